This is an optimization exercise on Yosys and OpenROAD, whose aim is small area, a short achievable clock period and few clock cycles, not a production implementation. In this exercise RTL edits were held to simulation tests only and were not proved equivalent to the original. Runs are listed by start time; runs that overlapped did not see each other's results, and the first one shown may already differ from the original design. The series may have gaps, and a smaller design here may also do less where the tests do not look.

`flow/config.mk`:
```
export PLATFORM = sky130hd
export DESIGN_NAME = line_clear_ctrl_module
export DESIGN_NICKNAME = line_clear_ctrl_module
export VERILOG_FILES = /design/flow/design.v
export SDC_FILE = /design/flow/constraint.sdc
export NUM_CORES = 4
export LEC_CHECK = 0
export CAP_MARGIN = 20
export CORE_AREA = 5 5 295 295
export DIE_AREA = 0 0 300 300
export PLACE_DENSITY = 0.6
export SLEW_MARGIN = 20
```
`flow/constraint.sdc`:
```
create_clock -name core_clock -period 5.0 [get_ports {clk}]
set_input_delay 1.0000 -clock core_clock [delete_from_list [all_inputs] [get_ports {clk}]]
set_output_delay 1.0000 -clock core_clock [all_outputs]
set_load 0.01 [all_outputs]
```
`flow/design.v`:
```
package tetris_map_pkg;
    localparam int ROWS       = 14;
    localparam int COLS       = 10;
    localparam int COL_OFS    = 5;
    localparam int ROW_STRIDE = 20;
    localparam int MAP_W      = 360;
    localparam int IDX_W      = $clog2(MAP_W);
    localparam int PTR_W      = 4;
    localparam int LC_W       = 4;
    typedef enum logic [1:0] {
        IDLE,
        SCAN,
        SHIFT,
        COMMIT
    } clear_state_t;
    function automatic [IDX_W-1:0] idx(input integer r, input integer c);
        idx = COL_OFS + ROW_STRIDE * r + c;
    endfunction
endpackage
module row_full_detect
(
    input  logic [tetris_map_pkg::MAP_W-1:0] map,
    input  logic [tetris_map_pkg::PTR_W-1:0] row_ptr,
    output logic             row_full
);
    logic [tetris_map_pkg::COLS-1:0] row_bits;
    always_comb begin
        row_bits = tetris_map_pkg::COLS'(map >> tetris_map_pkg::idx(int'(row_ptr), 0));
        row_full = &row_bits;
    end
endmodule
module line_clear_ctrl_module
(
    input  logic                   clk,
    input  logic                   rst,
    input  logic                   start,
    input  logic                   vblank,
    input  logic [tetris_map_pkg::MAP_W-1:0]       fixed_square_map,
    output logic                   busy,
    output logic [tetris_map_pkg::MAP_W-1:0]       map_out,
    output logic                   map_we,
    output logic                   done,
    output logic [tetris_map_pkg::LC_W-1:0]        lines_cleared
);
    tetris_map_pkg::clear_state_t     state;
    tetris_map_pkg::clear_state_t     state_next;
    logic [tetris_map_pkg::MAP_W-1:0] work;
    logic [tetris_map_pkg::MAP_W-1:0] shifted;
    logic [tetris_map_pkg::MAP_W-1:0] map_out_q;
    logic [tetris_map_pkg::PTR_W-1:0] row_ptr;
    logic [tetris_map_pkg::LC_W-1:0]  cnt;
    logic [tetris_map_pkg::LC_W-1:0]  lines_q;
    logic             busy_q;
    logic             done_q;
    logic             we_q;
    logic             row_full;
    logic             load;
    logic             dec_ptr;
    logic             do_shift;
    logic             commit;
    logic             finish;
    row_full_detect u_detect (
        .map      (work),
        .row_ptr  (row_ptr),
        .row_full (row_full)
    );
    always_ff @(posedge clk or posedge rst) begin
        if (rst) begin
            state <= tetris_map_pkg::IDLE;
        end else begin
            state <= state_next;
        end
    end
    always_comb begin
        state_next = state;
        load       = 1'b0;
        dec_ptr    = 1'b0;
        do_shift   = 1'b0;
        commit     = 1'b0;
        finish     = 1'b0;
        case (state)
            tetris_map_pkg::IDLE: begin
                if (start) begin
                    load       = 1'b1;
                    state_next = tetris_map_pkg::SCAN;
                end
            end
            tetris_map_pkg::SCAN: begin
                if (row_full) begin
                    state_next = tetris_map_pkg::SHIFT;
                end else if (row_ptr == '0) begin
                    state_next = tetris_map_pkg::COMMIT;
                end else begin
                    dec_ptr = 1'b1;
                end
            end
            tetris_map_pkg::SHIFT: begin
                do_shift   = 1'b1;
                state_next = tetris_map_pkg::SCAN;
            end
            tetris_map_pkg::COMMIT: begin
                if (cnt == '0) begin
                    finish     = 1'b1;
                    state_next = tetris_map_pkg::IDLE;
                end else if (vblank) begin
                    finish     = 1'b1;
                    commit     = 1'b1;
                    state_next = tetris_map_pkg::IDLE;
                end
            end
            default: state_next = tetris_map_pkg::IDLE;
        endcase
    end
    always_comb begin
        shifted = work;
        shifted[tetris_map_pkg::idx(0, 0) +: tetris_map_pkg::COLS] = '0;
        for (int r = 1; r < tetris_map_pkg::ROWS; r++) begin
            if (r <= int'(row_ptr)) begin
                shifted[tetris_map_pkg::idx(r, 0) +: tetris_map_pkg::COLS] = work[tetris_map_pkg::idx(r - 1, 0) +: tetris_map_pkg::COLS];
            end
        end
    end
    always_ff @(posedge clk or posedge rst) begin
        if (rst) begin
            work      <= '0;
            row_ptr   <= '0;
            cnt       <= '0;
            lines_q   <= '0;
            busy_q    <= 1'b0;
            done_q    <= 1'b0;
            we_q      <= 1'b0;
            map_out_q <= '0;
        end else begin
            done_q <= finish;
            we_q   <= commit;
            if (load) begin
                work    <= fixed_square_map;
                row_ptr <= tetris_map_pkg::PTR_W'(tetris_map_pkg::ROWS - 1);
                cnt     <= '0;
                busy_q  <= 1'b1;
            end
            if (dec_ptr) begin
                row_ptr <= row_ptr - 1'b1;
            end
            if (do_shift) begin
                work <= shifted;
                cnt  <= cnt + 1'b1;
            end
            if (commit) begin
                map_out_q <= work;
            end
            if (finish) begin
                busy_q  <= 1'b0;
                lines_q <= (cnt > tetris_map_pkg::LC_W'(tetris_map_pkg::ROWS)) ? tetris_map_pkg::LC_W'(tetris_map_pkg::ROWS) : cnt;
            end
        end
    end
    assign busy          = busy_q;
    assign done          = done_q;
    assign map_we        = we_q;
    assign map_out       = map_out_q;
    assign lines_cleared = lines_q;
endmodule
```
`flow/run.sh`:
```
#!/bin/bash
# synth_recipe.tcl (not shown) runs the flow's synth.tcl, then flattens the netlist and writes it again
# the make line also repeats each setting of config.mk as NAME=value (left out here)
make -C /OpenROAD-flow-scripts/flow DESIGN_CONFIG=/design/flow/config.mk WORK_HOME=/design/flow/orfs CLKGATE_MAP_FILE= SYNTH_SCRIPT=/design/flow/synth_recipe.tcl finish
```
==> results of run 1 <==
## sequential cells by signal, summed over array words and instances, names as in the netlist
signal / flops
done_q: 1
map_out_q: 360
work: 360
state: 2
lines_q: 4
busy_q: 1
we_q: 1
cnt: 4
row_ptr: 4
## metrics by stage
step                      cell area (sq um)  cells  hold WS, ns
final                                 43800   5581        0.470
after global routing                  43800   5578        0.489
after CTS                             43700   5555        0.476
after detailed placement              41000   5401        0.461
after global placement                41000   5401        0.447
after floorplan                       32700   3773        0.439
## area by class of cell
class,count,area (sq um)
Antenna cell,25,62.6
Timing Repair Buffer,786,7890
Sequential cell,737,18400
Tap cell,1080,1350
Fill cell,7823,39800
Multi-Input combinational cell,2786,13200
Clock buffer,130,2470
Inverter,13,60.1
Clock inverter,24,273
## final timing paths
path	from	end	slack [ns]	cells past startpoint
max	row_ptr[1]$_DFFE_PP0P_	state[0]$_DFFE_PP0P_	0.71	12
min	map_out_q[210]$_DFFE_PP0P_	map_out_q[210]$_DFFE_PP0P_	0.47	2
max reg2reg	row_ptr[1]$_DFFE_PP0P_	state[0]$_DFFE_PP0P_	0.71	12
min reg2reg	map_out_q[210]$_DFFE_PP0P_	map_out_q[210]$_DFFE_PP0P_	0.47	2
max in group asynchronous	rst	work[33]$_DFFE_PP0P_	2.97	3
min in group asynchronous	rst	work[161]$_DFFE_PP0P_	0.75	2
## logic make-up after synthesis
family,share of synthesized area
compound gates,0.0889
xor+xnor,0.00460
fa+ha+maj,0.00483
buf+inv,0.0311
flops,0.565
mux,0.0280
simple gates,0.278
## worst reg2reg max path, delay by kind of cell (launching register included)
| family | cells | cell delay, ns |
|---|---|---|
| AO/OA/AOI/OAI | 7 | 1.39 |
| AND/OR/NAND/NOR | 2 | 1.10 |
| buffers and inverters | 2 | 0.71 |
| flip-flops | 1 | 0.59 |
| adder cells (fa/ha/maj) | 1 | 0.32 |
## cells in the final DEF, fill, tap and decap left out, drive strengths merged, types with 30 or more instances in the layout
cell type | Yosys | final
nand2 | 1929 | 1929
dfrtp | 737 | 737
clkdlybuf4s50 | 0 | 730
clkbuf | 181 | 130
a22oi | 102 | 102
nor2 | 101 | 101
a21oi | 101 | 101
nand3 | 92 | 92
o21ai | 89 | 89
nand4 | 56 | 56
buf | 56 | 56
and3 | 37 | 37
a221o | 30 | 30
mux4 | 30 | 30
## routing by layer
metal / GRT usage / share of wire / vias up
met5: 0 / 0.00020 / -
met4: 0.102 / 0.034 / 4
met3: 0.0620 / 0.072 / 193
met2: 0.474 / 0.48 / 1101
met1: 0.382 / 0.41 / 14700
li1: - / - / 13700
==> summary.md, run 1 <==
| Metric | Value |
|---|---|
| Outcome | complete, no violations |
| # IOs | 731 |
| CTS tree | built |
| Maximum clock rate | 0.233 GHz |
| Die X | 300 microns |
| Crit. End Element | flop |
| Grt total ovfl | 0 |
| Root Driver | clkbuf_16 |
| Placer Congestion | 0.868 |
| Gr usage total | 0.289 |
| Syn. warnings | 2 |
| Final core occ | 0.524 |
| Setup violations, final | 0 |
| Max-slew violations | 0 |
| Crit path DAT | 4.74 ns |
| Most used DFF post-synth | dfrtp_1 |
| P&R area growth vs syn | 34.1% |
| Synth top area share | 0.565 |
| Core Area | 0.0836 sq mm |
| # H-tree levels | 3 |
| Worst-path clk slew | 0.06 ns |
| Final setup margin | 0.715 ns |
| Setup WS pre-CTS | 0.659 ns |
| Unrepaired setup endpoints after global routing | false |
| Initial DRC Count | 2814 |
| Nets | 4784 |
| Asr flop ratio synth | 1.00 |
| Most instantiated cells after synthesis | nand2_1, dfrtp_1, clkbuf_1 |
| # DRC | 0 |
| Mapped Nets | 4149 |
| IO buf count | 730 |
| Hold crit path type | flop to flop |
| Synthesized area | 0.0327 sq mm |
| Final period utilization | 0.857 |
| Min cycle time layout | 4.29 ns |
| Clock latency on the worst-skew pair | 0.63 ns |
| Startpoint Class | flop |
| Dpl hpwl | 96800 microns |
| CTS max path bufs | 3 |
| Via count | 29.7k |
| Syn Inst Count | 3773 |
| Vias per cell | 5.33 |
| Req. time, crit path | 5.45 ns |
| Clock sinks | 737 |
| Cell taking the most area after synthesis | dfrtp_1 |
| Chip height | 300 microns |
| Flop and latch count out of synthesis | 737 |
| Crit-path cells | inv_1, ha_4, buf_4, nand2b_1, o22ai_1, o21ai_0, a211o_1, a21oi_1, nor4b_1, o211ai_2, a21oi_1, o21ai_0 |
| First-pass iteration count of the detailed router | 6 |
| Bufs and invs on worst path | 2 |
| Initial core utilization | 0.391 |
| Slowest CP cell | dfrtp_1 |
| Number of CTS-inserted buffers | 84 |
| Worst-margin pin slew | 1.00 ns |
| Post-synth EDFFs | 0 |
| Initial antenna violation count | 28 |
| Vias in the first global route | 29.3k |
| Top cells by area, synth | dfrtp_1, nand2_1, a22oi_1 |
| WL/cell | 24.0 microns |
| CP top delay family | compound AO/OA/AOI/OAI gates |
| First-pass GRT wire length | 198000 microns |
| Setup Skew | 0.0158 ns |
| Rows | 106 |
| Relative slew slack | 0.333 |
| Final ANT Viol Nets | 0 |
| Worst-path fanout max | 57 |
| Layout cell share with drive strength beyond 1 | 0.0536 |
| Post-synthesis cell type count | 72 |
| Sequential fraction of the synthesis area | 0.565 |
| Hold Buf Count CTS | 0 |
| Syn avg cell area | 8.66 sq um |
| Critical path class | flop to flop |
| Post-cts sizing count | 0 |
| Total wire length | 134000 microns |
| Pin count of the biggest net entering global routing | 212 |
| CP peak stage delay | 0.59 ns |
| Hold Fails Final Rpt | 0 |
| Die area | 0.0900 sq mm |
| Max-cap violations | 0 |
| Setup bufs post-CTS | 0 |
| Setup_tns | 0 ns |
| Cell with the most instances after synthesis | nand2_1 |
Testbench counts, summed over its fixed seeds: cycles 7,336.
Power of run 1 is not shown: the default activity estimate is doubtful for this run.
==> run 2, diff against run 1 <==
==> flow/design.v (replaced) <==
package tetris_map_pkg;
    localparam int ROWS       = 14;
    localparam int COLS       = 10;
    localparam int COL_OFS    = 5;
    localparam int ROW_STRIDE = 20;
    localparam int MAP_W      = 360;
    localparam int IDX_W      = $clog2(MAP_W);
    localparam int PTR_W      = 4;
    localparam int LC_W       = 4;
    function automatic [IDX_W-1:0] idx(input integer r, input integer c);
        idx = COL_OFS + ROW_STRIDE * r + c;
    endfunction
endpackage
module row_full_detect
(
    input  logic [tetris_map_pkg::COLS-1:0] row_bits,
    output logic                            row_full
);
    assign row_full = &row_bits;
endmodule
module line_clear_ctrl_module
(
    input  logic                   clk,
    input  logic                   rst,
    input  logic                   start,
    input  logic                   vblank,
    input  logic [tetris_map_pkg::MAP_W-1:0]       fixed_square_map,
    output logic                   busy,
    output logic [tetris_map_pkg::MAP_W-1:0]       map_out,
    output logic                   map_we,
    output logic                   done,
    output logic [tetris_map_pkg::LC_W-1:0]        lines_cleared
);
    localparam int ROWS = tetris_map_pkg::ROWS;
    localparam int COLS = tetris_map_pkg::COLS;
    logic [ROWS-1:0]  full;
    logic [3:0]       d     [ROWS];
    logic [COLS-1:0]  row_d [5][ROWS];
    logic             vld   [5][ROWS];
    logic [3:0]       sh    [5][ROWS];
    logic [3:0]       k;
    logic [tetris_map_pkg::MAP_W-1:0] result;
    logic                             busy_q;
    logic                             done_q;
    logic                             we_q;
    logic [tetris_map_pkg::LC_W-1:0]  lines_q;
    logic [tetris_map_pkg::MAP_W-1:0] map_out_q;
    logic                             accept;
    for (genvar r = 0; r < ROWS; r++) begin : g_det
        row_full_detect u_detect (
            .row_bits (fixed_square_map[tetris_map_pkg::idx(r, 0) +: COLS]),
            .row_full (full[r])
        );
    end
    always_comb begin
        d[ROWS-1] = '0;
        for (int r = ROWS - 2; r >= 0; r--) d[r] = d[r+1] + 4'(full[r+1]);
        k = d[0] + 4'(full[0]);
    end
    always_comb begin
        for (int r = 0; r < ROWS; r++) begin
            row_d[0][r] = fixed_square_map[tetris_map_pkg::idx(r, 0) +: COLS];
            vld[0][r]   = ~full[r];
            sh[0][r]    = d[r];
        end
        for (int b = 0; b < 4; b++) begin
            for (int p = 0; p < ROWS; p++) begin
                logic mv_in, stay;
                mv_in = (p >= (1 << b)) ? (vld[b][p - (1 << b)] & sh[b][p - (1 << b)][b]) : 1'b0;
                stay  = vld[b][p] & ~sh[b][p][b];
                row_d[b+1][p] = ({COLS{mv_in}} & ((p >= (1 << b)) ? row_d[b][p - (1 << b)] : '0))
                              | ({COLS{stay}}  & row_d[b][p]);
                vld[b+1][p]   = mv_in | stay;
                sh[b+1][p]    = mv_in ? sh[b][p - (1 << b)] : sh[b][p];
            end
        end
        result = fixed_square_map;
        for (int r = 0; r < ROWS; r++) result[tetris_map_pkg::idx(r, 0) +: COLS] = row_d[4][r];
    end
    assign accept = start & ~busy_q;
    always_ff @(posedge clk or posedge rst) begin
        if (rst) begin
            busy_q <= 1'b0;
            done_q <= 1'b0;
            we_q   <= 1'b0;
        end else if (accept) begin
            busy_q <= (k != '0) & ~vblank;
            done_q <= (k == '0) | vblank;
            we_q   <= (k != '0) & vblank;
        end else if (busy_q) begin
            busy_q <= ~vblank;
            done_q <= vblank;
            we_q   <= vblank;
        end else begin
            done_q <= 1'b0;
            we_q   <= 1'b0;
        end
    end
    always_ff @(posedge clk) begin
        if (accept) begin
            map_out_q <= result;
            lines_q   <= k;
        end
    end
    assign busy          = busy_q;
    assign done          = done_q;
    assign map_we        = we_q;
    assign map_out       = map_out_q;
    assign lines_cleared = lines_q;
endmodule
==> run 2 against run 1 <==
Effect of this change:
- the layout now fails its checks (negative setup slack)
- global-route usage fell by 5.0 points
- utilization shrank 11 points
- clock skew up 0.00078 ns
- maximum frequency decreased by 34%
- sequential cell count is 370 lower
- worst setup slack worse by 2.2 ns
- count of clock-buffer cells in the layout is 82 lower
- final cell count is 32% lower
- critical endpoint is now map_out_q[234]$_DFFE_PP_
==> summary.md, run 2 <==
| Metric | Value |
|---|---|
| Post-synthesis cell type count | 69 (-4.2%) |
| Top cells by area, synth | edfxtp_1, a22oi_1, ha_1 |
| Initial core utilization | 0.219 (-0.172) |
| Number of CTS-inserted buffers | 39 (-54%) |
| Asr flop ratio synth | 0.00817 (-0.992) |
| Final period utilization | 1.30 (+0.440) |
| Largest regs | map_out_q x360, lines_q x4 |
| IO buf count | 730 (unchanged) |
| Vias per cell | 4.98 (-6.5%) |
| Grt total ovfl | 0 (unchanged) |
| Commonest non-fill, non-tap cell in the layout | clkdlybuf4s50_1 |
| WL/cell | 30.2 microns (+26%) |
| Crit. End Element | flop |
| Pin count of the biggest net entering global routing | 101 (-52%) |
| Via count | 19.0k (-36%) |
| Initial DRC Count | 2115 (-25%) |
| Clock sinks | 367 (-50%) |
| Post-Layout Cell Count | 3821 (-32%) |
| Sequential fraction of the synthesis area | 0.601 (+0.0366) |
| CTS max path bufs | 3 (unchanged) |
| Final setup margin | -1.48 ns (-2.20 ns) |
| Compound-Gate Fraction of Synth Area | 0.188 (+0.0994) |
| Syn Inst Count | 1439 (-62%) |
| Syn avg cell area | 12.7 sq um (+47%) |
| Most instantiated cells after synthesis | edfxtp_1, a22oi_1, nor2_1 |
| Die X | 300 microns (unchanged) |
| Min cycle time layout | 6.48 ns (+2.20 ns) |
| Rows | 106 (unchanged) |
| Syn. warnings | 5 (+3) |
| Synthesized area | 0.0183 sq mm (-44%) |
| P&R area growth vs syn | 88.4% |
| Unrepaired setup endpoints after global routing | true |
| Req. time, crit path | 5.36 ns (-0.09 ns) |
| Adder-Cell Fraction of Synth Area | 0.0466 (+0.0418) |
| Failing Checks | negative setup slack |
| Critical path class | input pin to flop |
| # IOs | 731 (unchanged) |
| Post-synth EDFFs | 364 (+364) |
| Flop and latch count out of synthesis | 367 (-50%) |
| Maximum clock rate | 0.154 GHz (-34%) |
| Inst Count DP | 3688 (-32%) |
| Simple-gate area share of the yosys netlist | 0.0910 (-0.187) |
| Total wire length | 115000 microns (-14%) |
| Cell taking the most area after synthesis | edfxtp_1 |
| Hold Fails Final Rpt | 0 (unchanged) |
| # H-tree levels | 2 (-1) |
| Main combinational cell family by area after synthesis | compound AO/OA/AOI/OAI gates |
| Synth top area share | 0.597 (+0.0325) |
| Vias in the first global route | 19.3k (-34%) |
| CTS tree | built |
| Die area | 0.0900 sq mm (unchanged) |
| Max-cap violations | 0 (unchanged) |
| Worst-path clk slew | 0.06 ns (about the same) |
| Reg with most FFs | map_out_q |
| Gr usage total | 0.239 (-0.0503) |
| Cell with the most instances after synthesis | edfxtp_1 |
| Hold Buf Count CTS | 0 (unchanged) |
| Placer Congestion | 1.03 (+19%) |
| Worst-margin pin slew | 0.845 ns (-0.156 ns) |
| Max FFs per register | 360 |
| First-pass GRT wire length | 153000 microns (-22%) |
| Setup violations, final | 147 (+147) |
| Mapped Nets | 1864 (-55%) |
| Worst-path fanout max | 5 (-91%) |
| Dpl hpwl | 95500 microns (-1.3%) |
| Mux cell area share after synthesis | 0.0101 (-0.0179) |
| Most frequent cells in the layout | clkdlybuf4s50_1, buf_4, edfxtp_1, a22oi_1, nand2_1 |
| Hold crit path type | input pin to asynchronous set/reset pin |
| Core Area | 0.0836 sq mm (unchanged) |
| Initial antenna violation count | 14 (-50%) |
| Startpoint Class | input pin |
| Crit path DAT | 6.85 ns (+2.11 ns) |
| First-pass iteration count of the detailed router | 7 (+1) |
| Nets | 3129 (-35%) |
| Setup Skew | 0.0166 ns (+0.000778 ns) |
| Chip height | 300 microns (unchanged) |
| Clock latency on the worst-skew pair | 0.55 ns (-0.08 ns) |
| Root Driver | clkbuf_16 |
| # DRC | 0 (unchanged) |
| XOR/XNOR Fraction of Synth Area | 0.0377 (+0.0331) |
| Max-slew violations | 0 (unchanged) |
| Layout cell share with drive strength beyond 1 | 0.334 (+0.280) |
| Most used DFF post-synth | edfxtp_1 |
| Final ANT Viol Nets | 0 (unchanged) |
| Relative slew slack | 0.431 (+0.0977) |
| Outcome | complete, but fails checks |
run 2: changes by cell type in the layout (fill, tap and decap cells not counted), moves of 52 or more:
cell / change
a21oi_1: -54
nand2_1: -1850
edfxtp_1: +364
o21ai_0: -55
buf_6: +52
dfrtp_1: -733
buf_4: +461
nand3_1: -80
run 2: worst paths after layout:
kind                                        from                        to  slack, ns  cells past startpoint
setup / recovery           fixed_square_map[272]  map_out_q[234]$_DFFE_PP_      -1.48                     25
hold / removal                               rst          done_q$_DFF_PP0_       0.62                      2
setup reg to reg                busy_q$_DFF_PP0_  map_out_q[145]$_DFFE_PP_       2.96                      2
hold reg to reg                 busy_q$_DFF_PP0_          done_q$_DFF_PP0_       0.69                      1
max in group asynchronous                    rst          busy_q$_DFF_PP0_       4.25                      2
min in group core_clock         busy_q$_DFF_PP0_          done_q$_DFF_PP0_       0.69                      1
run 2: cell families after synthesis:
logic type,count (synthesis)
flops,367
simple gates,346
compound gates,475
mux,17
xor+xnor,60
buf+inv,113
fa+ha+maj,61
run 2: final cells by class:
cell class                      count  area [sq um]
Clock inverter                     24           244
Antenna cell                        6          15.0
Inverter                           36           143
Tap cell                         1080          1350
Fill cell                        7882         49100
Multi-Input combinational cell    964          8790
Sequential cell                   367         11000
Clock buffer                       48          1010
Timing Repair Buffer             1296         11900
run 2: timing repair:
action                     CTS  global route
gates resized for setup    331           114
cloned                       9             3
setup buffers               37            15
pin swaps                   82            36
setup endpoints to repair  147           147
run 2: metrics by stage:
step / worst slack, ns / TNS [ns] / util / hold slack, ns / cell area (sq um)
floorplan: -2.01 / -947.89 / - / 0.646 / 18600
detailed placement: -2.91 / -403.79 / 0.370 / 0.640 / 30900
global placement: -2.93 / -403.90 / 0.370 / 0.619 / 30900
global route: -1.58 / -214.39 / 0.413 / 0.614 / 34500
CTS: -1.46 / -192.98 / 0.405 / 0.581 / 33900
finish: -1.48 / -197.32 / 0.413 / 0.615 / 34500
run 2: routing by layer:
metal / GRT usage / vias to the layer above / routed length [microns] / part of all wire
met3: 0.0597 / 186 / 9850 / 0.085
met4: 0.0799 / 12 / 4400 / 0.038
met5: 0 / - / 78 / 0.00068
li1: - / 8253 / - / -
met2: 0.411 / 1152 / 55900 / 0.49
met1: 0.293 / 9430 / 45000 / 0.39
run 2: critical path, stage by stage:
cell	delay (ns)
buf_4	0.14
nand4_1	0.13
or3_4	0.39
inv_4	0.09
ha_4	0.22
ha_4	0.29
inv_4	0.03
fa_1	0.53
inv_2	0.06
fa_1	0.53
inv_2	0.06
fa_1	0.55
inv_2	0.06
fa_1	0.51
inv_2	0.07
fa_2	0.58
ha_4	0.17
nand3_4	0.09
a211o_1	0.30
o21ai_4	0.11
xor2_2	0.12
o21ai_4	0.26
xnor2_4	0.12
buf_12	0.16
o32ai_4	0.27
Testbench counts for the RTL of run 2, summed over its fixed seeds: cycles 384.
Power of run 2 is not shown: the default activity estimate is doubtful for this run.
==> run 3, diff against run 2 <==
==> flow/design.v (replaced) <==
package tetris_map_pkg;
    localparam int ROWS       = 14;
    localparam int COLS       = 10;
    localparam int COL_OFS    = 5;
    localparam int ROW_STRIDE = 20;
    localparam int MAP_W      = 360;
    localparam int IDX_W      = $clog2(MAP_W);
    localparam int PTR_W      = 4;
    localparam int LC_W       = 4;
    function automatic [IDX_W-1:0] idx(input integer r, input integer c);
        idx = COL_OFS + ROW_STRIDE * r + c;
    endfunction
endpackage
module row_full_detect
(
    input  logic [tetris_map_pkg::COLS-1:0] row_bits,
    output logic                            row_full
);
    assign row_full = &row_bits;
endmodule
module lc_compact
(
    input  logic [139:0] rows,
    input  logic [13:0] full,
    output logic [139:0] out,
    output logic [14:0]   cnt_oh
);
    wire [9:0] rw1 = rows[0 +: 10] & {10{~full[0]}};
    wire [9:0] rw2 = rows[10 +: 10] & {10{~full[1]}};
    wire s3 = ~full[1];
    wire s4 = full[1];
    wire [9:0] m5 = ({10{s3}} & rw1);
    wire [9:0] m6 = rw2 | ({10{s4}} & rw1);
    wire c7 = (~full[0] & ~full[1]);
    wire c8 = (~full[0] & full[1]) | (full[0] & ~full[1]);
    wire c9 = (full[0] & full[1]);
    wire [9:0] rw10 = rows[20 +: 10] & {10{~full[2]}};
    wire [9:0] rw11 = rows[30 +: 10] & {10{~full[3]}};
    wire s12 = ~full[3];
    wire s13 = full[3];
    wire [9:0] m14 = ({10{s12}} & rw10);
    wire [9:0] m15 = rw11 | ({10{s13}} & rw10);
    wire c16 = (~full[2] & ~full[3]);
    wire c17 = (~full[2] & full[3]) | (full[2] & ~full[3]);
    wire c18 = (full[2] & full[3]);
    wire [9:0] rw19 = rows[40 +: 10] & {10{~full[4]}};
    wire [9:0] rw20 = rows[50 +: 10] & {10{~full[5]}};
    wire s21 = ~full[5];
    wire s22 = full[5];
    wire [9:0] m23 = ({10{s21}} & rw19);
    wire [9:0] m24 = rw20 | ({10{s22}} & rw19);
    wire c25 = (~full[4] & ~full[5]);
    wire c26 = (~full[4] & full[5]) | (full[4] & ~full[5]);
    wire c27 = (full[4] & full[5]);
    wire s28 = c25;
    wire s29 = c26;
    wire s30 = c27;
    wire [9:0] m31 = ({10{s28}} & m14);
    wire [9:0] m32 = ({10{s28}} & m15) | ({10{s29}} & m14);
    wire [9:0] m33 = m23 | ({10{s29}} & m15) | ({10{s30}} & m14);
    wire [9:0] m34 = m24 | ({10{s30}} & m15);
    wire c35 = (c16 & c25);
    wire c36 = (c16 & c26) | (c17 & c25);
    wire c37 = (c16 & c27) | (c17 & c26) | (c18 & c25);
    wire c38 = (c17 & c27) | (c18 & c26);
    wire c39 = (c18 & c27);
    wire s40 = c35;
    wire s41 = c36;
    wire s42 = c37;
    wire s43 = c38;
    wire s44 = c39;
    wire [9:0] m45 = ({10{s40}} & m5);
    wire [9:0] m46 = ({10{s40}} & m6) | ({10{s41}} & m5);
    wire [9:0] m47 = m31 | ({10{s41}} & m6) | ({10{s42}} & m5);
    wire [9:0] m48 = m32 | ({10{s42}} & m6) | ({10{s43}} & m5);
    wire [9:0] m49 = m33 | ({10{s43}} & m6) | ({10{s44}} & m5);
    wire [9:0] m50 = m34 | ({10{s44}} & m6);
    wire c51 = (c7 & c35);
    wire c52 = (c7 & c36) | (c8 & c35);
    wire c53 = (c7 & c37) | (c8 & c36) | (c9 & c35);
    wire c54 = (c7 & c38) | (c8 & c37) | (c9 & c36);
    wire c55 = (c7 & c39) | (c8 & c38) | (c9 & c37);
    wire c56 = (c8 & c39) | (c9 & c38);
    wire c57 = (c9 & c39);
    wire [9:0] rw58 = rows[60 +: 10] & {10{~full[6]}};
    wire [9:0] rw59 = rows[70 +: 10] & {10{~full[7]}};
    wire s60 = ~full[7];
    wire s61 = full[7];
    wire [9:0] m62 = ({10{s60}} & rw58);
    wire [9:0] m63 = rw59 | ({10{s61}} & rw58);
    wire c64 = (~full[6] & ~full[7]);
    wire c65 = (~full[6] & full[7]) | (full[6] & ~full[7]);
    wire c66 = (full[6] & full[7]);
    wire [9:0] rw67 = rows[80 +: 10] & {10{~full[8]}};
    wire [9:0] rw68 = rows[90 +: 10] & {10{~full[9]}};
    wire s69 = ~full[9];
    wire s70 = full[9];
    wire [9:0] m71 = ({10{s69}} & rw67);
    wire [9:0] m72 = rw68 | ({10{s70}} & rw67);
    wire c73 = (~full[8] & ~full[9]);
    wire c74 = (~full[8] & full[9]) | (full[8] & ~full[9]);
    wire c75 = (full[8] & full[9]);
    wire s76 = c73;
    wire s77 = c74;
    wire s78 = c75;
    wire [9:0] m79 = ({10{s76}} & m62);
    wire [9:0] m80 = ({10{s76}} & m63) | ({10{s77}} & m62);
    wire [9:0] m81 = m71 | ({10{s77}} & m63) | ({10{s78}} & m62);
    wire [9:0] m82 = m72 | ({10{s78}} & m63);
    wire c83 = (c64 & c73);
    wire c84 = (c64 & c74) | (c65 & c73);
    wire c85 = (c64 & c75) | (c65 & c74) | (c66 & c73);
    wire c86 = (c65 & c75) | (c66 & c74);
    wire c87 = (c66 & c75);
    wire [9:0] rw88 = rows[100 +: 10] & {10{~full[10]}};
    wire [9:0] rw89 = rows[110 +: 10] & {10{~full[11]}};
    wire s90 = ~full[11];
    wire s91 = full[11];
    wire [9:0] m92 = ({10{s90}} & rw88);
    wire [9:0] m93 = rw89 | ({10{s91}} & rw88);
    wire c94 = (~full[10] & ~full[11]);
    wire c95 = (~full[10] & full[11]) | (full[10] & ~full[11]);
    wire c96 = (full[10] & full[11]);
    wire [9:0] rw97 = rows[120 +: 10] & {10{~full[12]}};
    wire [9:0] rw98 = rows[130 +: 10] & {10{~full[13]}};
    wire s99 = ~full[13];
    wire s100 = full[13];
    wire [9:0] m101 = ({10{s99}} & rw97);
    wire [9:0] m102 = rw98 | ({10{s100}} & rw97);
    wire c103 = (~full[12] & ~full[13]);
    wire c104 = (~full[12] & full[13]) | (full[12] & ~full[13]);
    wire c105 = (full[12] & full[13]);
    wire s106 = c103;
    wire s107 = c104;
    wire s108 = c105;
    wire [9:0] m109 = ({10{s106}} & m92);
    wire [9:0] m110 = ({10{s106}} & m93) | ({10{s107}} & m92);
    wire [9:0] m111 = m101 | ({10{s107}} & m93) | ({10{s108}} & m92);
    wire [9:0] m112 = m102 | ({10{s108}} & m93);
    wire c113 = (c94 & c103);
    wire c114 = (c94 & c104) | (c95 & c103);
    wire c115 = (c94 & c105) | (c95 & c104) | (c96 & c103);
    wire c116 = (c95 & c105) | (c96 & c104);
    wire c117 = (c96 & c105);
    wire s118 = c113;
    wire s119 = c114;
    wire s120 = c115;
    wire s121 = c116;
    wire s122 = c117;
    wire [9:0] m123 = ({10{s118}} & m79);
    wire [9:0] m124 = ({10{s118}} & m80) | ({10{s119}} & m79);
    wire [9:0] m125 = ({10{s118}} & m81) | ({10{s119}} & m80) | ({10{s120}} & m79);
    wire [9:0] m126 = ({10{s118}} & m82) | ({10{s119}} & m81) | ({10{s120}} & m80) | ({10{s121}} & m79);
    wire [9:0] m127 = m109 | ({10{s119}} & m82) | ({10{s120}} & m81) | ({10{s121}} & m80) | ({10{s122}} & m79);
    wire [9:0] m128 = m110 | ({10{s120}} & m82) | ({10{s121}} & m81) | ({10{s122}} & m80);
    wire [9:0] m129 = m111 | ({10{s121}} & m82) | ({10{s122}} & m81);
    wire [9:0] m130 = m112 | ({10{s122}} & m82);
    wire c131 = (c83 & c113);
    wire c132 = (c83 & c114) | (c84 & c113);
    wire c133 = (c83 & c115) | (c84 & c114) | (c85 & c113);
    wire c134 = (c83 & c116) | (c84 & c115) | (c85 & c114) | (c86 & c113);
    wire c135 = (c83 & c117) | (c84 & c116) | (c85 & c115) | (c86 & c114) | (c87 & c113);
    wire c136 = (c84 & c117) | (c85 & c116) | (c86 & c115) | (c87 & c114);
    wire c137 = (c85 & c117) | (c86 & c116) | (c87 & c115);
    wire c138 = (c86 & c117) | (c87 & c116);
    wire c139 = (c87 & c117);
    wire s140 = c131;
    wire s141 = c132;
    wire s142 = c133;
    wire s143 = c134;
    wire s144 = c135;
    wire s145 = c136;
    wire s146 = c137;
    wire s147 = c138;
    wire s148 = c139;
    wire [9:0] m149 = ({10{s140}} & m45);
    wire [9:0] m150 = ({10{s140}} & m46) | ({10{s141}} & m45);
    wire [9:0] m151 = ({10{s140}} & m47) | ({10{s141}} & m46) | ({10{s142}} & m45);
    wire [9:0] m152 = ({10{s140}} & m48) | ({10{s141}} & m47) | ({10{s142}} & m46) | ({10{s143}} & m45);
    wire [9:0] m153 = ({10{s140}} & m49) | ({10{s141}} & m48) | ({10{s142}} & m47) | ({10{s143}} & m46) | ({10{s144}} & m45);
    wire [9:0] m154 = ({10{s140}} & m50) | ({10{s141}} & m49) | ({10{s142}} & m48) | ({10{s143}} & m47) | ({10{s144}} & m46) | ({10{s145}} & m45);
    wire [9:0] m155 = m123 | ({10{s141}} & m50) | ({10{s142}} & m49) | ({10{s143}} & m48) | ({10{s144}} & m47) | ({10{s145}} & m46) | ({10{s146}} & m45);
    wire [9:0] m156 = m124 | ({10{s142}} & m50) | ({10{s143}} & m49) | ({10{s144}} & m48) | ({10{s145}} & m47) | ({10{s146}} & m46) | ({10{s147}} & m45);
    wire [9:0] m157 = m125 | ({10{s143}} & m50) | ({10{s144}} & m49) | ({10{s145}} & m48) | ({10{s146}} & m47) | ({10{s147}} & m46) | ({10{s148}} & m45);
    wire [9:0] m158 = m126 | ({10{s144}} & m50) | ({10{s145}} & m49) | ({10{s146}} & m48) | ({10{s147}} & m47) | ({10{s148}} & m46);
    wire [9:0] m159 = m127 | ({10{s145}} & m50) | ({10{s146}} & m49) | ({10{s147}} & m48) | ({10{s148}} & m47);
    wire [9:0] m160 = m128 | ({10{s146}} & m50) | ({10{s147}} & m49) | ({10{s148}} & m48);
    wire [9:0] m161 = m129 | ({10{s147}} & m50) | ({10{s148}} & m49);
    wire [9:0] m162 = m130 | ({10{s148}} & m50);
    wire c163 = (c51 & c131);
    wire c164 = (c51 & c132) | (c52 & c131);
    wire c165 = (c51 & c133) | (c52 & c132) | (c53 & c131);
    wire c166 = (c51 & c134) | (c52 & c133) | (c53 & c132) | (c54 & c131);
    wire c167 = (c51 & c135) | (c52 & c134) | (c53 & c133) | (c54 & c132) | (c55 & c131);
    wire c168 = (c51 & c136) | (c52 & c135) | (c53 & c134) | (c54 & c133) | (c55 & c132) | (c56 & c131);
    wire c169 = (c51 & c137) | (c52 & c136) | (c53 & c135) | (c54 & c134) | (c55 & c133) | (c56 & c132) | (c57 & c131);
    wire c170 = (c51 & c138) | (c52 & c137) | (c53 & c136) | (c54 & c135) | (c55 & c134) | (c56 & c133) | (c57 & c132);
    wire c171 = (c51 & c139) | (c52 & c138) | (c53 & c137) | (c54 & c136) | (c55 & c135) | (c56 & c134) | (c57 & c133);
    wire c172 = (c52 & c139) | (c53 & c138) | (c54 & c137) | (c55 & c136) | (c56 & c135) | (c57 & c134);
    wire c173 = (c53 & c139) | (c54 & c138) | (c55 & c137) | (c56 & c136) | (c57 & c135);
    wire c174 = (c54 & c139) | (c55 & c138) | (c56 & c137) | (c57 & c136);
    wire c175 = (c55 & c139) | (c56 & c138) | (c57 & c137);
    wire c176 = (c56 & c139) | (c57 & c138);
    wire c177 = (c57 & c139);
    assign out[0 +: 10] = m149;
    assign out[10 +: 10] = m150;
    assign out[20 +: 10] = m151;
    assign out[30 +: 10] = m152;
    assign out[40 +: 10] = m153;
    assign out[50 +: 10] = m154;
    assign out[60 +: 10] = m155;
    assign out[70 +: 10] = m156;
    assign out[80 +: 10] = m157;
    assign out[90 +: 10] = m158;
    assign out[100 +: 10] = m159;
    assign out[110 +: 10] = m160;
    assign out[120 +: 10] = m161;
    assign out[130 +: 10] = m162;
    assign cnt_oh[0] = c163;
    assign cnt_oh[1] = c164;
    assign cnt_oh[2] = c165;
    assign cnt_oh[3] = c166;
    assign cnt_oh[4] = c167;
    assign cnt_oh[5] = c168;
    assign cnt_oh[6] = c169;
    assign cnt_oh[7] = c170;
    assign cnt_oh[8] = c171;
    assign cnt_oh[9] = c172;
    assign cnt_oh[10] = c173;
    assign cnt_oh[11] = c174;
    assign cnt_oh[12] = c175;
    assign cnt_oh[13] = c176;
    assign cnt_oh[14] = c177;
endmodule
module line_clear_ctrl_module
(
    input  logic                   clk,
    input  logic                   rst,
    input  logic                   start,
    input  logic                   vblank,
    input  logic [tetris_map_pkg::MAP_W-1:0]       fixed_square_map,
    output logic                   busy,
    output logic [tetris_map_pkg::MAP_W-1:0]       map_out,
    output logic                   map_we,
    output logic                   done,
    output logic [tetris_map_pkg::LC_W-1:0]        lines_cleared
);
    localparam int ROWS = tetris_map_pkg::ROWS;
    localparam int COLS = tetris_map_pkg::COLS;
    logic [ROWS*COLS-1:0] rows;
    logic [ROWS*COLS-1:0] cmp;
    logic [ROWS-1:0]  full;
    logic [ROWS:0]    cnt_oh;
    logic [3:0]       k;
    logic             any_full;
    logic [tetris_map_pkg::MAP_W-1:0] result;
    logic                             busy_q;
    logic                             done_q;
    logic                             we_q;
    logic [tetris_map_pkg::LC_W-1:0]  lines_q;
    logic [tetris_map_pkg::MAP_W-1:0] map_out_q;
    logic                             accept;
    for (genvar r = 0; r < ROWS; r++) begin : g_det
        assign rows[r*COLS +: COLS] = fixed_square_map[tetris_map_pkg::idx(r, 0) +: COLS];
        row_full_detect u_detect (
            .row_bits (rows[r*COLS +: COLS]),
            .row_full (full[r])
        );
    end
    lc_compact u_compact (
        .rows   (rows),
        .full   (full),
        .out    (cmp),
        .cnt_oh (cnt_oh)
    );
    always_comb begin
        k = '0;
        for (int c = 1; c <= ROWS; c++) k |= {4{cnt_oh[c]}} & 4'(c);
        any_full = |full;
        result = fixed_square_map;
        for (int r = 0; r < ROWS; r++) result[tetris_map_pkg::idx(r, 0) +: COLS] = cmp[r*COLS +: COLS];
    end
    assign accept = start & ~busy_q;
    always_ff @(posedge clk or posedge rst) begin
        if (rst) begin
            busy_q <= 1'b0;
            done_q <= 1'b0;
            we_q   <= 1'b0;
        end else if (accept) begin
            busy_q <= any_full & ~vblank;
            done_q <= ~any_full | vblank;
            we_q   <= any_full & vblank;
        end else if (busy_q) begin
            busy_q <= ~vblank;
            done_q <= vblank;
            we_q   <= vblank;
        end else begin
            done_q <= 1'b0;
            we_q   <= 1'b0;
        end
    end
    always_ff @(posedge clk) begin
        if (accept) begin
            map_out_q <= result;
            lines_q   <= k;
        end
    end
    assign busy          = busy_q;
    assign done          = done_q;
    assign map_we        = we_q;
    assign map_out       = map_out_q;
    assign lines_cleared = lines_q;
endmodule
==> flow/flow/run.sh (new file) <==
#!/bin/bash
# The standard layout (standard.sh: the standard flow's synthesis and ORFS flow), with the
# port buffers made as plain sky130 buf_1 cells instead of the delay buffer
# ORFS picks by default. Each step's log is kept under orfs/logs; make's own
# output goes to standard.log.
set -euo pipefail
bash standard.sh "BUFFER_PORTS_ARGS=-buffer_cell sky130_fd_sc_hd__buf_1" finish > standard.log 2>&1
==> flow/standard.sh (new file) <==
#!/bin/bash
# synth_recipe.tcl (not shown) runs the flow's synth.tcl, then flattens the netlist and writes it again
# the make line also repeats each setting of config.mk as NAME=value (left out here)
make -C /OpenROAD-flow-scripts/flow DESIGN_CONFIG=/design/flow/config.mk WORK_HOME=/design/flow/orfs CLKGATE_MAP_FILE= SYNTH_SCRIPT=/design/flow/synth_recipe.tcl "${@:-finish}"
--- a/flow/config.mk
+++ b/flow/config.mk
@@ -9,4 +9,5 @@
 export CORE_AREA = 5 5 295 295
 export DIE_AREA = 0 0 300 300
 export PLACE_DENSITY = 0.6
+export SETUP_SLACK_MARGIN = 2.0
 export SLEW_MARGIN = 20
removed: flow/run.sh
==> run 3 against run 2 <==
Effect of this change:
- the run now finishes clean
- maximum frequency rose by 72%
- first-iteration DRC count rose by 42%
- critical path depth fell by 10
- final cell count rose by 2.5%
- sequential share of layout area rose by 3.0 points
- die area did not move
- largest cell class is now flip-flops and latches
- utilization fell by 3.6 points
==> summary.md, run 3 <==
| Metric | Value |
|---|---|
| Vias in the first global route | 22.2k (+15%) |
| Rows | 106 (unchanged) |
| Worst-path clk slew | 0.08 ns (+0.02 ns) |
| Via count | 22.9k (+21%) |
| Final period utilization | 0.753 (-0.544) |
| Chip height | 300 microns (unchanged) |
| Sequential fraction of the synthesis area | 0.563 (-0.0381) |
| Layout cell share with drive strength beyond 1 | 0.332 (-0.00155) |
| Most frequent cells in the layout | buf_1, edfxtp_1, buf_4, nand2_1, nor2_1 |
| Placer Congestion | 1.02 (-1.3%) |
| Hold crit path type | input pin to asynchronous set/reset pin |
| Compound-Gate Fraction of Synth Area | 0.273 (+0.0849) |
| First-pass iteration count of the detailed router | 9 (+2) |
| Main combinational cell family by area after synthesis | compound AO/OA/AOI/OAI gates |
| Clock sinks | 367 (unchanged) |
| Cell taking the most area after synthesis | edfxtp_1 |
| Post-synthesis cell type count | 71 (+2.9%) |
| # H-tree levels | 2 (unchanged) |
| Synthesized area | 0.0195 sq mm (+6.8%) |
| Critical path class | input pin to flop |
| Max FFs per register | 360 (unchanged) |
| CTS max path bufs | 3 (unchanged) |
| Unrepaired setup endpoints after global routing | true |
| Top cells by area, synth | edfxtp_1, nand2_1, o22ai_1 |
| Max-cap violations | 0 (unchanged) |
| Largest regs | map_out_q x360, lines_q x4 |
| Worst-margin pin slew | 1.36 ns (+0.518 ns) |
| Asr flop ratio synth | 0.00817 (unchanged) |
| Flop and latch count out of synthesis | 367 (unchanged) |
| Min cycle time layout | 3.77 ns (-2.72 ns) |
| Cell with the most instances after synthesis | edfxtp_1 |
| Post-synth EDFFs | 364 (unchanged) |
| Final setup margin | 1.23 ns (+2.72 ns) |
| Initial DRC Count | 3004 (+42%) |
| Synth top area share | 0.559 (-0.0378) |
| Pin count of the biggest net entering global routing | 131 (+30%) |
| Reg2Reg Setup Slack | 2.89 ns (-0.07 ns) |
| Worst-path fanout max | 7 (+2) |
| Initial antenna violation count | 13 (-1) |
| Syn avg cell area | 11.2 sq um (-12%) |
| Final core occ | 0.377 (-0.0356) |
| Dpl hpwl | 105000 microns (+9.8%) |
| Setup violations, final | 0 (-100%) |
| Commonest non-fill, non-tap cell in the layout | buf_1 |
| Mapped Nets | 2122 (+14%) |
| Crit. End Element | flop |
| Total wire length | 139000 microns (+20%) |
| Number of CTS-inserted buffers | 42 (+7.7%) |
| Clock latency on the worst-skew pair | 0.58 ns (+0.03 ns) |
| RR Startpoint | busy_q$_DFF_PP0_ |
| Hold Buf Count CTS | 0 (unchanged) |
| Die X | 300 microns (unchanged) |
| Gr usage total | 0.287 (+0.0483) |
| Core Area | 0.0836 sq mm (unchanged) |
| Hold Fails Final Rpt | 0 (unchanged) |
| CTS tree | built |
| First-pass GRT wire length | 184000 microns (+20%) |
| Final ANT Viol Nets | 0 (unchanged) |
| Reg with most FFs | map_out_q |
| Simple-gate area share of the yosys netlist | 0.112 (+0.0214) |
| Max-slew violations | 0 (unchanged) |
| # DRC | 0 (unchanged) |
| Vias per cell | 5.86 (+18%) |
| Relative slew slack | 0.0866 (-0.344) |
| Maximum clock rate | 0.266 GHz (+72%) |
| R2R Path End | map_out_q[97]$_DFFE_PP_ |
| Crit path DAT | 4.07 ns (-2.78 ns) |
| WL/cell | 35.5 microns (+18%) |
| Setup WS pre-CTS | -0.167 ns (+2.74 ns) |
| Setup_tns | 0 ns (+197.32 ns) |
| Setup Skew | 0.0262 ns (+0.00963 ns) |
| P&R area growth vs syn | 61.2% |
| Most instantiated cells after synthesis | edfxtp_1, nand2_1, clkbuf_1 |
| Req. time, crit path | 5.30 ns (-0.06 ns) |
| Outcome | complete, no violations |
| XOR/XNOR Fraction of Synth Area | 0 (-0.0377) |
| Nets | 3174 (+1.4%) |
| Initial core utilization | 0.234 (+0.0148) |
| Die area | 0.0900 sq mm (unchanged) |
| IO buf count | 730 (unchanged) |
| Layout filler cell count | 8392 (+6.5%) |
| Adder-Cell Fraction of Synth Area | 0.00896 (-0.0377) |
| # IOs | 731 (unchanged) |
| Startpoint Class | input pin |
| R2R depth | 3 (+1) |
| Grt total ovfl | 0 (unchanged) |
| Syn. warnings | 1 (-4) |
| Most used DFF post-synth | edfxtp_1 |
| Mux cell area share after synthesis | 0.000512 (-0.00960) |
| Syn Inst Count | 1744 (+21%) |
| Root Driver | clkbuf_16 |
-- run 3: cell types whose count changed in the layout (fill, tap and decap cells not counted), moves of 27 or more --
cell,delta
a221oi_2,+33
clkdlybuf4s50_1,-697
nand2b_1,-30
buf_4,-182
o22ai_1,+32
buf_1,+658
a222oi_1,+37
buf_12,+30
a22oi_1,-76
a21boi_0,+29
buf_2,+32
nand2_1,+100
a221o_1,+37
nand3_1,+27
-- run 3: kinds of logic (layout without fill, tap and decap cells) --
| family | Yosys count | count (layout) |
|---|---|---|
| compound gates | 687 | 687 |
| fa+ha+maj | 14 | 14 |
| buf+inv | 194 | 1277 |
| flops | 367 | 367 |
| mux | 1 | 1 |
| other cells | 0 | 7 |
| simple gates | 481 | 483 |
-- run 3: worst max path at each step --
stage,slack (ns),depth (start not counted),to,start
global placement,-0.26,11,map_out_q[206]$_DFFE_PP_,fixed_square_map[91]
floorplan,-1.87,1,lines_q[0]$_DFFE_PP_,start
detailed placement,-0.17,11,map_out_q[206]$_DFFE_PP_,fixed_square_map[91]
global route,1.22,15,map_out_q[225]$_DFFE_PP_,fixed_square_map[251]
CTS,1.39,15,map_out_q[234]$_DFFE_PP_,fixed_square_map[249]
finish,1.23,15,map_out_q[165]$_DFFE_PP_,fixed_square_map[251]
-- run 3: cell type report --
cell class	count	area (sq um)	area share
Tap cell	1080	1350	0.0429
Timing Repair Buffer	1174	7410	0.235
Sequential cell	367	11000	0.349
Multi-Input combinational cell	1185	10100	0.321
Inverter	26	111	0.00353
Antenna cell	7	17.5	0.000556
Clock buffer	45	1060	0.0337
Clock inverter	32	430	0.0137
-- run 3: per-stage QoR --
stage	cell area [sq um]	std cells	hold WS, ns
6_report	31500	3916	0.245
5_1_grt	31500	3911	0.246
4_1_cts	29900	3839	0.218
3_5_place_dp	25900	3628	0.636
3_3_place_gp	25900	3628	0.630
2_1_floorplan	21200	1744	0.645
-- run 3: metal layers --
layer,global-route usage,vias up,routed length [microns]
met3,0.0708,530,14000
met4,0.161,10,10500
met5,0,-,53
li1,-,9372,-
met2,0.502,1821,67500
met1,0.320,11200,46800
-- run 3: repair_timing --
item                       CTS  global route
setup endpoints to repair  144           133
cloned                       8             9
setup buffers              126            61
pin swaps                  131           126
gates resized for setup    314           181
-- run 3: worst max-delay path, cell delays in order --
cell,delay [ns]
buf_8,0.08
nand2_4,0.04
or4_4,0.57
inv_4,0.08
ha_4,0.20
buf_4,0.13
buf_6,0.11
a22oi_2,0.18
buf_6,0.17
o22ai_1,0.14
or3_4,0.51
a2bb2oi_2,0.25
o221ai_2,0.15
a221oi_2,0.26
nand3_1,0.18
Testbench counts for the RTL of run 3, summed over its fixed seeds: cycles 384.
Power of run 3 is not shown: the default activity estimate is doubtful for this run.
==> run 4, diff against run 3 <==
--- a/flow/config.mk
+++ b/flow/config.mk
@@ -5,6 +5,7 @@
 export SDC_FILE = /design/flow/constraint.sdc
 export NUM_CORES = 4
 export LEC_CHECK = 0
+export ABC_AREA = 1
 export CAP_MARGIN = 20
 export CORE_AREA = 5 5 295 295
 export DIE_AREA = 0 0 300 300
==> run 4 against run 3 <==
Effect of this change:
- via count grew 5.0%
- clock skew shrank 0.0021 ns
- synthesized cell count grew 61%
- critical path type unchanged
- non-clock buffer count shrank 288
- register-to-register slack lost 0.05 ns
- critical path depth grew 3
- maximum frequency grew 27%
- first-iteration DRC count shrank 2.8%
- sequential cell count is the same
- critical endpoint is now map_out_q[129]$_DFFE_PP_
- worst setup slack gained 0.79 ns
==> summary.md, run 4 <==
| Metric | Value |
|---|---|
| Vias per cell | 5.08 (-13%) |
| Sequential fraction of the synthesis area | 0.507 (-0.0556) |
| Commonest non-fill, non-tap cell in the layout | nand2_1 |
| WL/cell | 26.0 microns (-27%) |
| Gr usage total | 0.253 (-0.0337) |
| Setup WS pre-CTS | 0.813 ns (+0.979 ns) |
| # IOs | 731 (unchanged) |
| Hold Fails Final Rpt | 0 (unchanged) |
| Worst-margin pin slew | 1.03 ns (-0.336 ns) |
| Relative slew slack | 0.311 (+0.224) |
| Hold Buf Count CTS | 0 (unchanged) |
| Number of CTS-inserted buffers | 46 (+9.5%) |
| Top cells by area, synth | edfxtp_1, nand2_1, nand3_1 |
| Initial core utilization | 0.260 (+0.0256) |
| Initial DRC Count | 2921 (-2.8%) |
| Min cycle time layout | 2.98 ns (-0.790 ns) |
| Flop and latch count out of synthesis | 367 (unchanged) |
| CTS tree | built |
| Outcome | complete, no violations |
| Worst-path fanout max | 8 (+1) |
| Initial antenna violation count | 13 (unchanged) |
| Die X | 300 microns (unchanged) |
| Largest regs | map_out_q x360, lines_q x4 |
| Cell with the most instances after synthesis | nand2_1 |
| Clock latency on the worst-skew pair | 0.60 ns (+0.02 ns) |
| Final setup margin | 2.02 ns (+0.790 ns) |
| Setup_tns | 0 ns (unchanged) |
| Setup Skew | 0.0241 ns (-0.00209 ns) |
| Grt total ovfl | 0 (unchanged) |
| Crit. End Element | flop |
| Max-slew violations | 0 (unchanged) |
| Hold slack | 0.258 ns (+0.0134 ns) |
| Rows | 106 (unchanged) |
| Via count | 24.1k (+5.0%) |
| Setup violations, final | 0 (unchanged) |
| Final period utilization | 0.595 (-0.158) |
| Die area | 0.0900 sq mm (unchanged) |
| Core Area | 0.0836 sq mm (unchanged) |
| Req. time, crit path | 5.31 ns (about the same) |
| P&R area growth vs syn | 33.9% |
| Pin count of the biggest net entering global routing | 92 (-30%) |
| Unrepaired setup endpoints after global routing | true |
| Placer Congestion | 0.975 (-4.4%) |
| Syn. warnings | 1 (unchanged) |
| Hold crit path type | input pin to asynchronous set/reset pin |
| IO buf count | 730 (unchanged) |
| Vias in the first global route | 22.3k (+0.45%) |
| Crit path DAT | 3.28 ns (-0.79 ns) |
| Final core occ | 0.348 (-0.0296) |
| CTS max path bufs | 3 (unchanged) |
| Mapped Nets | 3193 (+50%) |
| Asr flop ratio synth | 0.00817 (unchanged) |
| First-pass GRT wire length | 166000 microns (-9.7%) |
| Layout cell share with drive strength beyond 1 | 0.122 (-0.210) |
| Startpoint Class | input pin |
| Chip height | 300 microns (unchanged) |
| Total wire length | 123000 microns (-11%) |
| Synthesized area | 0.0217 sq mm (+11%) |
| Syn avg cell area | 7.70 sq um (-31%) |
| Worst-path clk slew | 0.06 ns (-0.02 ns) |
| Most frequent cells in the layout | nand2_1, buf_1, edfxtp_1, nor2_1, nand3_1 |
| Dpl hpwl | 94500 microns (-9.9%) |
| # H-tree levels | 2 (unchanged) |
| Nets | 4000 (+26%) |
| Layout filler cell count | 8848 (+5.4%) |
| # DRC | 0 (unchanged) |
| Most used DFF post-synth | edfxtp_1 |
| Cell taking the most area after synthesis | edfxtp_1 |
| Post-synth EDFFs | 364 (unchanged) |
| Max FFs per register | 360 (unchanged) |
| Root Driver | clkbuf_16 |
| Most instantiated cells after synthesis | nand2_1, edfxtp_1, nor2_1 |
| Clock sinks | 367 (unchanged) |
| Post-synthesis cell type count | 41 (-42%) |
| Critical path class | input pin to flop |
| First-pass iteration count of the detailed router | 6 (-3) |
| Maximum clock rate | 0.336 GHz (+27%) |
| Final ANT Viol Nets | 0 (unchanged) |
| Synth top area share | 0.504 (-0.0552) |
| Reg with most FFs | map_out_q |
| Max-cap violations | 0 (unchanged) |
| Syn Inst Count | 2815 (+61%) |
-- run 4: cell types whose count changed after synthesis, sizes merged, moves of 39 or more --
cell / previous run / this run
a21boi: 42 / 3
a221oi: 44 / 0
a222oi: 47 / 0
a22oi: 76 / 28
a32oi: 39 / 0
clkbuf: 121 / 54
inv: 24 / 167
nand2: 221 / 1233
nand3: 54 / 299
nor2: 99 / 353
o221ai: 40 / 0
o22ai: 107 / 8
-- run 4: area by class of cell --
| class | count | area, sq um | area share |
|---|---|---|---|
| Multi-Input combinational cell | 2146 | 10100 | 0.348 |
| Clock buffer | 48 | 1160 | 0.0399 |
| Tap cell | 1080 | 1350 | 0.0465 |
| Antenna cell | 4 | 10.0 | 0.000345 |
| Timing Repair Buffer | 886 | 4310 | 0.148 |
| Sequential cell | 367 | 11000 | 0.379 |
| Clock inverter | 33 | 368 | 0.0127 |
| Inverter | 175 | 723 | 0.0249 |
-- run 4: logic make-up (layout without fill, tap and decap cells) --
kind of cell	after synthesis	in the layout	synth area share
buffers and inverters	304	1142	0.0578
flip-flops	367	367	0.507
AND/OR/NAND/NOR	1957	1959	0.379
other	0	4	0
AO/OA/AOI/OAI	173	173	0.0479
adder cells (fa/ha/maj)	14	14	0.00808
-- run 4: worst max-delay path: stages --
cell and delay (ns):
buf_1 0.14, nand2_1 0.07, nor2_1 0.14, inv_1 0.09, nor2_4 0.09, inv_1 0.05
ha_1 0.32, nand2_1 0.14, nand3_4 0.14, nand2_1 0.08, nand4_1 0.08, buf_4 0.18
buf_12 0.14, buf_4 0.18, nand2_1 0.07, o21ai_0 0.08, nor2_1 0.20, nand2_1 0.09
-- run 4: stage by stage --
step / std cells / instance area (sq um)
detailed placement: 4582 / 26300
CTS: 4685 / 28300
global route: 4735 / 29000
floorplan: 2815 / 22200
finish: 4739 / 29000
global placement: 4582 / 26300
-- run 4: final timing paths --
check                                      startpoint                  endpoint  slack, ns  cells after the start
worst max-delay path            fixed_square_map[146]  map_out_q[129]$_DFFE_PP_       2.02                     18
min in group core_clock          fixed_square_map[83]   map_out_q[83]$_DFFE_PP_       0.58                      1
worst max register to register       busy_q$_DFF_PP0_  map_out_q[199]$_DFFE_PP_       2.84                      2
worst min register to register       busy_q$_DFF_PP0_            we_q$_DFF_PP0_       0.64                      2
max in group asynchronous                         rst            we_q$_DFF_PP0_       4.61                      2
worst min-delay path                              rst          done_q$_DFF_PP0_       0.26                      2
-- run 4: metal layers --
| layer | vias to the layer above | global-route usage | wire length (microns) |
|---|---|---|---|
| li1 | 10900 | - | - |
| met1 | 11200 | 0.290 | 42500 |
| met2 | 1625 | 0.445 | 60100 |
| met3 | 324 | 0.0543 | 12200 |
| met4 | 10 | 0.131 | 8360 |
| met5 | - | 0 | 67 |
-- run 4: timing repair --
item,CTS,global route
gates resized for setup,64,74
setup buffers,21,41
pin swaps,9,17
endpoints found under the hold margin,0,0
gates cloned,1,9
setup endpoints to repair,131,102
Power of run 4 is not shown: the default activity estimate is doubtful for this run.
==> run 5, diff against run 4 <==
--- a/flow/design.v
+++ b/flow/design.v
@@ -22,6 +22,7 @@
 (
     input  logic [139:0] rows,
     input  logic [13:0] full,
+    input  logic en,
     output logic [139:0] out,
     output logic [14:0]   cnt_oh
 );
@@ -122,17 +123,17 @@
     wire c95 = (~full[10] & full[11]) | (full[10] & ~full[11]);
     wire c96 = (full[10] & full[11]);
     wire [9:0] rw97 = rows[120 +: 10] & {10{~full[12]}};
-    wire [9:0] rw98 = rows[130 +: 10] & {10{~full[13]}};
-    wire s99 = ~full[13];
-    wire s100 = full[13];
+    wire [9:0] rw98 = rows[130 +: 10] & {10{~full[13] & en}};
+    wire s99 = ~full[13] & en;
+    wire s100 = full[13] & en;
     wire [9:0] m101 = ({10{s99}} & rw97);
     wire [9:0] m102 = rw98 | ({10{s100}} & rw97);
     wire c103 = (~full[12] & ~full[13]);
     wire c104 = (~full[12] & full[13]) | (full[12] & ~full[13]);
     wire c105 = (full[12] & full[13]);
-    wire s106 = c103;
-    wire s107 = c104;
-    wire s108 = c105;
+    wire s106 = c103 & en;
+    wire s107 = c104 & en;
+    wire s108 = c105 & en;
     wire [9:0] m109 = ({10{s106}} & m92);
     wire [9:0] m110 = ({10{s106}} & m93) | ({10{s107}} & m92);
     wire [9:0] m111 = m101 | ({10{s107}} & m93) | ({10{s108}} & m92);
@@ -142,11 +143,11 @@
     wire c115 = (c94 & c105) | (c95 & c104) | (c96 & c103);
     wire c116 = (c95 & c105) | (c96 & c104);
     wire c117 = (c96 & c105);
-    wire s118 = c113;
-    wire s119 = c114;
-    wire s120 = c115;
-    wire s121 = c116;
-    wire s122 = c117;
+    wire s118 = c113 & en;
+    wire s119 = c114 & en;
+    wire s120 = c115 & en;
+    wire s121 = c116 & en;
+    wire s122 = c117 & en;
     wire [9:0] m123 = ({10{s118}} & m79);
     wire [9:0] m124 = ({10{s118}} & m80) | ({10{s119}} & m79);
     wire [9:0] m125 = ({10{s118}} & m81) | ({10{s119}} & m80) | ({10{s120}} & m79);
@@ -173,64 +174,78 @@
     wire s146 = c137;
     wire s147 = c138;
     wire s148 = c139;
-    wire [9:0] m149 = ({10{s140}} & m45);
-    wire [9:0] m150 = ({10{s140}} & m46) | ({10{s141}} & m45);
-    wire [9:0] m151 = ({10{s140}} & m47) | ({10{s141}} & m46) | ({10{s142}} & m45);
-    wire [9:0] m152 = ({10{s140}} & m48) | ({10{s141}} & m47) | ({10{s142}} & m46) | ({10{s143}} & m45);
-    wire [9:0] m153 = ({10{s140}} & m49) | ({10{s141}} & m48) | ({10{s142}} & m47) | ({10{s143}} & m46) | ({10{s144}} & m45);
-    wire [9:0] m154 = ({10{s140}} & m50) | ({10{s141}} & m49) | ({10{s142}} & m48) | ({10{s143}} & m47) | ({10{s144}} & m46) | ({10{s145}} & m45);
-    wire [9:0] m155 = m123 | ({10{s141}} & m50) | ({10{s142}} & m49) | ({10{s143}} & m48) | ({10{s144}} & m47) | ({10{s145}} & m46) | ({10{s146}} & m45);
-    wire [9:0] m156 = m124 | ({10{s142}} & m50) | ({10{s143}} & m49) | ({10{s144}} & m48) | ({10{s145}} & m47) | ({10{s146}} & m46) | ({10{s147}} & m45);
-    wire [9:0] m157 = m125 | ({10{s143}} & m50) | ({10{s144}} & m49) | ({10{s145}} & m48) | ({10{s146}} & m47) | ({10{s147}} & m46) | ({10{s148}} & m45);
-    wire [9:0] m158 = m126 | ({10{s144}} & m50) | ({10{s145}} & m49) | ({10{s146}} & m48) | ({10{s147}} & m47) | ({10{s148}} & m46);
-    wire [9:0] m159 = m127 | ({10{s145}} & m50) | ({10{s146}} & m49) | ({10{s147}} & m48) | ({10{s148}} & m47);
-    wire [9:0] m160 = m128 | ({10{s146}} & m50) | ({10{s147}} & m49) | ({10{s148}} & m48);
-    wire [9:0] m161 = m129 | ({10{s147}} & m50) | ({10{s148}} & m49);
-    wire [9:0] m162 = m130 | ({10{s148}} & m50);
-    wire c163 = (c51 & c131);
-    wire c164 = (c51 & c132) | (c52 & c131);
-    wire c165 = (c51 & c133) | (c52 & c132) | (c53 & c131);
-    wire c166 = (c51 & c134) | (c52 & c133) | (c53 & c132) | (c54 & c131);
-    wire c167 = (c51 & c135) | (c52 & c134) | (c53 & c133) | (c54 & c132) | (c55 & c131);
-    wire c168 = (c51 & c136) | (c52 & c135) | (c53 & c134) | (c54 & c133) | (c55 & c132) | (c56 & c131);
-    wire c169 = (c51 & c137) | (c52 & c136) | (c53 & c135) | (c54 & c134) | (c55 & c133) | (c56 & c132) | (c57 & c131);
-    wire c170 = (c51 & c138) | (c52 & c137) | (c53 & c136) | (c54 & c135) | (c55 & c134) | (c56 & c133) | (c57 & c132);
-    wire c171 = (c51 & c139) | (c52 & c138) | (c53 & c137) | (c54 & c136) | (c55 & c135) | (c56 & c134) | (c57 & c133);
-    wire c172 = (c52 & c139) | (c53 & c138) | (c54 & c137) | (c55 & c136) | (c56 & c135) | (c57 & c134);
-    wire c173 = (c53 & c139) | (c54 & c138) | (c55 & c137) | (c56 & c136) | (c57 & c135);
-    wire c174 = (c54 & c139) | (c55 & c138) | (c56 & c137) | (c57 & c136);
-    wire c175 = (c55 & c139) | (c56 & c138) | (c57 & c137);
-    wire c176 = (c56 & c139) | (c57 & c138);
-    wire c177 = (c57 & c139);
-    assign out[0 +: 10] = m149;
-    assign out[10 +: 10] = m150;
-    assign out[20 +: 10] = m151;
-    assign out[30 +: 10] = m152;
-    assign out[40 +: 10] = m153;
-    assign out[50 +: 10] = m154;
-    assign out[60 +: 10] = m155;
-    assign out[70 +: 10] = m156;
-    assign out[80 +: 10] = m157;
-    assign out[90 +: 10] = m158;
-    assign out[100 +: 10] = m159;
-    assign out[110 +: 10] = m160;
-    assign out[120 +: 10] = m161;
-    assign out[130 +: 10] = m162;
-    assign cnt_oh[0] = c163;
-    assign cnt_oh[1] = c164;
-    assign cnt_oh[2] = c165;
-    assign cnt_oh[3] = c166;
-    assign cnt_oh[4] = c167;
-    assign cnt_oh[5] = c168;
-    assign cnt_oh[6] = c169;
-    assign cnt_oh[7] = c170;
-    assign cnt_oh[8] = c171;
-    assign cnt_oh[9] = c172;
-    assign cnt_oh[10] = c173;
-    assign cnt_oh[11] = c174;
-    assign cnt_oh[12] = c175;
-    assign cnt_oh[13] = c176;
-    assign cnt_oh[14] = c177;
+    wire s149 = s140 | s143 | s146;
+    wire s150 = s141 | s144 | s147;
+    wire s151 = s142 | s145 | s148;
+    wire s152 = (s140 | s141 | s142) & en;
+    wire s153 = (s143 | s144 | s145) & en;
+    wire s154 = (s146 | s147 | s148) & en;
+    wire [9:0] t155 = ({10{s149}} & m45);
+    wire [9:0] t156 = ({10{s149}} & m46) | ({10{s150}} & m45);
+    wire [9:0] t157 = ({10{s149}} & m47) | ({10{s150}} & m46) | ({10{s151}} & m45);
+    wire [9:0] t158 = ({10{s149}} & m48) | ({10{s150}} & m47) | ({10{s151}} & m46);
+    wire [9:0] t159 = ({10{s149}} & m49) | ({10{s150}} & m48) | ({10{s151}} & m47);
+    wire [9:0] t160 = ({10{s149}} & m50) | ({10{s150}} & m49) | ({10{s151}} & m48);
+    wire [9:0] t161 = ({10{s150}} & m50) | ({10{s151}} & m49);
+    wire [9:0] t162 = ({10{s151}} & m50);
+    wire [9:0] m163 = ({10{s152}} & t155);
+    wire [9:0] m164 = ({10{s152}} & t156);
+    wire [9:0] m165 = ({10{s152}} & t157);
+    wire [9:0] m166 = ({10{s152}} & t158) | ({10{s153}} & t155);
+    wire [9:0] m167 = ({10{s152}} & t159) | ({10{s153}} & t156);
+    wire [9:0] m168 = ({10{s152}} & t160) | ({10{s153}} & t157);
+    wire [9:0] m169 = m123 | ({10{s152}} & t161) | ({10{s153}} & t158) | ({10{s154}} & t155);
+    wire [9:0] m170 = m124 | ({10{s152}} & t162) | ({10{s153}} & t159) | ({10{s154}} & t156);
+    wire [9:0] m171 = m125 | ({10{s153}} & t160) | ({10{s154}} & t157);
+    wire [9:0] m172 = m126 | ({10{s153}} & t161) | ({10{s154}} & t158);
+    wire [9:0] m173 = m127 | ({10{s153}} & t162) | ({10{s154}} & t159);
+    wire [9:0] m174 = m128 | ({10{s154}} & t160);
+    wire [9:0] m175 = m129 | ({10{s154}} & t161);
+    wire [9:0] m176 = m130 | ({10{s154}} & t162);
+    wire c177 = (c51 & c131);
+    wire c178 = (c51 & c132) | (c52 & c131);
+    wire c179 = (c51 & c133) | (c52 & c132) | (c53 & c131);
+    wire c180 = (c51 & c134) | (c52 & c133) | (c53 & c132) | (c54 & c131);
+    wire c181 = (c51 & c135) | (c52 & c134) | (c53 & c133) | (c54 & c132) | (c55 & c131);
+    wire c182 = (c51 & c136) | (c52 & c135) | (c53 & c134) | (c54 & c133) | (c55 & c132) | (c56 & c131);
+    wire c183 = (c51 & c137) | (c52 & c136) | (c53 & c135) | (c54 & c134) | (c55 & c133) | (c56 & c132) | (c57 & c131);
+    wire c184 = (c51 & c138) | (c52 & c137) | (c53 & c136) | (c54 & c135) | (c55 & c134) | (c56 & c133) | (c57 & c132);
+    wire c185 = (c51 & c139) | (c52 & c138) | (c53 & c137) | (c54 & c136) | (c55 & c135) | (c56 & c134) | (c57 & c133);
+    wire c186 = (c52 & c139) | (c53 & c138) | (c54 & c137) | (c55 & c136) | (c56 & c135) | (c57 & c134);
+    wire c187 = (c53 & c139) | (c54 & c138) | (c55 & c137) | (c56 & c136) | (c57 & c135);
+    wire c188 = (c54 & c139) | (c55 & c138) | (c56 & c137) | (c57 & c136);
+    wire c189 = (c55 & c139) | (c56 & c138) | (c57 & c137);
+    wire c190 = (c56 & c139) | (c57 & c138);
+    wire c191 = (c57 & c139);
+    assign out[0 +: 10] = m163;
+    assign out[10 +: 10] = m164;
+    assign out[20 +: 10] = m165;
+    assign out[30 +: 10] = m166;
+    assign out[40 +: 10] = m167;
+    assign out[50 +: 10] = m168;
+    assign out[60 +: 10] = m169;
+    assign out[70 +: 10] = m170;
+    assign out[80 +: 10] = m171;
+    assign out[90 +: 10] = m172;
+    assign out[100 +: 10] = m173;
+    assign out[110 +: 10] = m174;
+    assign out[120 +: 10] = m175;
+    assign out[130 +: 10] = m176;
+    assign cnt_oh[0] = c177;
+    assign cnt_oh[1] = c178;
+    assign cnt_oh[2] = c179;
+    assign cnt_oh[3] = c180;
+    assign cnt_oh[4] = c181;
+    assign cnt_oh[5] = c182;
+    assign cnt_oh[6] = c183;
+    assign cnt_oh[7] = c184;
+    assign cnt_oh[8] = c185;
+    assign cnt_oh[9] = c186;
+    assign cnt_oh[10] = c187;
+    assign cnt_oh[11] = c188;
+    assign cnt_oh[12] = c189;
+    assign cnt_oh[13] = c190;
+    assign cnt_oh[14] = c191;
 endmodule
 module line_clear_ctrl_module
 (
@@ -270,6 +285,7 @@
     lc_compact u_compact (
         .rows   (rows),
         .full   (full),
+        .en     (accept),
         .out    (cmp),
         .cnt_oh (cnt_oh)
     );
@@ -278,9 +294,16 @@
         for (int c = 1; c <= ROWS; c++) k |= {4{cnt_oh[c]}} & 4'(c);
         any_full = |full;
         result = fixed_square_map;
-        for (int r = 0; r < ROWS; r++) result[tetris_map_pkg::idx(r, 0) +: COLS] = cmp[r*COLS +: COLS];
+        for (int r = 0; r < ROWS; r++)
+            result[tetris_map_pkg::idx(r, 0) +: COLS] = cmp[r*COLS +: COLS]
+                | ({COLS{~accept}} & map_out_q[tetris_map_pkg::idx(r, 0) +: COLS]);
     end
     assign accept = start & ~busy_q;
+    function automatic logic is_field(input int i);
+        is_field = (i >= tetris_map_pkg::COL_OFS)
+                && (i < tetris_map_pkg::COL_OFS + tetris_map_pkg::ROW_STRIDE * ROWS)
+                && ((i - tetris_map_pkg::COL_OFS) % tetris_map_pkg::ROW_STRIDE < COLS);
+    endfunction
     always_ff @(posedge clk or posedge rst) begin
         if (rst) begin
             busy_q <= 1'b0;
@@ -300,10 +323,9 @@
         end
     end
     always_ff @(posedge clk) begin
-        if (accept) begin
-            map_out_q <= result;
-            lines_q   <= k;
-        end
+        for (int i = 0; i < tetris_map_pkg::MAP_W; i++)
+            if (accept || is_field(i)) map_out_q[i] <= result[i];
+        if (accept) lines_q <= k;
     end
     assign busy          = busy_q;
     assign done          = done_q;
--- a/flow/config.mk
+++ b/flow/config.mk
@@ -7,8 +7,9 @@
 export LEC_CHECK = 0
 export ABC_AREA = 1
 export CAP_MARGIN = 20
-export CORE_AREA = 5 5 295 295
-export DIE_AREA = 0 0 300 300
+export CORE_AREA = 5 5 235 235
+export CTS_BUF_LIST = sky130_fd_sc_hd__clkbuf_4 sky130_fd_sc_hd__clkbuf_8
+export DIE_AREA = 0 0 240 240
 export PLACE_DENSITY = 0.6
-export SETUP_SLACK_MARGIN = 2.0
+export SETUP_SLACK_MARGIN = 2.3
 export SLEW_MARGIN = 20
==> run 5 against run 4 <==
Effect of this change:
- cell area shrank 1.7%
- worst hold slack lost 0.11 ns
- utilization grew 20 points
- synthesized cell count shrank 6.0%
- clock skew grew 0.011 ns
- first-iteration DRC count grew 23%
- via count grew 1.5%
- die area shrank 36%
- sequential share of layout area shrank 4.2 points
- highest routed layer unchanged
==> summary.md, run 5 <==
| Metric | Value |
|---|---|
| Initial antenna violation count | 21 (+8) |
| R2R depth | 8 (+6) |
| Clock latency on the worst-skew pair | 0.68 ns (+0.08 ns) |
| Commonest non-fill, non-tap cell in the layout | nand2_1 |
| Top cells by area, synth | edfxtp_1, nand2_1, dfxtp_1 |
| Max-slew violations | 0 (unchanged) |
| Setup_tns | 0 ns (unchanged) |
| Post-synthesis cell type count | 43 (+4.9%) |
| Cell taking the most area after synthesis | edfxtp_1 |
| Synthesized area | 0.0197 sq mm (-9.3%) |
| Crit path DAT | 3.38 ns (+0.10 ns) |
| RR Startpoint | busy_q$_DFF_PP0_ |
| Grt total ovfl | 0 (unchanged) |
| WL/cell | 29.7 microns (+14%) |
| Syn avg cell area | 7.43 sq um (-3.6%) |
| Asr flop ratio synth | 0.00817 (unchanged) |
| Hold crit path type | input pin to asynchronous set/reset pin |
| Initial core utilization | 0.375 (+0.115) |
| Root Driver | clkbuf_8 |
| Reg2Reg Setup Slack | 2.47 ns (-0.37 ns) |
| Initial DRC Count | 3582 (+23%) |
| CTS max path bufs | 3 (unchanged) |
| Most frequent cells in the layout | nand2_1, buf_1, nand3_1, edfxtp_1, nor2_1 |
| Most instantiated cells after synthesis | nand2_1, nand3_1, edfxtp_1 |
| # H-tree levels | 3 (+1) |
| Slowest CP cell | ha_4 |
| Crit-path cells | buf_4, nand2_1, nor3_2, nand2_2, ha_4, nand2_4, nand3_4, nand2_2, o21ai_2, nor2_4, buf_6, nand3_4, buf_6, buf_12, nand2_1, nand3_2, nand2_1, nand2_1 |
| Startpoint Class | input pin |
| Post-synth EDFFs | 224 (-38%) |
| Dpl hpwl | 94000 microns (-0.53%) |
| Cell with the most instances after synthesis | nand2_1 |
| CTS tree | built |
| Nets | 3887 (-2.8%) |
| Placer Congestion | 1.06 (+9.2%) |
| Critical path class | input pin to flop |
| Chip height | 240 microns (-20%) |
| Number of CTS-inserted buffers | 70 (+52%) |
| Sequential fraction of the synthesis area | 0.488 (-0.0191) |
| Clock sinks | 367 (unchanged) |
| R2R Path End | map_out_q[132]$_DFF_P_ |
| Syn. warnings | 1 (unchanged) |
| Hold Buf Count CTS | 0 (unchanged) |
| Min cycle time layout | 2.80 ns (-0.170 ns) |
| First-pass iteration count of the detailed router | 6 (unchanged) |
| Worst-path fanout max | 7 (-1) |
| Core Area | 0.0524 sq mm (-37%) |
| Setup Skew | 0.0351 ns (+0.0110 ns) |
| Vias in the first global route | 21.4k (-3.9%) |
| Maximum clock rate | 0.357 GHz (+6.1%) |
| # IOs | 731 (unchanged) |
| Rows | 84 (-21%) |
| Most used DFF post-synth | edfxtp_1 |
| Worst-path clk slew | 0.06 ns (about the same) |
| Final period utilization | 0.561 (-0.0341) |
| # DRC | 0 (unchanged) |
| Via count | 24.5k (+1.5%) |
| Req. time, crit path | 5.57 ns (+0.26 ns) |
| IO buf count | 730 (unchanged) |
| Max-cap violations | 0 (unchanged) |
| CP peak stage delay | 0.28 ns (-0.04 ns) |
| Hold Fails Final Rpt | 0 (unchanged) |
| Setup violations, final | 0 (unchanged) |
| Vias per cell | 5.74 (+13%) |
| Worst Setup EP | map_out_q[234]$_DFF_P_ |
| Mapped Nets | 3025 (-5.3%) |
| Relative slew slack | 0.347 (+0.0358) |
| Die area | 0.0576 sq mm (-36%) |
| Outcome | complete, no violations |
| Synth top area share | 0.342 (-0.162) |
| Max FFs per register | 360 (unchanged) |
| Die X | 240 microns (-20%) |
| Layout cell share with drive strength beyond 1 | 0.222 (+0.0995) |
| CP dominant cell by count | nand2_1 |
| CP Launch Point | fixed_square_map[170] |
| First-pass GRT wire length | 164000 microns (-1.6%) |
| Reg with most FFs | map_out_q |
| Syn Inst Count | 2647 (-6.0%) |
| Flop and latch count out of synthesis | 367 (unchanged) |
| Largest regs | map_out_q x360, lines_q x4 |
| Gr usage total | 0.398 (+0.145) |
| Unrepaired setup endpoints after global routing | true |
| Crit. End Element | flop |
| Pin count of the biggest net entering global routing | 127 (+38%) |
| Worst-margin pin slew | 0.977 ns (-0.0505 ns) |
| P&R area growth vs syn | 45.1% |
| Final ANT Viol Nets | 0 (unchanged) |
| Total wire length | 127000 microns (+2.7%) |
-- run 5: cell count changes in the layout (fill, tap and decap cells not counted), sizes merged, moves of 10 or more --
cell and delta:
a21boi +28, inv -51, a22o +10, edfxtp -140, nor2 -161, buf -23, nor3 +12, o21ai +13
clkbuf +101, dfxtp +140
-- run 5: critical path, delay by kind of cell --
| kind | cells | cell delay [ns] |
|---|---|---|
| buf+inv | 4 | 0.56 |
| fa+ha+maj | 1 | 0.28 |
| compound gates | 1 | 0.06 |
| simple gates | 12 | 1.45 |
-- run 5: cell type report --
type / count / area, sq um
antenna: 13 / 32.5
clock buffer: 100 / 1230
clock inverter: 24 / 186
fill: 5154 / 23900
inverter: 123 / 524
multi-input combinational: 2032 / 10700
sequential: 367 / 9600
tap: 688 / 861
timing repair buffer: 914 / 5390
timing repair inverter: 1 / 7.51
-- run 5: logic make-up (layout without fill, tap and decap cells) --
group                    after synthesis  after routing  synth area share
other                                  0             13                 0
buffers and inverters                251           1162            0.0557
AND/OR/NAND/NOR                     1796           1799             0.375
AO/OA/AOI/OAI                        219            219            0.0716
flip-flops                           367            367             0.488
adder cells (fa/ha/maj)               14             14           0.00891
-- run 5: metrics by stage --
stage / utilization / setup slack (ns) / instance area [sq um] / hold slack, ns / cells
after floorplan: - / 1.99 / 20000 / 0.476 / 2647
after global placement: 0.444 / 0.659 / 23300 / 0.439 / 3975
after detailed placement: 0.444 / 0.678 / 23300 / 0.438 / 3975
after CTS: 0.491 / 2.24 / 25800 / 0.113 / 4150
after global routing: 0.544 / 2.14 / 28500 / 0.134 / 4251
final: 0.544 / 2.20 / 28500 / 0.146 / 4262
-- run 5: what timing repair did --
action                                  in CTS  in global routing
pin swaps                                   22                149
endpoints found under the setup margin     146                145
setup buffers                               40                 75
gates resized for setup                    138                539
cloned                                      11                 24
-- run 5: routing by layer --
layer	wire length (microns)	track usage	vias up	part of all wire
met2	52200	0.568	2081	0.41
met1	47800	0.537	11500	0.38
met3	20100	0.179	401	0.16
met5	93	0	-	0.00073
met4	6410	0.142	6	0.051
li1	-	-	10500	-
-- run 5: worst min path at each step --
stage,start,to,slack (ns),cells past startpoint
detailed placement,map_out_q[45]$_DFF_P_,map_out_q[45]$_DFF_P_,0.44,2
global route,rst,done_q$_DFF_PP0_,0.13,2
finish,rst,done_q$_DFF_PP0_,0.15,2
global placement,map_out_q[7]$_DFF_P_,map_out_q[7]$_DFF_P_,0.44,2
floorplan,map_out_q[10]$_DFF_P_,map_out_q[10]$_DFF_P_,0.48,2
CTS,rst,done_q$_DFF_PP0_,0.11,2
Testbench counts for the RTL of run 5, summed over its fixed seeds: cycles 384.
Power of run 5 is not shown: the default activity estimate is doubtful for this run.
==> run 6, diff against run 5 <==
--- a/flow/config.mk
+++ b/flow/config.mk
@@ -7,9 +7,9 @@
 export LEC_CHECK = 0
 export ABC_AREA = 1
 export CAP_MARGIN = 20
-export CORE_AREA = 5 5 235 235
+export CORE_AREA = 5 5 295 295
 export CTS_BUF_LIST = sky130_fd_sc_hd__clkbuf_4 sky130_fd_sc_hd__clkbuf_8
-export DIE_AREA = 0 0 240 240
+export DIE_AREA = 0 0 300 300
 export PLACE_DENSITY = 0.6
 export SETUP_SLACK_MARGIN = 2.3
 export SLEW_MARGIN = 20
==> run 6 against run 5 <==
Effect of this change:
- register-to-register slack lost 0.13 ns
- sequential cell count did not move
- first-iteration DRC count decreased by 7.4%
- count of clock-buffer cells in the layout shrank 8
- cell area grew 1.9%
- synthesized cell count unchanged
- utilization decreased by 20 points
- routed wire length is 13% higher
- largest cell class unchanged
- maximum frequency fell by 1.4%
- critical path depth did not move
- global-route usage decreased by 11 points
- still clean on timing, DRC and antenna
- worst setup slack got worse by 0.040 ns
==> summary.md, run 6 <==
| Metric | Value |
|---|---|
| Flop and latch count out of synthesis | 367 (unchanged) |
| Die area | 0.0900 sq mm (+56%) |
| Setup Skew | 0.0727 ns (+0.0375 ns) |
| # H-tree levels | 3 (unchanged) |
| First-pass iteration count of the detailed router | 9 (+3) |
| Final ANT Viol Nets | 0 (unchanged) |
| Mapped Nets | 3025 (unchanged) |
| CP top delay family | simple AND/OR/NAND/NOR gates |
| Cell with the most instances after synthesis | nand2_1 |
| Hold Fails Final Rpt | 0 (unchanged) |
| Chip height | 300 microns (+25%) |
| Sequential fraction of the synthesis area | 0.488 (unchanged) |
| Layout cell share with drive strength beyond 1 | 0.221 (-0.000499) |
| Nets | 3878 (-0.23%) |
| Syn avg cell area | 7.43 sq um (unchanged) |
| Largest regs | map_out_q x360, lines_q x4 |
| CP dominant cell by count | nand3_4 |
| Asr flop ratio synth | 0.00817 (unchanged) |
| R2R Path End | map_out_q[273]$_DFF_P_ |
| Most instantiated cells after synthesis | nand2_1, nand3_1, edfxtp_1 |
| Rows | 106 (+26%) |
| Vias in the first global route | 22.2k (+3.6%) |
| P&R area growth vs syn | 47.9% |
| Pin count of the biggest net entering global routing | 111 (-13%) |
| RR Startpoint | busy_q$_DFF_PP0_ |
| Commonest non-fill, non-tap cell in the layout | nand2_1 |
| R2R depth | 9 (+1) |
| Root Driver | clkbuf_8 |
| Most frequent cells in the layout | nand2_1, buf_1, nand3_1, edfxtp_1, nor2_1 |
| Startpoint Class | input pin |
| Via count | 24.2k (-0.92%) |
| CTS max path bufs | 3 (unchanged) |
| Syn. warnings | 1 (unchanged) |
| WL/cell | 30.6 microns (+2.9%) |
| Synth top area share | 0.342 (unchanged) |
| Syn Inst Count | 2647 (unchanged) |
| CP peak stage delay | 0.27 ns (about the same) |
| Reg with most FFs | map_out_q |
| IO buf count | 730 (unchanged) |
| Critical path class | input pin to flop |
| Number of CTS-inserted buffers | 72 (+2.9%) |
| Hold slack | 0.167 ns (+0.0217 ns) |
| First-pass GRT wire length | 185000 microns (+13%) |
| Dpl hpwl | 109000 microns (+16%) |
| Die X | 300 microns (+25%) |
| # IOs | 731 (unchanged) |
| Clock sinks | 367 (unchanged) |
| Vias per cell | 5.20 (-9.4%) |
| Slowest CP cell | ha_4 |
| Req. time, crit path | 5.55 ns (-0.02 ns) |
| Crit. End Element | flop |
| Outcome | complete, no violations |
| Relative slew slack | 0.196 (-0.150) |
| Post-synth EDFFs | 224 (unchanged) |
| Gr usage total | 0.292 (-0.106) |
| Unrepaired setup endpoints after global routing | true |
| Max FFs per register | 360 (unchanged) |
| Final period utilization | 0.569 (+0.00805) |
| Setup_tns | 0 ns (unchanged) |
| Post-Place Cell Area | 0.0239 sq mm (+2.5%) |
| Hold Buf Count CTS | 0 (unchanged) |
| Synthesized area | 0.0197 sq mm (unchanged) |
| Worst-path fanout max | 7 (unchanged) |
| Bufs and invs on worst path | 4 (unchanged) |
| # DRC | 0 (unchanged) |
| Max-slew violations | 0 (unchanged) |
| Post-synthesis cell type count | 43 (unchanged) |
| Cell taking the most area after synthesis | edfxtp_1 |
| Reg2Reg Setup Slack | 2.34 ns (-0.13 ns) |
| Clock latency on the worst-skew pair | 0.73 ns (+0.05 ns) |
| Most used DFF post-synth | edfxtp_1 |
| Crit-path cells | clkbuf_2, nand2_2, nor2_4, nand3_2, buf_6, ha_4, nand2_4, nand3_4, nand2_2, nand3_2, nor2_4, nand3_4, buf_12, clkbuf_16, nand2_4, nand3_4, a21boi_2, nand2_1 |
| Total wire length | 143000 microns (+13%) |
| Placer Congestion | 1.02 (-4.3%) |
| Top cells by area, synth | edfxtp_1, nand2_1, dfxtp_1 |
| Layout filler cell count | 8881 (+72%) |
| Worst-path clk slew | 0.06 ns (about the same) |
| Min cycle time layout | 2.84 ns (+0.0403 ns) |
| Initial DRC Count | 3318 (-7.4%) |
| CTS tree | built |
| Initial antenna violation count | 40 (+90%) |
| Core Area | 0.0836 sq mm (+59%) |
| Initial core utilization | 0.235 (-0.140) |
| Hold crit path type | input pin to asynchronous set/reset pin |
| Max-cap violations | 0 (unchanged) |
| Worst-margin pin slew | 1.21 ns (+0.229 ns) |
| Maximum clock rate | 0.351 GHz (-1.4%) |
| Grt total ovfl | 0 (unchanged) |
| Setup violations, final | 0 (unchanged) |
| Crit path DAT | 3.40 ns (+0.02 ns) |
| Post-layout instance area | 0.0291 sq mm (+1.9%) |
[run 6: kinds of logic after synthesis]
| logic type | share of synthesized area |
|---|---|
| compound gates | 0.0716 |
| fa+ha+maj | 0.00891 |
| buf+inv | 0.0557 |
| flops | 0.488 |
| simple gates | 0.375 |
[run 6: layer usage]
metal  track usage  routed length, microns  up-vias
met1         0.327                   48400    11400
met4         0.165                   10900       20
met2         0.487                   66200     1748
met3         0.101                   16900      492
met5             0                     147        -
li1              -                       -    10500
[run 6: worst reg2reg max path: stages, from the launching register on]
cell and delay (ns):
dfrtp_1 0.40, inv_1 0.09, nand2_4 0.26, inv_16 0.17
nand2_4 0.60, clkinvlp_4 0.24, nand2_1 0.10, o211ai_1 0.12
a21oi_1 0.29, o211ai_1 0.22
[run 6: layout make-up]
cell class	instances	area, sq um	area share
inverter	123	520	0.0179
antenna	23	57.6	0.00198
timing repair buffer	904	5090	0.175
tap	1080	1350	0.0465
multi-input combinational	2030	10900	0.375
sequential	367	9600	0.330
clock inverter	42	365	0.0126
clock buffer	92	1170	0.0403
timing repair inverter	2	12.5	0.000430
[run 6: repair_timing]
action / 4_1_cts / 5_1_grt
setup buffers: 54 / 36
cloned: 17 / 21
setup endpoints to repair: 146 / 145
gates resized for setup: 191 / 419
hold endpoints to repair: 0 / 0
pin swaps: 39 / 133
[run 6: how the worst max path moves through the flow]
stage	slack, ns	startpoint	cells past startpoint	endpoint
finish	2.16	fixed_square_map[233]	18	map_out_q[110]$_DFF_P_
floorplan	1.99	fixed_square_map[33]	15	lines_q[1]$_DFFE_PP_
global placement	0.91	fixed_square_map[232]	14	map_out_q[273]$_DFF_P_
global route	2.09	fixed_square_map[131]	17	map_out_q[110]$_DFF_P_
detailed placement	0.93	fixed_square_map[111]	16	lines_q[1]$_DFFE_PP_
CTS	2.26	fixed_square_map[206]	19	lines_q[2]$_DFFE_PP_
[run 6: metrics by stage]
stage	setup slack, ns	util	std cells
2_1_floorplan	1.99	-	2647
3_3_place_gp	0.912	0.286	4378
3_5_place_dp	0.930	0.286	4378
4_1_cts	2.26	0.323	4583
5_1_grt	2.09	0.348	4651
6_report	2.16	0.348	4663
Power of run 6 is not shown: the default activity estimate is doubtful for this run.
==> run 7, diff against run 6 <==
==> flow/flow/run.sh (replaced) <==
#!/bin/bash
set -euo pipefail
BUF="BUFFER_PORTS_ARGS=-buffer_cell sky130_fd_sc_hd__buf_1"
bash standard.sh "$BUF" SETUP_SLACK_MARGIN=2.3 cts > standard_to_cts.log 2>&1
bash standard.sh "$BUF" SETUP_SLACK_MARGIN=0 finish > standard_finish.log 2>&1
--- a/flow/config.mk
+++ b/flow/config.mk
@@ -7,9 +7,8 @@
 export LEC_CHECK = 0
 export ABC_AREA = 1
 export CAP_MARGIN = 20
-export CORE_AREA = 5 5 295 295
+export CORE_AREA = 5 5 235 235
 export CTS_BUF_LIST = sky130_fd_sc_hd__clkbuf_4 sky130_fd_sc_hd__clkbuf_8
-export DIE_AREA = 0 0 300 300
+export DIE_AREA = 0 0 240 240
 export PLACE_DENSITY = 0.6
-export SETUP_SLACK_MARGIN = 2.3
 export SLEW_MARGIN = 20
==> run 7 against run 6 <==
Effect of this change:
- worst hold slack worse by 0.016 ns
- sequential cell count unchanged
- die area down 36%
- register-to-register slack better by 0.09 ns
- routed wire length down 15%
- critical path type unchanged
- critical endpoint is now map_out_q[232]$_DFF_P_
- largest cell class is now flip-flops and latches
==> summary.md, run 7 <==
| Metric | Value |
|---|---|
| Dpl hpwl | 94000 microns (-14%) |
| Crit path DAT | 3.53 ns (+0.13 ns) |
| Max FFs per register | 360 (unchanged) |
| CTS tree | built |
| Initial antenna violation count | 22 (-45%) |
| Layout filler cell count | 5495 (-38%) |
| Max-cap violations | 0 (unchanged) |
| Hold crit path type | input pin to asynchronous set/reset pin |
| WL/cell | 29.3 microns (-4.3%) |
| Sequential cell area | 0.00960 sq mm (unchanged) |
| Clock latency on the worst-skew pair | 0.71 ns (-0.02 ns) |
| Most frequent cells in the layout | nand2_1, buf_1, nand3_1, edfxtp_1, nor2_1 |
| Syn. warnings | 1 (unchanged) |
| Synthesized area | 0.0197 sq mm (unchanged) |
| Maximum clock rate | 0.342 GHz (-2.7%) |
| Reg2Reg Setup Slack | 2.43 ns (+0.09 ns) |
| Initial DRC Count | 3778 (+14%) |
| Nets | 3788 (-2.3%) |
| Max layer used | met5 |
| Initial core utilization | 0.375 (+0.140) |
| Number of CTS-inserted buffers | 70 (-2.8%) |
| Cell taking the most area after synthesis | edfxtp_1 |
| Crit. End Element | flop |
| Pin count of the biggest net entering global routing | 127 (+14%) |
| Die area | 0.0576 sq mm (-36%) |
| Worst-path fanout max | 24 (+17) |
| First-pass GRT wire length | 164000 microns (-12%) |
| # H-tree levels | 3 (unchanged) |
| Rows | 84 (-21%) |
| Relative slew slack | 0.352 (+0.156) |
| Syn avg cell area | 7.43 sq um (unchanged) |
| Flop and latch count out of synthesis | 367 (unchanged) |
| Critical path class | input pin to flop |
| Placer Congestion | 1.06 (+4.5%) |
| RR Startpoint | busy_q$_DFF_PP0_ |
| Multi-input logic area | 0.00960 sq mm (-12%) |
| Most used DFF post-synth | edfxtp_1 |
| First-pass iteration count of the detailed router | 9 (unchanged) |
| Setup_tns | 0 ns (unchanged) |
| Worst-path clk slew | 0.06 ns (about the same) |
| Final setup margin | 2.08 ns (-0.0786 ns) |
| Final period utilization | 0.585 (+0.0157) |
| Synth top area share | 0.342 (unchanged) |
| Cell with the most instances after synthesis | nand2_1 |
| Clock sinks | 367 (unchanged) |
| Chip height | 240 microns (-20%) |
| Mapped Nets | 3025 (unchanged) |
| Core Area | 0.0524 sq mm (-37%) |
| Via count | 23.5k (-3.1%) |
| Max-slew violations | 0 (unchanged) |
| Largest regs | map_out_q x360, lines_q x4 |
| Setup Skew | 0.0347 ns (-0.0380 ns) |
| Reg with most FFs | map_out_q |
| CTS max path bufs | 3 (unchanged) |
| Most instantiated cells after synthesis | nand2_1, nand3_1, edfxtp_1 |
| Setup WS pre-CTS | 0.678 ns (-0.252 ns) |
| # IOs | 731 (unchanged) |
| Worst-margin pin slew | 0.969 ns (-0.237 ns) |
| Outcome | complete, no violations |
| Asr flop ratio synth | 0.00817 (unchanged) |
| Vias per cell | 5.64 (+8.6%) |
| Req. time, crit path | 5.61 ns (+0.06 ns) |
| Commonest non-fill, non-tap cell in the layout | nand2_1 |
| P&R area growth vs syn | 31.1% |
| Post-synth EDFFs | 224 (unchanged) |
| Min cycle time layout | 2.92 ns (+0.0786 ns) |
| R2R Path End | map_out_q[230]$_DFF_P_ |
| Sequential fraction of the synthesis area | 0.488 (unchanged) |
| Met2 Wirelength | 50700 microns (-23%) |
| Final ANT Viol Nets | 0 (unchanged) |
| Top cells by area, synth | edfxtp_1, nand2_1, dfxtp_1 |
| Syn Inst Count | 2647 (unchanged) |
| Hold Fails Final Rpt | 0 (unchanged) |
| Gr usage total | 0.398 (+0.106) |
| Met1 WL | 47300 microns (-2.3%) |
| Layout cell share with drive strength beyond 1 | 0.112 (-0.110) |
| Setup violations, final | 0 (unchanged) |
| Die X | 240 microns (-20%) |
| Root Driver | clkbuf_8 |
| Total wire length | 122000 microns (-15%) |
| Grt total ovfl | 0 (unchanged) |
| Met3 WL | 18700 microns (+11%) |
| Unrepaired setup endpoints after global routing | false |
| IO buf count | 730 (unchanged) |
| Post-synthesis cell type count | 43 (unchanged) |
| # DRC | 0 (unchanged) |
| R2R depth | 9 (unchanged) |
| Startpoint Class | input pin |
| Vias in the first global route | 21.4k (-3.5%) |
==> run 7: worst max-delay path by stage <==
stage,startpoint,end,slack [ns],cells past startpoint
finish,fixed_square_map[47],map_out_q[232]$_DFF_P_,2.08,18
floorplan,fixed_square_map[33],lines_q[1]$_DFFE_PP_,1.99,15
global placement,fixed_square_map[111],lines_q[1]$_DFFE_PP_,0.66,16
global route,fixed_square_map[73],lines_q[1]$_DFFE_PP_,1.92,18
CTS,fixed_square_map[47],map_out_q[232]$_DFF_P_,2.24,18
detailed placement,fixed_square_map[111],lines_q[1]$_DFFE_PP_,0.68,16
==> run 7: critical path, stage by stage <==
cell and delay, ns:
buf_1 0.18, nand2_1 0.08, nor2_1 0.19, nand3_2 0.17
buf_6 0.21, inv_1 0.07, ha_1 0.24, nand2_1 0.13
nand2_4 0.15, buf_6 0.18, nand3_1 0.10, nand2_1 0.07
inv_1 0.03, nand2_1 0.21, nand2_1 0.08, nand3_1 0.15
nand2_1 0.17, nand2_1 0.10
==> run 7: kinds of logic after synthesis <==
| logic type | Yosys count | share of synthesized area |
|---|---|---|
| adder cells (fa/ha/maj) | 14 | 0.00891 |
| buffers and inverters | 251 | 0.0557 |
| AND/OR/NAND/NOR | 1796 | 0.375 |
| flip-flops | 367 | 0.488 |
| AO/OA/AOI/OAI | 219 | 0.0716 |
==> run 7: cell type report <==
cell class	count	area share
sequential	367	0.372
multi-input combinational	2031	0.372
timing repair buffer	817	0.147
clock buffer	100	0.0475
tap	688	0.0334
inverter	123	0.0194
clock inverter	24	0.00723
antenna	10	0.000970
==> run 7: through the flow <==
stage / util / std cells / hold slack, ns / area (sq um)
after floorplan: - / 2647 / 0.476 / 20000
after global placement: 0.444 / 3975 / 0.439 / 23300
after detailed placement: 0.444 / 3975 / 0.438 / 23300
after CTS: 0.491 / 4150 / 0.113 / 25800
after global routing: 0.491 / 4152 / 0.134 / 25800
final: 0.492 / 4160 / 0.151 / 25800
==> run 7: timing repair <==
item | CTS | global route
hold buffers | 0 | 0
setup endpoints to repair | 146 | 0
gates resized for setup | 138 | 0
setup buffers | 40 | 0
==> run 7: metal layers <==
| metal | up-vias | GRT usage |
|---|---|---|
| li1 | 10300 | - |
| met1 | 11000 | 0.537 |
| met2 | 1843 | 0.568 |
| met3 | 327 | 0.179 |
| met4 | 6 | 0.142 |
| met5 | - | 0 |
Power of run 7 is not shown: the default activity estimate is doubtful for this run.

-- afterwards: timing with drivers on the ports --
Ports are ideal in the flow. The routed layouts listed here were re-timed in OpenROAD.
Step 1 assumes that a clkbuf_16 drives the clock port and a buf_2 every other input.
Step 2 also shifts input and output timing later by t, the mid clock arrival at the registers, as if the neighbouring blocks saw the same clock.
Slacks: ideal / step 1 / step 2; pairs: ideal / step 1.
run	shift t [ns]	slack for setup (ns)	latest minus earliest clock arrival (ns)	worst register clock-pin slew, ns	worst slew at a driven data input, ns
run 1	0.686	0.715 / 0.715 / 0.715	0.019 / 0.018	0.06 / 0.06	0.11
run 2	0.603	-1.484 / -1.462 / -2.065	0.026 / 0.026	0.07 / 0.07	0.16
run 3	0.636	1.235 / 1.231 / 0.595	0.040 / 0.040	0.08 / 0.08	0.16
run 4	0.637	2.025 / 2.046 / 1.408	0.039 / 0.039	0.07 / 0.07	0.16
run 5	0.743	2.195 / 2.171 / 1.428	0.068 / 0.068	0.07 / 0.07	0.24
run 6	0.746	2.155 / 2.113 / 1.367	0.082 / 0.081	0.07 / 0.07	0.21
run 7	0.736	2.076 / 2.048 / 1.312	0.067 / 0.066	0.07 / 0.07	0.26
The setup slack of run 6, which loses most, moves by -0.042 ns with the drivers and by -0.788 ns with both steps.
